What follows belongs to an exercise in optimizing a design on an open flow for small area; a production flow would make more cautious choices.
RTL that was checked went through simulation tests only; none was proved equivalent to the original.
Runs are listed by start time; runs that overlapped did not see each other's results, and the first one shown may already differ from the original design.
Some runs may be left out. An edit can pass the tests and still lose a function that they never use.
Only the layout flow was run in run 1; the RTL was not checked for function there.
Power and IR drop assume default switching activity.

### design.v
module tlb_assoc_param #(
    parameter int ENTRIES = 64,
    parameter int ASID_W  = 8,
    parameter int CNT_W   = 16
) (
    input  logic              i_clk,
    input  logic              i_rst,
    input  logic              i_lk_valid,
    input  logic [31:0]       i_lk_va,
    input  logic [ASID_W-1:0] i_lk_asid,
    output logic              o_rsp_valid,
    output logic              o_rsp_hit,
    output logic              o_rsp_asid_neq,
    output logic [31:0]       o_rsp_pa,
    output logic [3:0]        o_rsp_domain,
    output logic [1:0]        o_rsp_ap,
    output logic              o_rsp_apx,
    input  logic              i_wr,
    input  logic [1:0]        i_wr_type,
    input  logic [19:0]       i_wr_va,
    input  logic [19:0]       i_wr_pa,
    input  logic [ASID_W-1:0] i_wr_asid,
    input  logic              i_wr_global,
    input  logic [3:0]        i_wr_domain,
    input  logic [7:0]        i_wr_ap,
    input  logic              i_wr_apx,
    input  logic              i_inv_all,
    input  logic              i_inv_mva,
    input  logic              i_inv_asid,
    input  logic [19:0]       i_inv_va,
    input  logic [ASID_W-1:0] i_inv_asid_val,
    output logic              o_full,
    output logic [CNT_W-1:0]  o_hit_cnt,
    output logic [CNT_W-1:0]  o_miss_cnt
);
    localparam int IDX_W = (ENTRIES > 1) ? $clog2(ENTRIES) : 1;
    function automatic logic [19:0] page_mask(input logic [1:0] t);
        case (t)
            2'd0:    page_mask = 20'hFF000;
            2'd1:    page_mask = 20'hFFF00;
            2'd2:    page_mask = 20'hFFFF0;
            default: page_mask = 20'hFFFFF;
        endcase
    endfunction
    function automatic logic [1:0] select_ap(input logic [1:0] t, input logic [31:0] va,
                                             input logic [7:0] ap);
        logic [1:0] sub;
        case (t)
            2'd2:    sub = va[15:14];
            2'd3:    sub = va[11:10];
            default: sub = 2'd3;
        endcase
        case (sub)
            2'd0:    select_ap = ap[1:0];
            2'd1:    select_ap = ap[3:2];
            2'd2:    select_ap = ap[5:4];
            default: select_ap = ap[7:6];
        endcase
    endfunction
    logic [ENTRIES-1:0] valid_q, valid_d;
    logic [1:0]         type_q   [ENTRIES];
    logic [19:0]        va_q     [ENTRIES];
    logic [19:0]        pa_q     [ENTRIES];
    logic [ASID_W-1:0]  asid_q   [ENTRIES];
    logic               global_q [ENTRIES];
    logic [3:0]         domain_q [ENTRIES];
    logic [7:0]         ap_q     [ENTRIES];
    logic               apx_q    [ENTRIES];
    logic [IDX_W-1:0]   ptr_q, ptr_d;
    logic [ENTRIES-1:0] lk_tag_hit, lk_asid_ok, lk_hit_vec, inv_mva_hit, inv_asid_hit;
    for (genvar gi = 0; gi < ENTRIES; gi++) begin : g_cmp
        logic [19:0] mask;
        assign mask              = page_mask(type_q[gi]);
        assign lk_tag_hit[gi]    = valid_q[gi] && ((i_lk_va[31:12] & mask) == va_q[gi]);
        assign lk_asid_ok[gi]    = global_q[gi] || (asid_q[gi] == i_lk_asid);
        assign inv_mva_hit[gi]   = valid_q[gi] && ((i_inv_va & mask) == va_q[gi])
                                   && (global_q[gi] || (asid_q[gi] == i_inv_asid_val));
        assign inv_asid_hit[gi]  = valid_q[gi] && !global_q[gi] && (asid_q[gi] == i_inv_asid_val);
    end
    assign lk_hit_vec = lk_tag_hit & lk_asid_ok;
    logic             any_hit, any_free, inv_any, blocked, wr_en;
    logic [IDX_W-1:0] hit_idx, free_idx, wr_idx;
    assign any_hit  = |lk_hit_vec;
    assign any_free = ~&valid_q;
    assign inv_any  = i_inv_all | i_inv_mva | i_inv_asid;
    assign blocked  = inv_any | i_wr;
    assign wr_en    = i_wr & ~inv_any;
    assign wr_idx   = any_free ? free_idx : ptr_q;
    always_comb begin
        hit_idx  = '0;
        free_idx = '0;
        for (int i = ENTRIES - 1; i >= 0; i--) begin
            if (lk_hit_vec[i]) hit_idx = IDX_W'(i);
            if (!valid_q[i])   free_idx = IDX_W'(i);
        end
    end
    logic [19:0] sel_mask;
    logic [31:0] sel_pa;
    logic [1:0]  sel_ap;
    logic        rsp_hit_d, rsp_neq_d;
    always_comb begin
        sel_mask  = page_mask(type_q[hit_idx]);
        sel_pa    = {pa_q[hit_idx] | (i_lk_va[31:12] & ~sel_mask), i_lk_va[11:0]};
        sel_ap    = select_ap(type_q[hit_idx], i_lk_va, ap_q[hit_idx]);
        rsp_hit_d = i_lk_valid & ~blocked & any_hit;
        rsp_neq_d = i_lk_valid & ~blocked & ~any_hit & |(lk_tag_hit & ~lk_asid_ok);
    end
    always_comb begin
        valid_d = valid_q;
        ptr_d   = ptr_q;
        if (i_inv_all) begin
            valid_d = '0;
            ptr_d   = '0;
        end else if (i_inv_mva) begin
            valid_d = valid_q & ~inv_mva_hit;
        end else if (i_inv_asid) begin
            valid_d = valid_q & ~inv_asid_hit;
        end else if (i_wr) begin
            valid_d[wr_idx] = 1'b1;
            if (!any_free) ptr_d = ptr_q + 1'b1;
        end
    end
    always_ff @(posedge i_clk) begin
        if (i_rst) begin
            valid_q <= '0;
            ptr_q   <= '0;
            o_full  <= 1'b0;
        end else begin
            valid_q <= valid_d;
            ptr_q   <= ptr_d;
            o_full  <= &valid_d;
        end
    end
    for (genvar gi = 0; gi < ENTRIES; gi++) begin : g_store
        always_ff @(posedge i_clk) begin
            if (wr_en && (wr_idx == IDX_W'(gi))) begin
                type_q[gi]   <= i_wr_type;
                va_q[gi]     <= i_wr_va & page_mask(i_wr_type);
                pa_q[gi]     <= i_wr_pa & page_mask(i_wr_type);
                asid_q[gi]   <= i_wr_asid;
                global_q[gi] <= i_wr_global;
                domain_q[gi] <= i_wr_domain;
                ap_q[gi]     <= i_wr_ap;
                apx_q[gi]    <= i_wr_apx;
            end
        end
    end
    always_ff @(posedge i_clk) begin
        if (i_rst) begin
            o_rsp_valid    <= 1'b0;
            o_rsp_hit      <= 1'b0;
            o_rsp_asid_neq <= 1'b0;
            o_rsp_pa       <= '0;
            o_rsp_domain   <= '0;
            o_rsp_ap       <= '0;
            o_rsp_apx      <= 1'b0;
        end else begin
            o_rsp_valid    <= i_lk_valid;
            o_rsp_hit      <= rsp_hit_d;
            o_rsp_asid_neq <= rsp_neq_d;
            if (rsp_hit_d) begin
                o_rsp_pa     <= sel_pa;
                o_rsp_domain <= domain_q[hit_idx];
                o_rsp_ap     <= sel_ap;
                o_rsp_apx    <= apx_q[hit_idx];
            end
        end
    end
    always_ff @(posedge i_clk) begin
        if (i_rst) begin
            o_hit_cnt  <= '0;
            o_miss_cnt <= '0;
        end else if (i_lk_valid) begin
            if (rsp_hit_d) begin
                if (o_hit_cnt != '1) o_hit_cnt <= o_hit_cnt + 1'b1;
            end else begin
                if (o_miss_cnt != '1) o_miss_cnt <= o_miss_cnt + 1'b1;
            end
        end
    end
endmodule
### run.sh
#!/bin/bash
# synth_recipe.tcl (not shown) runs the flow's synth.tcl, then flattens the netlist and writes it again
# the make line also repeats each setting of config.mk as NAME=value (left out here)
make -C /OpenROAD-flow-scripts/flow DESIGN_CONFIG=/design/flow/config.mk WORK_HOME=/design/flow/orfs CLKGATE_MAP_FILE= SYNTH_SCRIPT=/design/flow/synth_recipe.tcl finish
### config.mk
export PLATFORM = sky130hd
export DESIGN_NAME = tlb_assoc_param
export DESIGN_NICKNAME = tlb_assoc_param
export VERILOG_FILES = /design/flow/design.v
export SDC_FILE = /design/flow/constraint.sdc
export NUM_CORES = 4
export LEC_CHECK = 0
export CAP_MARGIN = 20
export CORE_MARGIN = 2
export CORE_UTILIZATION = 20
export PLACE_DENSITY = 0.25
export SETUP_SLACK_MARGIN = 0.2
export SLEW_MARGIN = 20
### constraint.sdc
create_clock -name core_clock -period 10.0 [get_ports {i_clk}]
set_input_delay 2.0000 -clock core_clock [delete_from_list [all_inputs] [get_ports {i_clk}]]
set_output_delay 2.0000 -clock core_clock [all_outputs]
set_load 0.01 [all_outputs]
==> results of run 1 <==
-- kinds of logic (layout without fill, tap and decap cells) --
group	count (synthesis)	in the layout
muxes	48	48
xor gates and xnor gates	2360	2360
DFF	4241	4241
AOI/OAI and AO/OA	3859	3859
adders and majority gates	7	7
other	0	358
buffers and inverters	1362	3246
and+or+nand+nor	4327	4327
-- cells in the mapped netlist (44+ instances only) --
cell / n / area share
edfxtp_1: 4096 / 0.60
xor2_1: 1289 / 0.055
xnor2_1: 1071 / 0.046
nor2_1: 1007 / 0.019
nand2_1: 947 / 0.017
clkbuf_1: 594 / 0.011
o21ai_0: 526 / 0.013
nand4_1: 484 / 0.015
a22oi_1: 468 / 0.017
a21oi_1: 465 / 0.011
nor4_1: 363 / 0.011
nand3_1: 354 / 0.0087
inv_1: 286 / 0.0053
nor3_1: 284 / 0.0070
o22ai_1: 252 / 0.0077
a22o_1: 214 / 0.0092
a221oi_1: 208 / 0.0089
a222oi_1: 197 / 0.0097
nand2b_1: 182 / 0.0056
a31oi_1: 181 / 0.0055
buf_1: 163 / 0.0030
a2111oi_0: 162 / 0.0070
nor2b_1: 155 / 0.0048
dfxtp_1: 145 / 0.014
o32ai_1: 136 / 0.0058
buf_2: 135 / 0.0033
o2111ai_1: 130 / 0.0056
buf_4: 109 / 0.0040
and3_1: 83 / 0.0025
o221ai_1: 76 / 0.0033
a211oi_1: 65 / 0.0024
o31ai_1: 61 / 0.0022
o211ai_1: 57 / 0.0021
a21boi_0: 56 / 0.0021
buf_6: 52 / 0.0029
nand3b_1: 51 / 0.0019
or3_1: 51 / 0.0016
or4_1: 50 / 0.0018
or2_2: 47 / 0.0014
mux2i_1: 46 / 0.0023
and4_1: 45 / 0.0019
a32oi_1: 44 / 0.0019
and2_1: 44 / 0.0013
-- cell type report --
class | instances | area (um^2) | share of cell area
repair buffers | 1910 | 17800 | 0.0701
inverters | 306 | 1190 | 0.00469
clock buffers | 767 | 15900 | 0.0625
diodes | 358 | 896 | 0.00352
well taps | 13600 | 17000 | 0.0669
flip-flops and latches | 4241 | 126000 | 0.495
multi-input cells | 10600 | 73700 | 0.290
clock inverters | 263 | 2000 | 0.00784
-- path summary, 6_finish.rpt --
kind / startpoint / to / cells past startpoint
worst min register to register: o_rsp_pa[6] / o_rsp_pa[6] / 2
worst max-delay path: i_lk_asid[7] / o_rsp_pa[23] / 28
worst max register to register: type_q[12][1] / o_rsp_pa[23] / 32
worst min-delay path: o_rsp_pa[6] / o_rsp_pa[6] / 2
-- critical path, delay by kind of cell --
| family | cells | cell delay (ns) |
|---|---|---|
| buffers and inverters | 9 | 2.05 |
| and+or+nand+nor | 8 | 2.20 |
| AOI/OAI and AO/OA | 10 | 3.97 |
| xor gates and xnor gates | 1 | 0.19 |
-- power groups by stage --
stage               sequential, uW  clock, uW  combinational [uW]
floorplan                    19900          0                1030
global placement             19900          0                2950
detailed placement           19900          0                2940
CTS                          19500      21200                2940
global route                 19500      21700                2990
finish                       19500      20700                2970
-- layer usage --
layer	routed length (um)	vias to the layer above	track usage
met1	651000	89800	0.379
met4	92600	12	0.148
met5	76	-	0
met2	699000	8090	0.462
met3	85700	1785	0.0370
li1	-	66800	-
-- registers in the layout, summed over array words and instances (netlist names), 4 cells and up --
register / cells
ap_q: 512
apx_q: 64
asid_q: 512
domain_q: 256
global_q: 64
o_hit_cnt: 16
o_miss_cnt: 16
o_rsp_domain: 4
o_rsp_pa: 32
pa_q: 1280
ptr_q: 6
type_q: 128
va_q: 1280
valid_q: 64
-- per-stage QoR --
stage | std cells | instance area (um^2) | utilization | TNS (ns)
2_1_floorplan | 16200 | 204000 | - | 0
3_3_place_gp | 30700 | 235000 | 0.231 | -18.34
3_5_place_dp | 30700 | 236000 | 0.231 | -4.04
4_1_cts | 31700 | 253000 | 0.249 | 0
5_1_grt | 32000 | 254000 | 0.249 | 0
6_report | 32100 | 254000 | 0.250 | 0
==> out/qor.yml, run 1 <==
synth_simple_gate_area_share: 0.109
yosysUniqueCellTypes: 114
port_buffers: 213
grt_pass1_wl_um: 1900000
crit_path_start_kind: "input pin"
grt_pass1_vias: 158000
die_area_um2: 1030000
p_switching_uw: 11200
final_cell_mix: "edfxtp_1 (4096), buf_4 (1478), xor2_1 (1289)"
post-place-ws_ns: -0.541
first_pass_iters: 8
cp_data_arrival_time_ns: 10.50
r2r_slack_ns: 1.04
relSlewSlack: 0.0706
syn_nets: 16400
cts_buffers: 592
coreArea_um2: 1020000
area_growth_pct: 24.7
hpwl_um: 1060000
die_h_um: 1010
overflow: 0
hold_viol: 0
hold_class: "register to register"
max_stage_delay_ns: 0.90
seqPwrFrac: 0.451
antenna_found_initial: 304
clockPowerShare: 0.480
final.fill_count: 107000
gr-usage-all-layers: 0.287
fmax_ghz: 0.105
synthAdderAreaFrac: 0.000429
synth.cell_area_um2: 204000
drtIter0Drc: 22800
criticalPathCategory: "input pin to register"
cts.sink_count: 4241
yosys_most_used_dff: "edfxtp_1"
cts_setup_buffers: 0
drive_gt1_frac: 0.162
cts_max_path_buffers: 5
path_clk_slew_ns: 0.06
vias: 167000
cp_common_cell: "buf_4"
postCtsResizedCells: 0
worst_pin_slew_ns: 1.39
yosysWarnings: 9
slew_violations: 0
peakVddDrop_uv: 129
fp.dieW_um: 1010
layout_commonest_cell: "edfxtp_1"
status: "timing/DRC/antenna clean"
htree_levels: 6
viasPerCell: 5.19
synthMuxAreaShare: 0.00237
final.min_clock_period_ns: 9.51
critPathRequiredTime_ns: 10.99
ys_ff_latch: 4241
p_int_uw: 31900
synth_edf_count: 4096
async_flop_share: 0
worst_path_max_delay_cell: "a21oi_1"
route.detailed.drc: 0
clk_latency_ns: 1.09
avgSynthCellArea_um2: 12.6
p_per_area_nw_per_um2: 170
ant_nets: 0
critPathCaptureType: "register"
setup_viol_count_final: 0
drt_wl_total_um: 1530000
final_nets: 17800
place_congestion: 0.932
cap_violations: 0
ctsHoldBuffers: 0
fin_skew_ns: 0.0682
sw_frac_of_total: 0.260
cts_tree: "built"
min_period_over_period: 0.951
setup_slack_ns: 0.490
io_pins: 214
rows: 371
p_leak_uw: 0.0803
pwr-share-comb: 0.069
cp_max_fo: 13
synth_comb_area_leader: "compound AO/OA/AOI/OAI gates"
routedWlPerCell_um: 47.7
syn_inst: 16200
whs_ns: 0.454
power.total_uw: 43200
synth_xor_area_frac: 0.101
initial_core_util: 0.200
cts_root_buf: "clkbuf_16"
seq_area_frac_synth: 0.617
grt_max_degree: 73
synth_compound_area_frac: 0.141
rsz0062_at_grt: "no"
==> run 2: changes to the inputs <==
==> design.v (replaced) <==
module tlb_assoc_param #(
    parameter int ENTRIES = 64,
    parameter int ASID_W  = 8,
    parameter int CNT_W   = 16
) (
    input  logic              i_clk,
    input  logic              i_rst,
    input  logic              i_lk_valid,
    input  logic [31:0]       i_lk_va,
    input  logic [ASID_W-1:0] i_lk_asid,
    output logic              o_rsp_valid,
    output logic              o_rsp_hit,
    output logic              o_rsp_asid_neq,
    output logic [31:0]       o_rsp_pa,
    output logic [3:0]        o_rsp_domain,
    output logic [1:0]        o_rsp_ap,
    output logic              o_rsp_apx,
    input  logic              i_wr,
    input  logic [1:0]        i_wr_type,
    input  logic [19:0]       i_wr_va,
    input  logic [19:0]       i_wr_pa,
    input  logic [ASID_W-1:0] i_wr_asid,
    input  logic              i_wr_global,
    input  logic [3:0]        i_wr_domain,
    input  logic [7:0]        i_wr_ap,
    input  logic              i_wr_apx,
    input  logic              i_inv_all,
    input  logic              i_inv_mva,
    input  logic              i_inv_asid,
    input  logic [19:0]       i_inv_va,
    input  logic [ASID_W-1:0] i_inv_asid_val,
    output logic              o_full,
    output logic [CNT_W-1:0]  o_hit_cnt,
    output logic [CNT_W-1:0]  o_miss_cnt
);
    localparam int IDX_W = (ENTRIES > 1) ? $clog2(ENTRIES) : 1;
    logic [ENTRIES-1:0] valid_q;
    logic [ENTRIES-1:0] t3_q;
    logic [ENTRIES-1:0] global_q;
    logic [19:0]        va_q     [ENTRIES];
    logic [19:0]        pa_q     [ENTRIES];
    logic [ASID_W-1:0]  asid_q   [ENTRIES];
    logic [3:0]         domain_q [ENTRIES];
    logic [7:0]         ap_q     [ENTRIES];
    logic [ENTRIES-1:0] apx_q;
    logic [IDX_W-1:0]   ptr_q;
    logic inv_any, blocked, wr_en, cmp_inv;
    assign inv_any = i_inv_all | i_inv_mva | i_inv_asid;
    assign blocked = inv_any | i_wr;
    assign wr_en   = i_wr & ~inv_any;
    assign cmp_inv = i_inv_mva | i_inv_asid;
    logic [19:0]       cmp_va;
    logic [ASID_W-1:0] cmp_asid;
    assign cmp_va   = cmp_inv ? i_inv_va       : i_lk_va[31:12];
    assign cmp_asid = cmp_inv ? i_inv_asid_val : i_lk_asid;
    logic [ENTRIES-1:0] match, neq_vec, asid_only;
    for (genvar gi = 0; gi < ENTRIES; gi++) begin : g_cmp
        logic c_hi, c_mid, tag_eq, asid_eq;
        assign c_hi    = t3_q[gi] | pa_q[gi][2];
        assign c_mid   = t3_q[gi] | pa_q[gi][1];
        assign tag_eq  = (cmp_va[19:12] == va_q[gi][19:12])
                       & (~c_hi     | (cmp_va[11:8] == va_q[gi][11:8]))
                       & (~c_mid    | (cmp_va[7:4]  == va_q[gi][7:4]))
                       & (~t3_q[gi] | (cmp_va[3:0]  == va_q[gi][3:0]));
        assign asid_eq = (cmp_asid == asid_q[gi]);
        assign match[gi]     = valid_q[gi] & tag_eq & (global_q[gi] | asid_eq);
        assign neq_vec[gi]   = valid_q[gi] & tag_eq & ~global_q[gi] & ~asid_eq;
        assign asid_only[gi] = valid_q[gi] & ~global_q[gi] & asid_eq;
    end
    localparam int GS = 8;
    localparam int NG = ENTRIES / GS;
    logic [ENTRIES-1:0] hit_oh, free_oh, ptr_oh, wr_oh;
    logic [ENTRIES-1:0] hit_before, valid_before;    
    logic [NG-1:0]      g_hit, g_full;
    logic [NG:0]        gh_before, gf_before;        
    assign gh_before[0] = 1'b0;
    assign gf_before[0] = 1'b1;
    for (genvar gg = 0; gg < NG; gg++) begin : g_grp
        assign hit_before[gg*GS]   = 1'b0;
        assign valid_before[gg*GS] = 1'b1;
        for (genvar k = 1; k < GS; k++) begin : g_in
            assign hit_before[gg*GS+k]   = hit_before[gg*GS+k-1] | match[gg*GS+k-1];
            assign valid_before[gg*GS+k] = valid_before[gg*GS+k-1] & valid_q[gg*GS+k-1];
        end
        assign g_hit[gg]       = |match[gg*GS +: GS];
        assign g_full[gg]      = &valid_q[gg*GS +: GS];
        assign gh_before[gg+1] = gh_before[gg] | g_hit[gg];
        assign gf_before[gg+1] = gf_before[gg] & g_full[gg];
        for (genvar k = 0; k < GS; k++) begin : g_oh
            assign hit_oh[gg*GS+k]  = match[gg*GS+k] & ~hit_before[gg*GS+k] & ~gh_before[gg];
            assign free_oh[gg*GS+k] = ~valid_q[gg*GS+k] & valid_before[gg*GS+k] & gf_before[gg];
            assign ptr_oh[gg*GS+k]  = (ptr_q == IDX_W'(gg*GS+k));
        end
    end
    logic any_hit, any_free;
    assign any_hit  = gh_before[NG];
    assign any_free = ~gf_before[NG];
    assign wr_oh    = any_free ? free_oh : ptr_oh;
    logic [ENTRIES-1:0] valid_d;
    always_comb begin
        if (i_inv_all)       valid_d = '0;
        else if (i_inv_mva)  valid_d = valid_q & ~match;
        else if (i_inv_asid) valid_d = valid_q & ~asid_only;
        else if (i_wr)       valid_d = valid_q | wr_oh;
        else                 valid_d = valid_q;
    end
    always_ff @(posedge i_clk) begin
        if (i_rst) begin
            valid_q <= '0;
            ptr_q   <= '0;
            o_full  <= 1'b0;
        end else begin
            valid_q <= valid_d;
            o_full  <= &valid_d;
            if (i_inv_all)                ptr_q <= '0;
            else if (wr_en && !any_free)  ptr_q <= ptr_q + 1'b1;
        end
    end
    logic        wr_t3, wr_c_hi, wr_c_mid;
    logic [19:0] wr_pa_enc;
    assign wr_t3     = (i_wr_type == 2'd3);
    assign wr_c_hi   = (i_wr_type != 2'd0);
    assign wr_c_mid  = i_wr_type[1];
    assign wr_pa_enc = {i_wr_pa[19:4], wr_t3 ? i_wr_pa[3:0] : {1'b0, wr_c_hi, wr_c_mid, 1'b0}};
    for (genvar gi = 0; gi < ENTRIES; gi++) begin : g_store
        always_ff @(posedge i_clk) begin
            if (wr_en && wr_oh[gi]) begin
                t3_q[gi]     <= wr_t3;
                va_q[gi]     <= i_wr_va;
                pa_q[gi]     <= wr_pa_enc;
                asid_q[gi]   <= i_wr_asid;
                global_q[gi] <= i_wr_global;
                domain_q[gi] <= i_wr_domain;
                ap_q[gi]     <= i_wr_ap;
                apx_q[gi]    <= i_wr_apx;
            end
        end
    end
    logic [19:0] s_pa;
    logic [3:0]  s_dom;
    logic [7:0]  s_ap;
    logic        s_apx, s_t3;
    always_comb begin
        s_pa  = '0;
        s_dom = '0;
        s_ap  = '0;
        s_apx = 1'b0;
        s_t3  = 1'b0;
        for (int i = 0; i < ENTRIES; i++) begin
            s_pa  = s_pa  | (pa_q[i]     & {20{hit_oh[i]}});
            s_dom = s_dom | (domain_q[i] & {4{hit_oh[i]}});
            s_ap  = s_ap  | (ap_q[i]     & {8{hit_oh[i]}});
            s_apx = s_apx | (apx_q[i]    & hit_oh[i]);
            s_t3  = s_t3  | (t3_q[i]     & hit_oh[i]);
        end
    end
    logic        s_c_hi, s_c_mid;
    logic [31:0] sel_pa;
    logic [1:0]  sub, sel_ap;
    assign s_c_hi  = s_t3 | s_pa[2];
    assign s_c_mid = s_t3 | s_pa[1];
    assign sel_pa  = {s_pa[19:12],
                      s_c_hi  ? s_pa[11:8] : i_lk_va[23:20],
                      s_c_mid ? s_pa[7:4]  : i_lk_va[19:16],
                      s_t3    ? s_pa[3:0]  : i_lk_va[15:12],
                      i_lk_va[11:0]};
    assign sub     = s_t3 ? i_lk_va[11:10] : (s_pa[1] ? i_lk_va[15:14] : 2'd3);
    always_comb begin
        case (sub)
            2'd0:    sel_ap = s_ap[1:0];
            2'd1:    sel_ap = s_ap[3:2];
            2'd2:    sel_ap = s_ap[5:4];
            default: sel_ap = s_ap[7:6];
        endcase
    end
    logic rsp_hit_d, rsp_neq_d;
    assign rsp_hit_d = i_lk_valid & ~blocked & any_hit;
    assign rsp_neq_d = i_lk_valid & ~blocked & ~any_hit & |neq_vec;
    always_ff @(posedge i_clk) begin
        if (i_rst) begin
            o_rsp_valid    <= 1'b0;
            o_rsp_hit      <= 1'b0;
            o_rsp_asid_neq <= 1'b0;
            o_rsp_pa       <= '0;
            o_rsp_domain   <= '0;
            o_rsp_ap       <= '0;
            o_rsp_apx      <= 1'b0;
        end else begin
            o_rsp_valid    <= i_lk_valid;
            o_rsp_hit      <= rsp_hit_d;
            o_rsp_asid_neq <= rsp_neq_d;
            if (rsp_hit_d) begin
                o_rsp_pa     <= sel_pa;
                o_rsp_domain <= s_dom;
                o_rsp_ap     <= sel_ap;
                o_rsp_apx    <= s_apx;
            end
        end
    end
    always_ff @(posedge i_clk) begin
        if (i_rst) begin
            o_hit_cnt  <= '0;
            o_miss_cnt <= '0;
        end else if (i_lk_valid) begin
            if (rsp_hit_d) begin
                if (o_hit_cnt != '1) o_hit_cnt <= o_hit_cnt + 1'b1;
            end else begin
                if (o_miss_cnt != '1) o_miss_cnt <= o_miss_cnt + 1'b1;
            end
        end
    end
endmodule
==> flow/run.sh (new file) <==
#!/bin/bash
# Own layout flow: the standard ORFS flow, with two changes.
#  1. Synthesis maps the logic with an area-recovering ABC script (flow/abc_area.script)
#     instead of ORFS's area script, which buffers and upsizes after mapping.
#     Registers are mapped by dfflibmap before ABC runs, so they are unchanged.
#  2. CTS runs without dummy loads and with larger sink clusters of clkbuf_16.
# Each step's full output goes to a log file in the work folder.
set -euo pipefail
W=$(pwd)
rm -rf "$W/scripts_abc"
cp -r "$FLOW_HOME/scripts" "$W/scripts_abc"
cp "$W/flow/abc_area.script" "$W/scripts_abc/abc_area.script"
SCRIPTS_DIR="$W/scripts_abc" bash standard.sh synth > "$W/run_synth.log" 2>&1
export CTS_ARGS="-sink_clustering_enable -repair_clock_nets -dont_use_dummy_load -sink_clustering_size 30 -sink_clustering_max_diameter 80 -buf_list sky130_fd_sc_hd__clkbuf_16"
bash standard.sh finish > "$W/run_finish.log" 2>&1
==> flow/abc_area.script (new file) <==
strash
&get -n
&dch
&nf -R 1000
&put
topo
==> standard.sh (new file) <==
#!/bin/bash
# synth_recipe.tcl (not shown) runs the flow's synth.tcl, then flattens the netlist and writes it again
# the make line also repeats each setting of config.mk as NAME=value (left out here)
make -C /OpenROAD-flow-scripts/flow DESIGN_CONFIG=/design/flow/config.mk WORK_HOME=/design/flow/orfs CLKGATE_MAP_FILE= SYNTH_SCRIPT=/design/flow/synth_recipe.tcl "${@:-finish}"
--- a/config.mk
+++ b/config.mk
@@ -5,9 +5,10 @@
 export SDC_FILE = /design/flow/constraint.sdc
 export NUM_CORES = 4
 export LEC_CHECK = 0
+export ABC_AREA = 1
 export CAP_MARGIN = 20
 export CORE_MARGIN = 2
-export CORE_UTILIZATION = 20
-export PLACE_DENSITY = 0.25
+export CORE_UTILIZATION = 50
+export PLACE_DENSITY = 0.6
 export SETUP_SLACK_MARGIN = 0.2
 export SLEW_MARGIN = 20
removed: run.sh
==> out/qor.yml, run 2 <==
io_pins: 214  # unchanged
relSlewSlack: 0.198  # +0.128
cp_common_cell: "buf_4"
place_congestion: 0.989  # +6.2%
async_flop_share: 0  # unchanged
grt_pass1_wl_um: 712000  # -63%
crit_path_start_kind: "input pin"
worst_path_max_delay_cell: "a221oi_1"
min_period_over_period: 0.962  # +0.0110
clk_latency_ns: 0.93  # -0.16 ns
fmax_ghz: 0.104  # -1.1%
setup_slack_ns: 0.380  # -0.110 ns
critPathRequiredTime_ns: 10.80  # -0.19 ns
critPathCaptureType: "register"
area_growth_pct: 12.7
layout_commonest_cell: "edfxtp_1"
max_stage_delay_ns: 0.84  # -0.06 ns
fin_skew_ns: 0.115  # +0.0471 ns
cts.sink_count: 4177  # -1.5%
r2r_start: "valid_q[0]"
grt_max_degree: 130  # +78%
hold_class: "register to register"
cap_violations: 0  # unchanged
syn_inst: 9706  # -40%
synth.cell_area_um2: 162000  # -21%
yosysWarnings: 6  # -3
drive_gt1_frac: 0.109  # -0.0530
grt_pass1_vias: 92700  # -41%
htree_levels: 4  # -2
ys_ff_latch: 4177  # -1.5%
vias: 96900  # -42%
p_leak_uw: 0.0568  # -29%
yosysMostFrequentCell: "edfxtp_1"
fp.dieW_um: 573  # -43%
ant_nets: 0  # unchanged
setup_viol_count_final: 0  # unchanged
yosys_most_used_dff: "edfxtp_1"
drt_wl_total_um: 509000  # -67%
yosysUniqueCellTypes: 54  # -53%
r2r_slack_ns: 1.38  # +0.34 ns
p_per_area_nw_per_um2: 160  # -5.9%
die_area_um2: 328000  # -68%
die_h_um: 573  # -43%
hold_viol: 0  # unchanged
peakVddDrop_uv: 167  # +29%
setup_tns_ns: 0  # unchanged
synth_edf_count: 4032  # -1.6%
hold_end: "o_rsp_pa[19]"
synth_top_area_frac: 0.748  # +0.145
viasPerCell: 6.39  # +23%
final_nets: 11000  # -38%
rsz0062_at_grt: "no"
path_clk_slew_ns: 0.11  # +0.05 ns
route.detailed.drc: 0  # unchanged
cp_data_arrival_time_ns: 10.42  # -0.08 ns
worst_pin_slew_ns: 1.20  # -0.190 ns
r2r_end: "o_full"
antenna_found_initial: 25  # -92%
rows: 208  # -44%
synth_top_area_cell: "edfxtp_1"
hpwl_um: 329000  # -69%
min_from: "o_rsp_pa[19]"
first_pass_iters: 8  # unchanged
overflow: 0  # unchanged
status: "timing/DRC/antenna clean"
r2r_cells: 29  # -9.4%
hold_depth: 2  # unchanged
initial_core_util: 0.503  # +0.303
gr-usage-all-layers: 0.303  # +0.0154
slew_violations: 0  # unchanged
avgSynthCellArea_um2: 16.7  # +32%
post-place-ws_ns: -0.578  # -0.0374 ns
synthTopCellsByCount: "edfxtp_1 (4032), xor2_1 (953), xnor2_1 (570)"
final.fill_count: 25000  # -77%
drtIter0Drc: 13400  # -41%
criticalPathCategory: "input pin to register"
routedWlPerCell_um: 33.6  # -30%
cts_tree: "built"
cts_root_buf: "clkbuf_16"
cts_max_path_buffers: 4  # -1
cp_max_fo: 13  # unchanged
coreArea_um2: 322000  # -68%
syn_nets: 9851  # -40%
synth.area.top_cells: "edfxtp_1 (75%), xor2_1 (5.2%), xnor2_1 (3.1%)"
final.min_clock_period_ns: 9.62  # +0.110 ns
port_buffers: 213  # unchanged
final_cell_mix: "edfxtp_1 (4032), xor2_1 (953), buf_4 (630)"
seq_area_frac_synth: 0.766  # +0.149
cts_buffers: 186  # -69%
-- run 2: cell count changes after synthesis, moves of 157 or more --
cell	delta
clkbuf_1	-594
o21ai_0	-260
buf_1	-163
nor4_1	-204
xor2_1	-336
nor2_1	-600
a21oi_1	-251
o22ai_1	-208
nand2_1	-442
xnor2_1	-501
inv_1	-286
nor3_1	-157
-- run 2: final cells by class --
cell class	count	area, um^2	area share
Tap cell	4305	5390	0.0295
Antenna cell	16	40.0	0.000219
Inverter	72	273	0.00149
Timing Repair Buffer	956	8980	0.0492
Multi-Input combinational cell	5457	39200	0.215
Clock buffer	186	4650	0.0255
Sequential cell	4177	124000	0.679
-- run 2: worst max path at each step --
stage               slack, ns  cells after the start          end  startpoint
floorplan               -2.83                     29  o_rsp_ap[1]   i_inv_mva
global placement        -0.69                     30  o_rsp_ap[1]   i_inv_mva
detailed placement      -0.58                     30  o_rsp_ap[1]   i_inv_mva
CTS                      0.40                     32  o_rsp_ap[1]   i_inv_mva
global route             0.24                     35  o_rsp_ap[1]   i_inv_mva
finish                   0.38                     35  o_rsp_ap[1]   i_inv_mva
-- run 2: where the power goes --
group	total [uW]	internal (uW)	switching (uW)
combinational	1480	455	1030
clock	8490	3340	5150
sequential	19200	19200	22.5
-- run 2: critical path, delay by kind of cell --
family,cells,cell delay [ns]
AO/OA/AOI/OAI,8,2.65
AND/OR/NAND/NOR,15,2.58
buffers and inverters,10,2.10
XOR/XNOR,1,0.17
multiplexers,1,0.72
-- run 2: cells by family after synthesis --
| family | Yosys count | synth area share |
|---|---|---|
| AND/OR/NAND/NOR | 2050 | 0.0629 |
| AO/OA/AOI/OAI | 1848 | 0.0851 |
| flip-flops | 4177 | 0.766 |
| XOR/XNOR | 1523 | 0.0824 |
| adder cells (fa/ha/maj) | 6 | 0.000464 |
| multiplexers | 30 | 0.00185 |
| buffers and inverters | 72 | 0.00167 |
-- run 2: layer usage --
metal,GRT usage,up-vias,wire length [um]
met3,0.0337,667,38400
li1,-,41200,-
met5,0.00232,-,108
met4,0.122,2,23800
met2,0.488,4671,241000
met1,0.423,50300,205000
-- run 2: timing repair --
item | 4_1_cts | 5_1_grt
gates resized for setup | 0 | 1
endpoints found under the setup margin | 0 | 2
endpoints found under the hold margin | 0 | 0
hold buffers | 0 | 0
setup buffers | 0 | 3
-- run 2: per-stage QoR --
step / power [uW] / cells / hold WS [ns] / instance area [um^2] / util
finish: 29200 / 15200 / 0.462 / 183000 / 0.567
global route: 29900 / 15200 / 0.471 / 183000 / 0.567
CTS: 29300 / 15100 / 0.464 / 182000 / 0.567
detailed placement: 21100 / 15000 / 0.448 / 178000 / 0.553
global placement: 21000 / 15000 / 0.443 / 178000 / 0.553
floorplan: 20300 / 9706 / 0.470 / 162000 / -
==> run 3: changes to the inputs <==
==> run.sh (new file) <==
#!/bin/bash
# synth_recipe.tcl (not shown) runs the flow's synth.tcl, then flattens the netlist and writes it again
# the make line also repeats each setting of config.mk as NAME=value (left out here)
make -C /OpenROAD-flow-scripts/flow DESIGN_CONFIG=/design/flow/config.mk WORK_HOME=/design/flow/orfs CLKGATE_MAP_FILE= SYNTH_SCRIPT=/design/flow/synth_recipe.tcl finish
removed: flow/run.sh
removed: flow/abc_area.script
removed: standard.sh
==> out/qor.yml, run 3 <==
post-place-ws_ns: 0.704  # +1.28 ns
grt_pass1_wl_um: 801000  # +13%
yosysWarnings: 6  # unchanged
synth_top_area_cell: "edfxtp_1"
yosysMostFrequentCell: "edfxtp_1"
postCtsResizedCells: 0  # unchanged
worst_path_max_delay_cell: "nand4_1"
area_growth_pct: 12.7  # about the same
worst_pin_slew_ns: 1.22  # +0.0199 ns
grt_util_met1: 0.432  # +0.00934
cts_max_path_buffers: 4  # unchanged
cts_tree: "built"
p_per_area_nw_per_um2: 185  # +16%
min_period_over_period: 0.848  # -0.114
yosysUniqueCellTypes: 81  # +50%
seq_area_frac_synth: 0.695  # -0.0710
die_area_um2: 362000  # +10%
fmax_ghz: 0.118  # +13%
status: "timing/DRC/antenna clean"
power.total_uw: 37100  # +27%
grt_max_degree: 65  # -50%
setup_tns_ns: 0  # unchanged
place_congestion: 0.997  # +0.75%
fp.dieW_um: 601  # +5.0%
layout_commonest_cell: "edfxtp_1"
syn_nets: 15000  # +52%
viasPerCell: 5.69  # -11%
rows: 219  # +5.3%
yosys_most_used_dff: "edfxtp_1"
routedWlPerCell_um: 27.7  # -17%
grt_pass1_vias: 109000  # +18%
die_h_um: 601  # +5.0%
path_clk_slew_ns: 0.06  # -0.05 ns
overflow: 0  # unchanged
place_area_um2: 187000  # +5.2%
cts_setup_buffers: 0  # unchanged
coreArea_um2: 356000  # +11%
syn_inst: 14900  # +53%
avgSynthCellArea_um2: 12.0  # -28%
route.detailed.drc: 0  # unchanged
vias: 117000  # +20%
htree_levels: 5  # +1
drtIter0Drc: 14100  # +5.6%
crit_buf_inv: 7  # -3
cts_root_buf: "clkbuf_16"
use_met3: 0.0403  # +0.00667
max_stage_delay_ns: 0.55  # -0.29 ns
ys_ff_latch: 4177  # unchanged
synth_top_area_frac: 0.678  # -0.0693
hold_viol: 0  # unchanged
cts.sink_count: 4177  # unchanged
setup_slack_ns: 1.52  # +1.14 ns
first_pass_iters: 17  # +9
drive_gt1_frac: 0.0922  # -0.0164
top_usage_layer: "met2"
rsz0062_at_grt: "no"
critPathCaptureType: "register"
initial_core_util: 0.502  # -0.00160
final_area_um2: 201000  # +10%
cap_violations: 0  # unchanged
p_leak_uw: 0.0747  # +32%
async_flop_share: 0  # unchanged
criticalPathCategory: "input pin to register"
antenna_found_initial: 20  # -20%
cp_data_arrival_time_ns: 9.36  # -1.06 ns
hold_class: "register to register"
path_delay_family: "simple AND/OR/NAND/NOR gates"
final.min_clock_period_ns: 8.48  # -1.14 ns
io_pins: 214  # unchanged
cp_common_cell: "nor2_1"
place_inst: 19700  # +32%
relSlewSlack: 0.178  # -0.0208
final.fill_count: 29400  # +17%
final_nets: 15500  # +41%
cp_max_fo: 54  # +41
fin_skew_ns: 0.0584  # -0.0569 ns
synth_edf_count: 4032  # unchanged
peakVddDrop_uv: 180  # +7.8%
gr-usage-all-layers: 0.308  # +0.00561
critPathRequiredTime_ns: 10.88  # +0.08 ns
synth.area.top_cells: "edfxtp_1 (68%), nand2_1 (8.1%), xor2_1 (4.6%)"
setup_viol_count_final: 0  # unchanged
ctsHoldBuffers: 0  # unchanged
clk_latency_ns: 1.00  # +0.07 ns
fin_cells: 20500  # +35%
final_cell_mix: "edfxtp_1 (4032), nand2_1 (3829), inv_1 (1260)"
port_buffers: 213  # unchanged
drt_wl_total_um: 568000  # +12%
crit_path_start_kind: "input pin"
use_met2: 0.490  # +0.00167
ant_nets: 0  # unchanged
synthTopCellsByCount: "edfxtp_1 (4032), nand2_1 (3841), inv_1 (1271)"
multi_input_area_um2: 46600  # +19%
cts_buffers: 432  # +130%
ff_latch_area_um2: 124000  # unchanged
hpwl_um: 372000  # +13%
synth.cell_area_um2: 178000  # +10%
slew_violations: 0  # unchanged
[run 3: cell count changes after synthesis, moves of 345 or more]
cell     delta
a22oi_1   -345
inv_1    +1271
nand2_1  +3336
nand3_1   +406
nor2_1    +695
xnor2_1   -502
[run 3: kinds of logic (layout without fill, tap and decap cells)]
| group | after synthesis | after routing | synth area share |
|---|---|---|---|
| buf+inv | 1845 | 2711 | 0.0481 |
| compound gates | 1291 | 1291 | 0.0503 |
| flops | 4177 | 4177 | 0.695 |
| other cells | 0 | 12 | 0 |
| fa+ha+maj | 6 | 6 | 0.000421 |
| simple gates | 6543 | 6543 | 0.157 |
| xor+xnor | 1013 | 1013 | 0.0497 |
[run 3: per-stage QoR]
stage | util | hold slack [ns]
2_1_floorplan | - | 0.487
3_3_place_gp | 0.526 | 0.462
3_5_place_dp | 0.526 | 0.466
4_1_cts | 0.565 | 0.475
5_1_grt | 0.566 | 0.501
6_report | 0.566 | 0.483
[run 3: final cells by class]
cell class / instances / share of cell area
Multi-Input combinational cell: 8853 / 0.232
Sequential cell: 4177 / 0.616
Antenna cell: 12 / 0.000149
Inverter: 1300 / 0.0243
Clock inverter: 268 / 0.0134
Tap cell: 4751 / 0.0296
Clock buffer: 537 / 0.0569
Timing Repair Buffer: 606 / 0.0274
[run 3: per-layer routing]
metal,routed length (um),vias up
met5,0,-
met2,261000,5179
met3,45100,925
met4,26300,0
li1,-,52600
met1,236000,57900
[run 3: worst paths after layout]
| kind | start | endpoint | slack (ns) | cells after the start |
|---|---|---|---|---|
| setup / recovery | i_inv_asid | o_rsp_pa[25] | 1.52 | 26 |
| hold / removal | o_rsp_pa[16] | o_rsp_pa[16] | 0.48 | 2 |
| setup reg to reg | valid_q[0] | o_full | 3.69 | 18 |
| hold reg to reg | o_rsp_pa[16] | o_rsp_pa[16] | 0.48 | 2 |
[run 3: worst min-delay path, delay by kind of cell (launching register included)]
family	cells	cell delay (ns)
AO/OA/AOI/OAI	1	0.05
AND/OR/NAND/NOR	1	0.06
flip-flops	1	0.32
[run 3: power breakdown]
group	total [uW]	leakage [uW]	internal, uW	switching, uW
clock network	16200	0.00692	9340	6890
logic	1680	0.0303	416	1260
registers	19200	0.0375	19200	27.8
==> run 4: changes to the inputs <==
==> flow/run.sh (new file) <==
#!/bin/bash
# Own layout flow: the standard ORFS flow, with these changes.
#  1. Synthesis maps the logic with an area-recovering ABC script (flow/abc_area.script)
#     instead of ORFS's area script, which buffers and upsizes after mapping.
#     Registers are mapped by dfflibmap before ABC runs, so they are unchanged.
#  2. Port buffers are buf_1 instead of clkdlybuf4s50_1 (every port still gets one).
#  3. CTS runs without dummy loads and with larger sink clusters of clkbuf_16.
# Each step's full output goes to a log file in the work folder.
set -euo pipefail
W=$(pwd)
rm -rf "$W/scripts_abc"
cp -r "$FLOW_HOME/scripts" "$W/scripts_abc"
cp "$W/flow/abc_area.script" "$W/scripts_abc/abc_area.script"
SCRIPTS_DIR="$W/scripts_abc" bash standard.sh synth > "$W/run_synth.log" 2>&1
export BUFFER_PORTS_ARGS="-buffer_cell sky130_fd_sc_hd__buf_1"
export CTS_ARGS="-sink_clustering_enable -repair_clock_nets -dont_use_dummy_load -sink_clustering_size 25 -sink_clustering_max_diameter 80 -buf_list sky130_fd_sc_hd__clkbuf_16"
bash standard.sh finish > "$W/run_finish.log" 2>&1
==> flow/abc_area.script (new file) <==
strash
dc2
&get -n
&dch
&nf -R 1000 -p
&put
topo
==> standard.sh (new file) <==
#!/bin/bash
# synth_recipe.tcl (not shown) runs the flow's synth.tcl, then flattens the netlist and writes it again
# the make line also repeats each setting of config.mk as NAME=value (left out here)
make -C /OpenROAD-flow-scripts/flow DESIGN_CONFIG=/design/flow/config.mk WORK_HOME=/design/flow/orfs CLKGATE_MAP_FILE= SYNTH_SCRIPT=/design/flow/synth_recipe.tcl "${@:-finish}"
--- a/config.mk
+++ b/config.mk
@@ -6,9 +6,9 @@
 export NUM_CORES = 4
 export LEC_CHECK = 0
 export ABC_AREA = 1
-export CAP_MARGIN = 20
+export CAP_MARGIN = 10
 export CORE_MARGIN = 2
-export CORE_UTILIZATION = 50
-export PLACE_DENSITY = 0.6
+export CORE_UTILIZATION = 60
+export PLACE_DENSITY = 0.7
 export SETUP_SLACK_MARGIN = 0.2
-export SLEW_MARGIN = 20
+export SLEW_MARGIN = 10
removed: run.sh
==> out/qor.yml, run 4 <==
r2r_end: "o_rsp_ap[0]"
initial_core_util: 0.604  # +0.103
grt_max_degree: 77  # +18%
peakVddDrop_uv: 209  # +16%
first_pass_iters: 9  # -8
final_nets: 10800  # -30%
die_area_um2: 272000  # -25%
cp_data_arrival_time_ns: 10.55  # +1.19 ns
ant_nets: 0  # unchanged
syn_nets: 9648  # -36%
synthTopCellsByCount: "edfxtp_1 (4032), xnor2_1 (688), a22oi_1 (474)"
io_pins: 214  # unchanged
final.fill_count: 18100  # -39%
use_met2: 0.541  # +0.0508
cts_root_buf: "clkbuf_16"
cts_buffers: 192  # -56%
path_delay_family: "compound AO/OA/AOI/OAI gates"
min_from: "o_rsp_pa[23]"
status: "timing/DRC/antenna clean"
crit_buf_inv: 10  # +3
crit_path_start_kind: "input pin"
utilization: 0.672  # +0.106
overflow: 0  # unchanged
grt_pass1_wl_um: 690000  # -14%
top_usage_layer: "met2"
hold_class: "register to register"
cts_max_path_buffers: 3  # -1
r2r_slack_ns: 1.98  # -1.71 ns
antenna_found_initial: 39  # +95%
place_inst: 14000  # -29%
seq_area_frac_synth: 0.772  # +0.0771
cts_tree: "built"
yosys_most_used_dff: "edfxtp_1"
hpwl_um: 315000  # -15%
final.min_clock_period_ns: 9.83  # +1.36 ns
setup_viol_count_final: 0  # unchanged
drt_wl_total_um: 489000  # -14%
critPathRequiredTime_ns: 10.71  # -0.17 ns
cp_max_fo: 22  # -59%
relSlewSlack: 0.0721  # -0.106
use_met3: 0.0546  # +0.0143
routedWlPerCell_um: 34.4  # +24%
worst_path_max_delay_cell: "a2111oi_1"
cap_violations: 0  # unchanged
rsz0062_at_grt: "yes"
synth_top_area_frac: 0.754  # +0.0753
path_clk_slew_ns: 0.10  # +0.04 ns
grt_pass1_vias: 92800  # -15%
route.detailed.drc: 0  # unchanged
synth.cell_area_um2: 161000  # -10%
area_growth_pct: 11.2
r2r_start: "asid_q[1][1]"
avgSynthCellArea_um2: 16.9  # +41%
place_congestion: 0.969  # -2.8%
die_h_um: 521  # -13%
gr-usage-all-layers: 0.356  # +0.0476
vias: 99300  # -15%
syn_inst: 9503  # -36%
setup_slack_ns: 0.166  # -1.36 ns
cp_common_cell: "buf_4"
rows: 189  # -14%
hold_depth: 2  # unchanged
layout_commonest_cell: "edfxtp_1"
fin_skew_ns: 0.108  # +0.0500 ns
grt_util_met1: 0.515  # +0.0822
fin_cells: 14200  # -31%
port_buffers: 213  # unchanged
slew_violations: 0  # unchanged
yosysMostFrequentCell: "edfxtp_1"
ys_ff_latch: 4177  # unchanged
viasPerCell: 6.98  # +23%
yosysUniqueCellTypes: 62  # -23%
whs_ns: 0.464  # -0.0189 ns
drive_gt1_frac: 0.110  # +0.0179
async_flop_share: 0  # unchanged
yosysWarnings: 6  # unchanged
p_per_area_nw_per_um2: 163  # -12%
max_stage_delay_ns: 0.73  # +0.18 ns
multi_input_area_um2: 38100  # -18%
htree_levels: 4  # -1
r2r_cells: 37  # +19
drtIter0Drc: 16000  # +13%
worst_pin_slew_ns: 1.38  # +0.157 ns
hold_viol: 0  # unchanged
criticalPathCategory: "input pin to register"
synth.area.top_cells: "edfxtp_1 (75%), xnor2_1 (3.8%), xor2_1 (2.3%)"
final_cell_mix: "edfxtp_1 (4032), xnor2_1 (688), buf_4 (682)"
coreArea_um2: 266000  # -25%
cts.sink_count: 4177  # unchanged
ff_latch_area_um2: 124000  # unchanged
min_period_over_period: 0.983  # +0.136
fp.dieW_um: 521  # -13%
fmax_ghz: 0.102  # -14%
clk_latency_ns: 0.93  # -0.07 ns
critPathCaptureType: "register"
hold_end: "o_rsp_pa[23]"
synth_edf_count: 4032  # unchanged
p_leak_uw: 0.0545  # -27%
synth_top_area_cell: "edfxtp_1"
post-place-ws_ns: -0.809  # -1.51 ns
==> run 4: how the worst max path moves through the flow <==
stage | startpoint | endpoint | slack, ns | cells past startpoint
floorplan | i_inv_mva | o_rsp_ap[0] | -3.50 | 36
global placement | i_inv_asid | o_rsp_pa[21] | -0.91 | 31
detailed placement | i_inv_asid | o_rsp_pa[12] | -0.81 | 34
CTS | i_inv_asid | o_rsp_pa[20] | 0.36 | 32
global route | i_inv_asid | o_rsp_ap[0] | 0.02 | 44
finish | i_inv_asid | o_rsp_pa[20] | 0.17 | 32
==> run 4: per-stage QoR <==
stage          cell area [um^2]  setup TNS [ns]  power, uW
3_5_place_dp             174000          -10.20      21000
5_1_grt                  179000               0      29700
3_3_place_gp             174000          -10.33      20900
2_1_floorplan            161000         -190.28      20200
4_1_cts                  178000               0      29100
6_report                 179000               0      29000
==> run 4: per-layer routing <==
metal | routed length, um | part of all wire
met1 | 189000 | 0.39
met2 | 224000 | 0.46
met3 | 51300 | 0.10
met4 | 24700 | 0.051
met5 | 60 | 0.00012
==> run 4: power by group <==
group,internal [uW],leakage [uW],switching (uW)
clock network,3420,0.00237,5050
logic,412,0.0147,1010
registers,19100,0.0375,3.55
total,23000,0.0545,6060
==> run 4: worst register-to-register path, delay by kind of cell (launching register included) <==
kind,cells,cell delay (ns)
AO/OA/AOI/OAI,7,1.49
XOR/XNOR,1,0.18
AND/OR/NAND/NOR,27,5.50
flip-flops,1,0.41
buffers and inverters,2,0.31
==> run 4: final cells by class <==
class	count	share of cell area
Antenna cell	40	0.000560
Tap cell	3533	0.0247
Multi-Input combinational cell	5280	0.213
Clock buffer	192	0.0269
Timing Repair Buffer	950	0.0396
Inverter	46	0.000967
Sequential cell	4177	0.694
==> run 4: kinds of logic after synthesis <==
group | Yosys count | share of synthesized area
and+or+nand+nor | 1911 | 0.0575
buffers and inverters | 46 | 0.00107
muxes | 29 | 0.00181
DFF | 4177 | 0.772
xor gates and xnor gates | 1115 | 0.0608
adders and majority gates | 6 | 0.000467
AOI/OAI and AO/OA | 2219 | 0.107
==> run 4: what timing repair did <==
action                     in CTS  in global routing
gates resized for setup         2                 10
hold buffers                    0                  0
setup endpoints to repair       2                 16
setup buffers                   0                  4
pin swaps                       0                  1
hold endpoints to repair        0                  0
==> run 5: changes to the inputs <==
--- a/config.mk
+++ b/config.mk
@@ -6,9 +6,9 @@
 export NUM_CORES = 4
 export LEC_CHECK = 0
 export ABC_AREA = 1
-export CAP_MARGIN = 10
+export CAP_MARGIN = 0
 export CORE_MARGIN = 2
-export CORE_UTILIZATION = 60
-export PLACE_DENSITY = 0.7
+export CORE_UTILIZATION = 50
+export PLACE_DENSITY = 0.6
 export SETUP_SLACK_MARGIN = 0.2
-export SLEW_MARGIN = 10
+export SLEW_MARGIN = 0
==> out/qor.yml, run 5 <==
place_congestion: 1.04  # +7.6%
cts_root_buf: "clkbuf_16"
crit_path_start_kind: "input pin"
area_growth_pct: 12.6
worst_pin_slew_ns: 1.30  # -0.0748 ns
relSlewSlack: 0.108  # +0.0359
critPathRequiredTime_ns: 10.80  # +0.09 ns
drt_wl_total_um: 502000  # +2.7%
criticalPathCategory: "input pin to register"
r2r_end: "o_full"
cp_max_fo: 9  # -59%
ctsHoldBuffers: 0  # unchanged
yosys_most_used_dff: "edfxtp_1"
syn_nets: 9648  # unchanged
hpwl_um: 319000  # +1.2%
ff_latch_area_um2: 124000  # unchanged
pwr-share-comb: 0.050  # about the same
seq_area_frac_synth: 0.772  # unchanged
rsz0062_at_grt: "no"
hold_class: "register to register"
p_leak_uw: 0.0553  # +1.3%
final_cell_mix: "edfxtp_1 (4032), buf_4 (736), xnor2_1 (688)"
critical_path_cell_count: 43  # +34%
r2r_start: "valid_q[16]"
final.min_clock_period_ns: 9.45  # -0.388 ns
rows: 208  # +10%
cts.sink_count: 4177  # unchanged
p_switching_uw: 6240  # +2.8%
cap_violations: 0  # unchanged
first_pass_iters: 9  # unchanged
yosysUniqueCellTypes: 62  # unchanged
fin_cells: 15100  # +6.0%
synth.area.top_cells: "edfxtp_1 (75%), xnor2_1 (3.8%), xor2_1 (2.3%)"
path_delay_family: "simple AND/OR/NAND/NOR gates"
fp.dieW_um: 571  # +9.5%
p_per_area_nw_per_um2: 162  # -0.12%
drtIter0Drc: 14000  # -12%
crit_buf_inv: 6  # -4
cts_tree: "built"
peakVddDrop_uv: 172  # -18%
avgSynthCellArea_um2: 16.9  # unchanged
place_inst: 14800  # +6.2%
r2r_cells: 16  # -57%
grt_max_degree: 73  # -5.2%
synth.cell_area_um2: 161000  # unchanged
synth_top_area_frac: 0.754  # unchanged
gr-usage-all-layers: 0.302  # -0.0536
clockPowerShare: 0.298  # +0.006
grt_pass1_vias: 92300  # -0.52%
layout_commonest_cell: "edfxtp_1"
status: "timing/DRC/antenna clean"
min_from: "o_rsp_pa[19]"
cp-startpoint: "i_inv_asid"
hold_viol: 0  # unchanged
min_period_over_period: 0.945  # -0.0388
htree_levels: 4  # unchanged
die_h_um: 571  # +9.5%
ys_ff_latch: 4177  # unchanged
setup_viol_count_final: 0  # unchanged
fmax_ghz: 0.106  # +4.1%
grt_pass1_wl_um: 703000  # +2.0%
crit_end: "o_rsp_ap[0]"
yosysMostFrequentCell: "edfxtp_1"
overflow: 0  # unchanged
max_stage_delay_ns: 0.44  # -0.29 ns
yosysWarnings: 6  # unchanged
synthTopCellsByCount: "edfxtp_1 (4032), xnor2_1 (688), a22oi_1 (474)"
routedWlPerCell_um: 33.3  # -3.1%
seqPwrFrac: 0.652  # -0.007
synth_edf_count: 4032  # unchanged
path_clk_slew_ns: 0.10  # about the same
io_pins: 214  # unchanged
ant_nets: 0  # unchanged
viasPerCell: 6.53  # -6.5%
antenna_found_initial: 37  # -5.1%
r2r_slack_ns: 1.55  # -0.43 ns
multi_input_area_um2: 38100  # +0.21%
async_flop_share: 0  # unchanged
fin_skew_ns: 0.106  # -0.00213 ns
initial_core_util: 0.501  # -0.103
sw_frac_of_total: 0.212  # +0.00341
port_buffers: 213  # unchanged
cts_max_path_buffers: 4  # +1
worst_path_max_delay_cell: "or4_4"
final.fill_count: 24800  # +37%
clk_latency_ns: 0.97  # +0.04 ns
cts_buffers: 200  # +4.2%
coreArea_um2: 320000  # +21%
die_area_um2: 326000  # +20%
p_int_uw: 23200  # +0.73%
cp_data_arrival_time_ns: 10.25  # -0.30 ns
drive_gt1_frac: 0.120  # +0.00978
slew_violations: 0  # unchanged
final_nets: 10900  # +0.92%
critPathCaptureType: "register"
route.detailed.drc: 0  # unchanged
synth_top_area_cell: "edfxtp_1"
syn_inst: 9503  # unchanged
setup_tns_ns: 0  # unchanged
vias: 98500  # -0.86%
[run 5: cell types whose count changed in the layout (fill, tap and decap cells not counted), moves of 6 or more]
cell,previous run,this run
buf_2,16,22
clkbuf_16,192,201
diode_2,40,21
buf_12,53,83
buf_4,682,736
[run 5: worst min-delay path by stage]
| stage | slack (ns) | depth (start not counted) | end |
|---|---|---|---|
| finish | 0.46 | 2 | o_rsp_pa[19] |
| global route | 0.48 | 2 | o_rsp_pa[12] |
| CTS | 0.46 | 2 | o_rsp_pa[15] |
| detailed placement | 0.45 | 2 | o_rsp_pa[15] |
| global placement | 0.45 | 2 | o_rsp_pa[12] |
| floorplan | 0.47 | 2 | o_rsp_pa[12] |
[run 5: power groups by stage]
stage               Clock [uW]  Sequential, uW  Combinational (uW)
finish                    8770           19200                1460
global route              9450           19200                1550
CTS                       8880           19200                1460
detailed placement           0           19600                1460
global placement             0           19600                1430
floorplan                    0           19600                 681
[run 5: layer usage]
metal | global-route usage | vias to the layer above | routed length [um] | share of wire
met5 | 0 | - | 111 | 0.00022
met4 | 0.136 | 18 | 25000 | 0.050
met3 | 0.0398 | 725 | 41800 | 0.083
met2 | 0.467 | 5148 | 232000 | 0.46
met1 | 0.431 | 50900 | 204000 | 0.41
li1 | - | 41700 | - | -
[run 5: cell families (layout without fill, tap and decap cells)]
logic type                 Yosys count  in the layout  share of synthesized area
xor gates and xnor gates          1115           1115                     0.0608
AOI/OAI and AO/OA                 2219           2219                      0.107
and+or+nand+nor                   1911           1911                     0.0575
muxes                               29             29                    0.00181
DFF                               4177           4177                      0.772
buffers and inverters               46           1287                    0.00107
other                                0             21                          0
adders and majority gates            6              6                   0.000467
[run 5: what timing repair did]
item                       CTS  global route
gates cloned                 0             1
resized for setup            2            36
setup buffers                0             6
pin swaps                    0            12
setup endpoints to repair    1            10
[run 5: area by class of cell]
cell class,instances,share of cell area
Multi-Input combinational cell,5280,0.211
Sequential cell,4177,0.685
Timing Repair Buffer,1041,0.0453
Inverter,46,0.000954
Clock buffer,200,0.0277
Tap cell,4305,0.0298
Antenna cell,21,0.000290
[run 5: worst reg2reg max path, delay by kind of cell (launching register included)]
family             cells  cell delay, ns
and+or+nand+nor       14            7.07
DFF                    1            0.64
AOI/OAI and AO/OA      2            0.56
[run 5: metrics by stage]
| step | instance area (um^2) | total power (uW) | hold WS, ns | util | setup slack (ns) |
|---|---|---|---|---|---|
| 4_1_cts | 181000 | 29500 | 0.462 | 0.564 | 0.242 |
| 3_3_place_gp | 176000 | 21000 | 0.446 | 0.548 | -0.782 |
| 6_report | 181000 | 29400 | 0.461 | 0.565 | 0.555 |
| 3_5_place_dp | 176000 | 21000 | 0.450 | 0.548 | -0.897 |
| 5_1_grt | 181000 | 30200 | 0.479 | 0.565 | 0.230 |
| 2_1_floorplan | 161000 | 20200 | 0.470 | - | -3.50 |
==> run 6: changes to the inputs <==
--- a/config.mk
+++ b/config.mk
@@ -6,9 +6,9 @@
 export NUM_CORES = 4
 export LEC_CHECK = 0
 export ABC_AREA = 1
-export CAP_MARGIN = 0
+export CAP_MARGIN = 10
 export CORE_MARGIN = 2
 export CORE_UTILIZATION = 50
 export PLACE_DENSITY = 0.6
 export SETUP_SLACK_MARGIN = 0.2
-export SLEW_MARGIN = 0
+export SLEW_MARGIN = 10
==> out/qor.yml, run 6 <==
worst_pin_slew_ns: 1.34  # +0.0385 ns
critPathRequiredTime_ns: 10.80  # about the same
yosysWarnings: 6  # unchanged
p_int_uw: 23200  # about the same
yosysMostFrequentCell: "edfxtp_1"
vias: 98600  # +0.095%
synth.cell_area_um2: 161000  # unchanged
cts_max_path_buffers: 4  # unchanged
relSlewSlack: 0.103  # -0.00504
wl_met1_um: 203000  # -0.23%
die_area_um2: 326000  # unchanged
ys_ff_latch: 4177  # unchanged
drt_wl_total_um: 503000  # about the same
crit_path_start_kind: "input pin"
seqPwrFrac: 0.652  # about the same
min_period_over_period: 0.952  # +0.00776
p_leak_uw: 0.0553  # about the same
hold_viol: 0  # unchanged
synth_simple_gate_area_share: 0.0575  # unchanged
die_h_um: 571  # unchanged
crit_end: "o_rsp_ap[0]"
drtIter0Drc: 14200  # +0.98%
cp-startpoint: "i_inv_asid"
p_switching_uw: 6240  # about the same
place_area_um2: 176000  # about the same
post-place-ws_ns: -0.897  # -0.00000100 ns
clockPowerShare: 0.299  # about the same
rows: 208  # unchanged
crit_buf_inv: 7  # +1
final.fill_count: 24800  # -0.0040%
critical_path_cell_count: 43  # unchanged
hpwl_um: 319000  # about the same
cts_tree: "built"
port_buffers: 213  # unchanged
yosys_most_used_dff: "edfxtp_1"
viasPerCell: 6.54  # +0.10%
ant_nets: 0  # unchanged
fmax_ghz: 0.105  # -0.82%
synth_top_area_cell: "edfxtp_1"
grt_pass1_vias: 92300  # unchanged
max_stage_delay_ns: 0.44  # about the same
criticalPathCategory: "input pin to register"
drive_gt1_frac: 0.120  # about the same
final_cell_mix: "edfxtp_1 (4032), buf_4 (736), xnor2_1 (688)"
final.min_clock_period_ns: 9.52  # +0.0776 ns
r2r_cells: 16  # unchanged
seq_area_frac_synth: 0.772  # unchanged
synth.area.top_cells: "edfxtp_1 (75%), xnor2_1 (3.8%), xor2_1 (2.3%)"
synth_comb_area_leader: "compound AO/OA/AOI/OAI gates"
setup_tns_ns: 0  # unchanged
p_per_area_nw_per_um2: 162  # about the same
r2r_end: "o_full"
route.detailed.drc: 0  # unchanged
grt_max_degree: 73  # unchanged
coreArea_um2: 320000  # unchanged
syn_inst: 9503  # unchanged
cp_data_arrival_time_ns: 10.32  # +0.07 ns
overflow: 0  # unchanged
synth_edf_count: 4032  # unchanged
rsz0062_at_grt: "no"
gr-usage-all-layers: 0.302  # unchanged
path_clk_slew_ns: 0.10  # about the same
yosysUniqueCellTypes: 62  # unchanged
pwr-share-comb: 0.050  # about the same
final_area_um2: 181000  # about the same
ff_latch_area_um2: 124000  # unchanged
syn_nets: 9648  # unchanged
area_growth_pct: 12.6  # about the same
synth_top_area_frac: 0.754  # unchanged
multi_input_area_um2: 38100  # about the same
routedWlPerCell_um: 33.4  # about the same
path_delay_family: "simple AND/OR/NAND/NOR gates"
async_flop_share: 0  # unchanged
wl_met3_um: 42400  # +1.3%
initial_core_util: 0.501  # unchanged
synth_xor_area_frac: 0.0608  # unchanged
synth_compound_area_frac: 0.107  # unchanged
ctsHoldBuffers: 0  # unchanged
r2r_slack_ns: 1.29  # -0.26 ns
status: "timing/DRC/antenna clean"
hold_class: "register to register"
antenna_found_initial: 37  # unchanged
grt_pass1_wl_um: 703000  # unchanged
htree_levels: 4  # unchanged
fp.dieW_um: 571  # unchanged
sw_frac_of_total: 0.212  # about the same
critPathCaptureType: "register"
cp_max_fo: 9  # unchanged
cts_buffers: 200  # unchanged
setup_viol_count_final: 0  # unchanged
worst_path_max_delay_cell: "or4_4"
synthAdderAreaFrac: 0.000467  # unchanged
synthTopCellsByCount: "edfxtp_1 (4032), xnor2_1 (688), a22oi_1 (474)"
first_pass_iters: 7  # -2
fin_skew_ns: 0.106  # -0.000574 ns
top_layer: "met5"
setup_slack_ns: 0.477  # -0.0776 ns
cts_root_buf: "clkbuf_16"
avgSynthCellArea_um2: 16.9  # unchanged
clk_latency_ns: 0.97  # about the same
cts.sink_count: 4177  # unchanged
peakVddDrop_uv: 171  # -0.66%
final_nets: 10900  # -0.0092%
slew_violations: 0  # unchanged
cap_violations: 0  # unchanged
wl_met2_um: 232000  # about the same
io_pins: 214  # unchanged
r2r_start: "valid_q[16]"
synthMuxAreaShare: 0.00181  # unchanged
place_congestion: 1.04  # unchanged
layout_commonest_cell: "edfxtp_1"
==> run 6: cell count changes in the layout (fill, tap and decap cells not counted) <==
cell,previous run,this run
a2111oi_1,17,18
a2111oi_0,83,81
a2111oi_2,2,3
clkbuf_2,39,38
==> run 6: stage by stage <==
step / instances / hold WS (ns) / utilization / power, uW
after floorplan: 9503 / 0.470 / - / 20200
after CTS: 15000 / 0.462 / 0.564 / 29500
after global routing: 15100 / 0.479 / 0.565 / 30200
after detailed placement: 14800 / 0.450 / 0.548 / 21000
final: 15100 / 0.460 / 0.565 / 29400
after global placement: 14800 / 0.446 / 0.548 / 21000
==> run 6: cell families after synthesis <==
group                      after synthesis
AOI/OAI and AO/OA                     2219
xor gates and xnor gates              1115
adders and majority gates                6
buffers and inverters                   46
DFF                                   4177
muxes                                   29
and+or+nand+nor                       1911
==> run 6: area by class of cell <==
type                    count  area share
flip-flops and latches   4177       0.685
multi-input cells        5280       0.211
repair buffers           1040      0.0452
well taps                4305      0.0298
clock buffers             200      0.0277
inverters                  46    0.000954
diodes                     21    0.000290
==> run 6: worst reg2reg max path: cells and delay by family (launching register included) <==
kind / cells / cell delay [ns]
AO/OA/AOI/OAI: 2 / 0.56
flip-flops: 1 / 0.64
AND/OR/NAND/NOR: 14 / 7.31
==> run 6: what timing repair did <==
item	in CTS	in global routing
cloned	0	1
setup endpoints to repair	1	10
setup buffers	0	6
gates resized for setup	2	37
pin swaps	0	12
==> run 6: power by group through the flow <==
| stage | Combinational, uW | Clock [uW] | Sequential [uW] |
|---|---|---|---|
| global placement | 1430 | 0 | 19600 |
| global route | 1550 | 9450 | 19200 |
| detailed placement | 1460 | 0 | 19600 |
| floorplan | 681 | 0 | 19600 |
| CTS | 1460 | 8880 | 19200 |
| finish | 1460 | 8780 | 19200 |
==> run 6: layer usage <==
layer  up-vias  GRT usage
met5         -          0
met4        18      0.136
met3       758     0.0398
met2      5167      0.467
met1     50900      0.431
li1      41700          -
==> run 6: how the worst min path moves through the flow <==
| stage | from | to | slack (ns) | cells past startpoint |
|---|---|---|---|---|
| 2_1_floorplan | o_rsp_pa[12] | o_rsp_pa[12] | 0.47 | 2 |
| 3_3_place_gp | o_rsp_pa[12] | o_rsp_pa[12] | 0.45 | 2 |
| 3_5_place_dp | o_rsp_pa[15] | o_rsp_pa[15] | 0.45 | 2 |
| 4_1_cts | o_rsp_pa[15] | o_rsp_pa[15] | 0.46 | 2 |
| 5_1_grt | o_rsp_pa[12] | o_rsp_pa[12] | 0.48 | 2 |
| 6_report | o_rsp_pa[15] | o_rsp_pa[15] | 0.46 | 2 |
==> run 7: changes to the inputs <==
--- a/config.mk
+++ b/config.mk
@@ -8,7 +8,7 @@
 export ABC_AREA = 1
 export CAP_MARGIN = 10
 export CORE_MARGIN = 2
-export CORE_UTILIZATION = 50
-export PLACE_DENSITY = 0.6
-export SETUP_SLACK_MARGIN = 0.2
+export CORE_UTILIZATION = 60
+export PLACE_DENSITY = 0.7
+export SETUP_SLACK_MARGIN = 0.5
 export SLEW_MARGIN = 10
==> out/qor.yml, run 7 <==
worst_pin_slew_ns: 1.41  # +0.0711 ns
setup_viol_count_final: 0  # unchanged
yosysUniqueCellTypes: 62  # unchanged
vias: 99200  # +0.70%
r2r_slack_ns: 1.99  # +0.70 ns
critPathCaptureType: "register"
port_buffers: 213  # unchanged
rows: 189  # -9.1%
min_period_over_period: 0.945  # -0.00749
drtIter0Drc: 16000  # +13%
p_int_uw: 23000  # -0.68%
layout_commonest_cell: "edfxtp_1"
cp_data_arrival_time_ns: 10.19  # -0.13 ns
crit_end: "o_rsp_ap[0]"
cp_max_fo: 7  # -2
r2r_start: "valid_q[3]"
seqPwrFrac: 0.659  # +0.007
power.total_uw: 29100  # -1.1%
r2r_end: "o_full"
cap_violations: 0  # unchanged
first_pass_iters: 9  # +2
place_congestion: 0.969  # -7.1%
async_flop_share: 0  # unchanged
grt_max_degree: 77  # +5.5%
area_growth_pct: 11.5
relSlewSlack: 0.0487  # -0.0543
coreArea_um2: 266000  # -17%
fmax_ghz: 0.106  # +0.79%
avgSynthCellArea_um2: 16.9  # unchanged
peakVddDrop_uv: 208  # +22%
p_leak_uw: 0.0548  # -0.91%
setup_slack_ns: 0.552  # +0.0749 ns
hold_class: "register to register"
fin_skew_ns: 0.109  # +0.00365 ns
syn_inst: 9503  # unchanged
hpwl_um: 315000  # -1.2%
ctsHoldBuffers: 0  # unchanged
antenna_found_initial: 39  # +5.4%
post-place-ws_ns: -0.809  # +0.0879 ns
cts_root_buf: "clkbuf_16"
p_switching_uw: 6080  # -2.6%
synth.cell_area_um2: 161000  # unchanged
worst_path_max_delay_cell: "or4_4"
critPathRequiredTime_ns: 10.74  # -0.06 ns
sw_frac_of_total: 0.209  # -0.00329
hold_viol: 0  # unchanged
utilization: 0.674  # +0.109
criticalPathCategory: "input pin to register"
rsz0062_at_grt: "yes"
grt_pass1_vias: 92800  # +0.50%
yosysWarnings: 6  # unchanged
route.detailed.drc: 0  # unchanged
max_stage_delay_ns: 0.42  # -0.02 ns
path_clk_slew_ns: 0.09  # about the same
clk_latency_ns: 0.93  # -0.04 ns
synth_edf_count: 4032  # unchanged
synth_top_area_frac: 0.754  # unchanged
cts_tree: "built"
initial_core_util: 0.604  # +0.103
place_inst: 14000  # -5.8%
whs_ns: 0.467  # +0.00661 ns
synthTopCellsByCount: "edfxtp_1 (4032), xnor2_1 (688), a22oi_1 (474)"
htree_levels: 4  # unchanged
cp-startpoint: "i_inv_asid"
syn_nets: 9648  # unchanged
synth_top_area_cell: "edfxtp_1"
grt_pass1_wl_um: 690000  # -1.9%
viasPerCell: 6.97  # +6.6%
status: "timing/DRC/antenna clean"
die_area_um2: 272000  # -17%
seq_area_frac_synth: 0.772  # unchanged
routedWlPerCell_um: 34.5  # +3.3%
fin_cells: 14200  # -5.5%
cts_max_path_buffers: 3  # -1
p_per_area_nw_per_um2: 162  # about the same
clockPowerShare: 0.292  # -0.007
gr-usage-all-layers: 0.356  # +0.0536
ant_nets: 0  # unchanged
crit_path_start_kind: "input pin"
slew_violations: 0  # unchanged
pwr-share-comb: 0.050  # about the same
r2r_cells: 14  # -2
drive_gt1_frac: 0.115  # -0.00453
cts.sink_count: 4177  # unchanged
final.min_clock_period_ns: 9.45  # -0.0749 ns
yosysMostFrequentCell: "edfxtp_1"
die_h_um: 521  # -8.7%
synth.area.top_cells: "edfxtp_1 (75%), xnor2_1 (3.8%), xor2_1 (2.3%)"
overflow: 0  # unchanged
final_nets: 10800  # -0.66%
final_cell_mix: "edfxtp_1 (4032), buf_4 (697), xnor2_1 (688)"
fp.dieW_um: 521  # -8.7%
yosys_most_used_dff: "edfxtp_1"
drt_wl_total_um: 491000  # -2.3%
ys_ff_latch: 4177  # unchanged
io_pins: 214  # unchanged
cts_buffers: 192  # -4.0%
[run 7: cell counts after synthesis]
No cell type changed its count.
[run 7: cell families after synthesis]
logic type,share of synthesized area
multiplexers,0.00181
AO/OA/AOI/OAI,0.107
buffers and inverters,0.00107
flip-flops,0.772
adder cells (fa/ha/maj),0.000467
XOR/XNOR,0.0608
AND/OR/NAND/NOR,0.0575
[run 7: worst min path at each step]
stage	from	end	cells past startpoint
floorplan	o_rsp_pa[12]	o_rsp_pa[12]	2
global placement	o_rsp_pa[22]	o_rsp_pa[22]	2
detailed placement	o_rsp_pa[12]	o_rsp_pa[12]	2
CTS	o_rsp_pa[12]	o_rsp_pa[12]	2
global route	o_rsp_pa[12]	o_rsp_pa[12]	2
finish	o_rsp_pa[20]	o_rsp_pa[20]	2
[run 7: final cells by class]
type	instances	area, um^2
inverters	46	173
repair buffers	976	7360
well taps	3533	4420
fillers	18000	86700
multi-input cells	5280	38300
flip-flops and latches	4177	124000
clock buffers	192	4800
diodes	37	92.6
[run 7: power by group through the flow]
stage	Clock [uW]	Combinational, uW	Sequential (uW)
4_1_cts	8520	1410	19200
2_1_floorplan	0	681	19600
6_report	8470	1440	19200
3_3_place_gp	0	1380	19600
3_5_place_dp	0	1410	19600
5_1_grt	9050	1520	19200
[run 7: repair_timing]
item,CTS,global route
pin swaps,0,26
resized for setup,8,63
setup buffers,0,30
setup endpoints to repair,9,20
[run 7: through the flow]
step	setup TNS, ns	area (um^2)
2_1_floorplan	-190.28	161000
3_3_place_gp	-10.33	174000
3_5_place_dp	-10.20	174000
4_1_cts	0	178000
5_1_grt	0	179000
6_report	0	179000
[run 7: worst max-delay path, delay by kind of cell]
| kind | cells | cell delay [ns] |
|---|---|---|
| AND/OR/NAND/NOR | 29 | 5.65 |
| buffers and inverters | 7 | 1.08 |
| AO/OA/AOI/OAI | 6 | 0.99 |
| multiplexers | 1 | 0.33 |
| XOR/XNOR | 1 | 0.12 |
[run 7: per-layer routing]
metal  track usage  part of all wire  up-vias
met5             0           0.00012        -
met4         0.164             0.051       10
met3        0.0536              0.10      770
met2         0.541              0.46     6108
met1         0.515              0.39    50800
li1              -                 -    41600
==> run 8: changes to the inputs <==
--- a/config.mk
+++ b/config.mk
@@ -8,7 +8,7 @@
 export ABC_AREA = 1
 export CAP_MARGIN = 10
 export CORE_MARGIN = 2
-export CORE_UTILIZATION = 60
-export PLACE_DENSITY = 0.7
+export CORE_UTILIZATION = 65
+export PLACE_DENSITY = 0.75
 export SETUP_SLACK_MARGIN = 0.5
 export SLEW_MARGIN = 10
==> out/qor.yml, run 8 <==
synthTopCellsByCount: "edfxtp_1 (4032), xnor2_1 (688), a22oi_1 (474)"
rows: 182  # -3.7%
avgSynthCellArea_um2: 16.9  # unchanged
cts_root_buf: "clkbuf_16"
crit_path_start_kind: "input pin"
ant_nets: 0  # unchanged
hpwl_um: 313000  # -0.62%
slew_violations: 0  # unchanged
antenna_found_initial: 40  # +2.6%
clk_latency_ns: 0.92  # about the same
cp_max_fo: 38  # +31
drtIter0Drc: 18100  # +13%
fp.dieW_um: 501  # -3.9%
crit_end: "o_rsp_ap[0]"
syn_nets: 9648  # unchanged
area_growth_pct: 11.1
fmax_ghz: 0.107  # +0.90%
synth_top_area_cell: "edfxtp_1"
synth_edf_count: 4032  # unchanged
final.min_clock_period_ns: 9.36  # -0.0842 ns
async_flop_share: 0  # unchanged
hold_viol: 0  # unchanged
wl_met1_um: 180000  # -5.0%
coreArea_um2: 246000  # -7.5%
io_pins: 214  # unchanged
cp_data_arrival_time_ns: 10.21  # +0.02 ns
cts_max_path_buffers: 3  # unchanged
viasPerCell: 7.30  # +4.8%
synth.cell_area_um2: 161000  # unchanged
die_area_um2: 251000  # -7.6%
place_inst: 13700  # -2.2%
final_nets: 10800  # -0.18%
drive_gt1_frac: 0.112  # -0.00317
first_pass_iters: 10  # +1
r2r_end: "o_rsp_ap[0]"
route.detailed.drc: 0  # unchanged
initial_core_util: 0.653  # +0.0488
hold_class: "register to register"
p_leak_uw: 0.0546  # -0.20%
grt_max_degree: 96  # +25%
relSlewSlack: 0.186  # +0.137
grt_pass1_wl_um: 699000  # +1.3%
path_clk_slew_ns: 0.09  # about the same
r2r_start: "asid_q[1][1]"
die_h_um: 501  # -3.9%
vias: 102000  # +2.3%
wl_met2_um: 224000  # -0.51%
worst_path_max_delay_cell: "nor4_1"
cap_violations: 0  # unchanged
seq_area_frac_synth: 0.772  # unchanged
final_area_um2: 178000  # -0.36%
yosysUniqueCellTypes: 62  # unchanged
port_buffers: 213  # unchanged
cts_tree: "built"
p_switching_uw: 6110  # +0.59%
p_int_uw: 23000  # about the same
grt_pass1_vias: 94700  # +2.1%
seqPwrFrac: 0.658  # about the same
synth.area.top_cells: "edfxtp_1 (75%), xnor2_1 (3.8%), xor2_1 (2.3%)"
criticalPathCategory: "input pin to register"
cts.sink_count: 4177  # unchanged
min_period_over_period: 0.936  # -0.00842
ys_ff_latch: 4177  # unchanged
r2r_slack_ns: 2.31  # +0.32 ns
critPathRequiredTime_ns: 10.84  # +0.10 ns
place_congestion: 1.05  # +7.9%
sw_frac_of_total: 0.210  # +0.000912
ctsHoldBuffers: 0  # unchanged
status: "timing/DRC/antenna clean"
yosysMostFrequentCell: "edfxtp_1"
pwr-share-comb: 0.051  # about the same
top_layer: "met5"
overflow: 0  # unchanged
p_per_area_nw_per_um2: 163  # +0.52%
layout_commonest_cell: "edfxtp_1"
drt_wl_total_um: 499000  # +1.6%
worst_pin_slew_ns: 1.21  # -0.204 ns
yosysWarnings: 6  # unchanged
wl_met3_um: 62800  # +23%
fin_cells: 13900  # -2.4%
fin_skew_ns: 0.0819  # -0.0275 ns
cp_common_cell: "buf_4"
htree_levels: 4  # unchanged
rsz0062_at_grt: "no"
routedWlPerCell_um: 35.9  # +4.1%
setup_viol_count_final: 0  # unchanged
synth_top_area_frac: 0.754  # unchanged
peakVddDrop_uv: 193  # -7.4%
gr-usage-all-layers: 0.394  # +0.0375
cp-startpoint: "i_inv_asid"
place_area_um2: 173000  # -0.19%
r2r_cells: 37  # +23
cts_buffers: 193  # +0.52%
utilization: 0.726  # +0.0518
syn_inst: 9503  # unchanged
yosys_most_used_dff: "edfxtp_1"
final_cell_mix: "edfxtp_1 (4032), xnor2_1 (688), buf_4 (678)"
critPathCaptureType: "register"
max_stage_delay_ns: 0.69  # +0.27 ns
clockPowerShare: 0.291  # about the same
[run 8: changes by cell type in the layout (fill, tap and decap cells not counted), sizes merged]
cell    previous run  this run
buf              932       909
diode             37        29
inv                7         8
clkinv            39        38
clkbuf           236       240
[run 8: critical path: cells and delay by family]
kind                   cells  cell delay [ns]
and+or+nand+nor           21             4.43
AOI/OAI and AO/OA          8             1.70
buffers and inverters      7             1.67
muxes                      1             0.37
[run 8: kinds of logic after synthesis]
family	share of synthesized area
AO/OA/AOI/OAI	0.107
AND/OR/NAND/NOR	0.0575
adder cells (fa/ha/maj)	0.000467
XOR/XNOR	0.0608
flip-flops	0.772
multiplexers	0.00181
buffers and inverters	0.00107
[run 8: per-stage QoR]
step,TNS (ns),hold slack (ns),power (uW),setup slack [ns]
6_report,0,0.485,29100,0.636
3_5_place_dp,-13.76,0.447,21000,-0.824
3_3_place_gp,-6.42,0.445,21000,-0.670
5_1_grt,0,0.483,29700,0.479
4_1_cts,0,0.473,29100,0.427
2_1_floorplan,-190.28,0.470,20200,-3.50
[run 8: final cells by class]
cell class	count	area [um^2]
Fill cell	15000	67500
Inverter	46	173
Tap cell	3220	4030
Multi-Input combinational cell	5280	38100
Clock buffer	193	4830
Sequential cell	4177	124000
Antenna cell	29	72.6
Timing Repair Buffer	956	7230
[run 8: layer usage]
| metal | vias to the layer above | track usage |
|---|---|---|
| met3 | 1133 | 0.0806 |
| met4 | 24 | 0.216 |
| li1 | 41500 | - |
| met1 | 51100 | 0.555 |
| met2 | 7802 | 0.583 |
| met5 | - | 0 |
[run 8: worst min-delay path by stage]
stage / slack, ns / startpoint / endpoint / cells after the start
finish: 0.48 / o_rsp_pa[17] / o_rsp_pa[17] / 2
global route: 0.48 / o_rsp_pa[19] / o_rsp_pa[19] / 2
CTS: 0.47 / o_rsp_pa[19] / o_rsp_pa[19] / 2
detailed placement: 0.45 / o_rsp_pa[19] / o_rsp_pa[19] / 2
global placement: 0.45 / o_rsp_pa[17] / o_rsp_pa[17] / 2
floorplan: 0.47 / o_rsp_pa[12] / o_rsp_pa[12] / 2
[run 8: power groups by stage]
stage                     clock network [uW]  registers [uW]  logic, uW
after floorplan                            0           19600        681
after global placement                     0           19600       1410
after detailed placement                   0           19600       1440
after CTS                               8480           19200       1450
after global routing                    9020           19200       1540
final                                   8480           19200       1480
[run 8: repair_timing]
action / CTS / global route
setup buffers: 1 / 11
resized for setup: 7 / 31
pin swaps: 1 / 11
endpoints found under the setup margin: 12 / 37
cloned: 0 / 0
==> run 9: changes to the inputs <==
--- a/design.v
+++ b/design.v
@@ -122,18 +122,18 @@
     assign wr_c_hi   = (i_wr_type != 2'd0);
     assign wr_c_mid  = i_wr_type[1];
     assign wr_pa_enc = {i_wr_pa[19:4], wr_t3 ? i_wr_pa[3:0] : {1'b0, wr_c_hi, wr_c_mid, 1'b0}};
+    localparam int EW = 1 + 20 + 20 + ASID_W + 1 + 4 + 8 + 1;
+    logic [EW-1:0] wr_word;
+    assign wr_word = {wr_t3, i_wr_va, wr_pa_enc, i_wr_asid, i_wr_global, i_wr_domain, i_wr_ap, i_wr_apx};
     for (genvar gi = 0; gi < ENTRIES; gi++) begin : g_store
+        logic          we, keep;
+        logic [EW-1:0] cur, nxt;
+        assign we   = wr_en & wr_oh[gi];
+        assign keep = ~we;
+        assign cur  = {t3_q[gi], va_q[gi], pa_q[gi], asid_q[gi], global_q[gi], domain_q[gi], ap_q[gi], apx_q[gi]};
+        tlb_entry_sel #(.W(EW)) u_sel (.i_q(cur), .i_d(wr_word), .i_we(we), .i_keep(keep), .o_nxt(nxt));
         always_ff @(posedge i_clk) begin
-            if (wr_en && wr_oh[gi]) begin
-                t3_q[gi]     <= wr_t3;
-                va_q[gi]     <= i_wr_va;
-                pa_q[gi]     <= wr_pa_enc;
-                asid_q[gi]   <= i_wr_asid;
-                global_q[gi] <= i_wr_global;
-                domain_q[gi] <= i_wr_domain;
-                ap_q[gi]     <= i_wr_ap;
-                apx_q[gi]    <= i_wr_apx;
-            end
+            {t3_q[gi], va_q[gi], pa_q[gi], asid_q[gi], global_q[gi], domain_q[gi], ap_q[gi], apx_q[gi]} <= nxt;
         end
     end
     logic [19:0] s_pa;
@@ -210,3 +210,14 @@
         end
     end
 endmodule
+module tlb_entry_sel #(
+    parameter int W = 1
+) (
+    input  logic [W-1:0] i_q,
+    input  logic [W-1:0] i_d,
+    input  logic         i_we,
+    input  logic         i_keep,
+    output logic [W-1:0] o_nxt
+);
+    assign o_nxt = (i_q & {W{i_keep}}) | (i_d & {W{i_we}});
+endmodule
--- a/config.mk
+++ b/config.mk
@@ -8,7 +8,9 @@
 export ABC_AREA = 1
 export CAP_MARGIN = 10
 export CORE_MARGIN = 2
-export CORE_UTILIZATION = 65
-export PLACE_DENSITY = 0.75
-export SETUP_SLACK_MARGIN = 0.5
+export CORE_UTILIZATION = 50
+export PLACE_DENSITY = 0.6
+export SETUP_SLACK_MARGIN = 0.2
 export SLEW_MARGIN = 10
+export SYNTH_HIERARCHICAL = 1
+export SYNTH_MINIMUM_KEEP_SIZE = 0
==> out/qor.yml, run 9 <==
yosysUniqueCellTypes: 56  # -9.7%
cap_violations: 0  # unchanged
cts_max_path_buffers: 4  # +1
critPathRequiredTime_ns: 10.78  # -0.06 ns
place_area_um2: 172000  # -0.74%
crit_path_start_kind: "input pin"
avgSynthCellArea_um2: 11.5  # -32%
min_period_over_period: 0.977  # +0.0405
cts.sink_count: 4177  # unchanged
cp_max_fo: 13  # -66%
final_cell_mix: "dfxtp_1 (4177), a22o_1 (4072), buf_4 (1034)"
path_clk_slew_ns: 0.08  # about the same
grt_max_degree: 67  # -30%
syn_nets: 13600  # +41%
cp_data_arrival_time_ns: 10.55  # +0.34 ns
synth_edf_count: 0  # -100%
final_area_um2: 178000  # -0.52%
hold_viol: 0  # unchanged
antenna_found_initial: 52  # +30%
p_per_area_nw_per_um2: 158  # -2.9%
seq_area_frac_synth: 0.538  # -0.234
synth.cell_area_um2: 156000  # -3.2%
overflow: 0  # unchanged
gr-usage-all-layers: 0.424  # +0.0301
hold_class: "register to register"
coreArea_um2: 309000  # +26%
fin_cells: 19200  # +38%
synth_top_area_cell: "dfxtp_1"
yosys_most_used_dff: "dfxtp_1"
whs_ns: 0.461  # -0.0235 ns
die_h_um: 562  # +12%
critPathCaptureType: "register"
drtIter0Drc: 19400  # +7.5%
setup_tns_ns: 0  # unchanged
clk_latency_ns: 0.97  # +0.05 ns
fmax_ghz: 0.102  # -4.1%
cp_common_cell: "buf_4"
fin_skew_ns: 0.0923  # +0.0104 ns
port_buffers: 213  # unchanged
hold_depth: 2  # unchanged
relSlewSlack: 0.0750  # -0.111
die_area_um2: 316000  # +26%
grt_pass1_wl_um: 987000  # +41%
fp.dieW_um: 562  # +12%
routedWlPerCell_um: 36.4  # +1.5%
final.min_clock_period_ns: 9.77  # +0.405 ns
criticalPathCategory: "input pin to register"
max_stage_delay_ns: 0.68  # about the same
hpwl_um: 453000  # +45%
viasPerCell: 7.30  # about the same
cts_buffers: 203  # +5.2%
cts_tree: "built"
ant_nets: 0  # unchanged
setup_viol_count_final: 0  # unchanged
io_pins: 214  # unchanged
r2r_cells: 36  # -2.7%
synthTopCellsByCount: "dfxtp_1 (4177), a22o_1 (4072), xnor2_1 (711)"
power.total_uw: 28100  # -3.4%
async_flop_share: 0  # unchanged
ctsHoldBuffers: 0  # unchanged
syn_inst: 13500  # +42%
synth_top_area_frac: 0.538  # -0.216
yosysMostFrequentCell: "dfxtp_1"
drt_wl_total_um: 698000  # +40%
grt_pass1_vias: 133000  # +40%
htree_levels: 4  # unchanged
final_nets: 15100  # +40%
synth.area.top_cells: "dfxtp_1 (54%), a22o_1 (23%), xnor2_1 (4.0%)"
rows: 204  # +12%
first_pass_iters: 10  # unchanged
peakVddDrop_uv: 147  # -24%
place_inst: 18900  # +38%
worst_pin_slew_ns: 1.37  # +0.165 ns
cts_root_buf: "clkbuf_16"
worst_path_max_delay_cell: "nor4_1"
slew_violations: 0  # unchanged
layout_commonest_cell: "dfxtp_1"
route.detailed.drc: 0  # unchanged
vias: 140000  # +38%
status: "timing/DRC/antenna clean"
p_leak_uw: 0.0664  # +22%
drive_gt1_frac: 0.108  # -0.00373
rsz0062_at_grt: "yes"
place_congestion: 0.969  # -7.3%
area_growth_pct: 14.1
ys_ff_latch: 4177  # unchanged
yosysWarnings: 12  # +6
initial_core_util: 0.503  # -0.150
[run 9: final timing paths]
path                 from           end  slack (ns)
min reg2reg  o_rsp_pa[22]  o_rsp_pa[22]        0.46
max reg2reg    va_q[0][4]   o_rsp_ap[0]        2.21
min          o_rsp_pa[22]  o_rsp_pa[22]        0.46
max            i_inv_asid   o_rsp_ap[0]        0.23
[run 9: metrics by stage]
stage / utilization / setup WS (ns)
2_1_floorplan: - / -3.14
3_3_place_gp: 0.556 / -1.86
3_5_place_dp: 0.557 / -1.14
4_1_cts: 0.573 / 0.219
5_1_grt: 0.574 / 0.170
6_report: 0.574 / 0.231
[run 9: cell families (layout without fill, tap and decap cells)]
logic type	count (synthesis)	in the layout	synth area share
compound gates	6272	6272	0.338
flops	4177	4177	0.538
simple gates	1745	1745	0.0551
xor+xnor	1147	1147	0.0646
buf+inv	100	1626	0.00241
mux	29	29	0.00187
fa+ha+maj	6	6	0.000483
other cells	0	34	0
[run 9: layout make-up]
| cell class | instances | area (um^2) |
|---|---|---|
| sequential | 4177 | 83600 |
| antenna | 34 | 85.1 |
| clock buffer | 203 | 5080 |
| inverter | 100 | 417 |
| multi-input combinational | 9199 | 72900 |
| fill | 26200 | 132000 |
| timing repair buffer | 1323 | 10200 |
| tap | 4120 | 5150 |
[run 9: timing repair]
| item | 4_1_cts | 5_1_grt |
|---|---|---|
| setup buffers | 1 | 8 |
| endpoints found under the setup margin | 11 | 24 |
| endpoints found under the hold margin | 0 | 0 |
| pin swaps | 0 | 4 |
| resized for setup | 6 | 46 |
[run 9: report_power, final]
part	internal, uW	switching (uW)
logic	658	1400
clock network	3630	5470
registers	16800	144
[run 9: worst max-delay path: cells and delay by family]
family	cells	cell delay [ns]
compound gates	11	2.97
mux	1	0.30
buf+inv	13	2.42
simple gates	12	2.69
xor+xnor	1	0.08
[run 9: metal layers]
metal  routed length, um  part of all wire  up-vias  global-route usage
met3               89800              0.13     1557               0.133
met5                 210           0.00030        -                   0
li1                    -                 -    58300                   -
met2              284000              0.41     9094               0.596
met1              280000              0.40    70900               0.574
met4               43300             0.062       30               0.234
==> run 10: changes to the inputs <==
--- a/config.mk
+++ b/config.mk
@@ -8,9 +8,9 @@
 export ABC_AREA = 1
 export CAP_MARGIN = 10
 export CORE_MARGIN = 2
-export CORE_UTILIZATION = 50
-export PLACE_DENSITY = 0.6
-export SETUP_SLACK_MARGIN = 0.2
+export CORE_UTILIZATION = 60
+export PLACE_DENSITY = 0.7
+export SETUP_SLACK_MARGIN = 0.5
 export SLEW_MARGIN = 10
 export SYNTH_HIERARCHICAL = 1
 export SYNTH_MINIMUM_KEEP_SIZE = 0
==> out/qor.yml, run 10 <==
synth_edf_count: 0  # unchanged
cp_data_arrival_time_ns: 10.18  # -0.37 ns
first_pass_iters: 9  # -1
ys_ff_latch: 4177  # unchanged
routedWlPerCell_um: 35.8  # -1.8%
hold_class: "register to register"
crit_path_start_kind: "input pin"
critPathCaptureType: "register"
grt_pass1_wl_um: 941000  # -4.7%
p_per_area_nw_per_um2: 158  # about the same
cts.sink_count: 4177  # unchanged
rows: 186  # -8.8%
area_growth_pct: 13.5
initial_core_util: 0.604  # +0.101
drtIter0Drc: 22600  # +16%
drive_gt1_frac: 0.105  # -0.00314
overflow: 0  # unchanged
hpwl_um: 419000  # -7.5%
max_stage_delay_ns: 0.53  # -0.15 ns
yosysMostFrequentCell: "dfxtp_1"
cts_buffers: 202  # -0.49%
coreArea_um2: 257000  # -17%
critPathRequiredTime_ns: 10.81  # +0.03 ns
cts_root_buf: "clkbuf_16"
relSlewSlack: 0.0439  # -0.0310
final.min_clock_period_ns: 9.37  # -0.398 ns
io_pins: 214  # unchanged
p_leak_uw: 0.0663  # -0.12%
status: "timing/DRC/antenna clean"
synth_top_area_frac: 0.538  # unchanged
syn_nets: 13600  # unchanged
syn_inst: 13500  # unchanged
viasPerCell: 7.76  # +6.3%
gr-usage-all-layers: 0.476  # +0.0526
ff_latch_area_um2: 83600  # unchanged
final.fill_count: 19400  # -26%
drt_wl_total_um: 657000  # -5.8%
cts_tree: "built"
worst_pin_slew_ns: 1.43  # +0.0592 ns
vias: 142000  # +1.9%
path_clk_slew_ns: 0.09  # about the same
yosysWarnings: 12  # unchanged
layout_commonest_cell: "dfxtp_1"
worst_path_max_delay_cell: "nor4_1"
power.total_uw: 28000  # -0.54%
cap_violations: 0  # unchanged
rsz0062_at_grt: "yes"
clk_latency_ns: 0.97  # about the same
final_cell_mix: "dfxtp_1 (4177), a22o_1 (4072), buf_4 (937)"
slew_violations: 0  # unchanged
die_area_um2: 263000  # -17%
whs_ns: 0.488  # +0.0265 ns
setup_slack_ns: 0.629  # +0.398 ns
synth_top_area_cell: "dfxtp_1"
cts_max_path_buffers: 4  # unchanged
cp_common_cell: "buf_4"
fp.dieW_um: 513  # -8.7%
async_flop_share: 0  # unchanged
synth.area.top_cells: "dfxtp_1 (54%), a22o_1 (23%), xnor2_1 (4.0%)"
place_inst: 18100  # -4.2%
fin_skew_ns: 0.0911  # -0.00116 ns
die_h_um: 513  # -8.7%
port_buffers: 213  # unchanged
peakVddDrop_uv: 169  # +15%
yosys_most_used_dff: "dfxtp_1"
setup_tns_ns: 0  # unchanged
route.detailed.drc: 0  # unchanged
ant_nets: 0  # unchanged
place_congestion: 1.02  # +5.8%
antenna_found_initial: 60  # +15%
final_nets: 15100  # -0.37%
setup_viol_count_final: 0  # unchanged
post-place-ws_ns: -1.12  # +0.0213 ns
crit_buf_inv: 9  # -4
avgSynthCellArea_um2: 11.5  # unchanged
fin_cells: 18400  # -4.1%
grt_pass1_vias: 135000  # +1.6%
grt_max_degree: 84  # +25%
fmax_ghz: 0.107  # +4.2%
seq_area_frac_synth: 0.538  # unchanged
synth.cell_area_um2: 156000  # unchanged
yosysUniqueCellTypes: 56  # unchanged
min_period_over_period: 0.937  # -0.0398
multi_input_area_um2: 72900  # about the same
criticalPathCategory: "input pin to register"
cp_max_fo: 10  # -3
path_delay_family: "simple AND/OR/NAND/NOR gates"
hold_viol: 0  # unchanged
synthTopCellsByCount: "dfxtp_1 (4177), a22o_1 (4072), xnor2_1 (711)"
htree_levels: 4  # unchanged
## run 10: cell counts after synthesis
Identical to the previous run, type by type.
## run 10: repair_timing
item	in CTS	in global routing
pin swaps	1	12
resized for setup	11	61
endpoints found under the setup margin	14	26
setup buffers	1	6
gates cloned	0	1
hold buffers	0	0
## run 10: kinds of logic after synthesis
kind of cell    share of synthesized area
buf+inv                           0.00241
fa+ha+maj                        0.000483
simple gates                       0.0551
compound gates                      0.338
xor+xnor                           0.0646
mux                               0.00187
flops                               0.538
## run 10: final cells by class
cell class,count,share of cell area
inverters,100,0.00225
flip-flops and latches,4177,0.474
multi-input cells,9199,0.413
repair buffers,1268,0.0582
well taps,3384,0.0240
diodes,34,0.000482
clock buffers,202,0.0286
## run 10: power breakdown
part	internal [uW]	switching [uW]	leakage (uW)	total, uW
sequential	16800	144	0.0337	17000
combinational	658	1360	0.0301	2020
clock	3610	5370	0.00249	8980
total	21100	6870	0.0663	28000
## run 10: final timing paths
path / startpoint / to / slack (ns) / cells past startpoint
hold reg to reg: pa_q[63][10] / pa_q[63][10] / 0.49 / 1
hold / removal: pa_q[63][10] / pa_q[63][10] / 0.49 / 1
setup / recovery: i_inv_asid / o_rsp_ap[1] / 0.63 / 37
setup reg to reg: valid_q[8] / o_full / 2.12 / 17
## run 10: through the flow
step / instance area, um^2 / utilization
6_report: 177000 / 0.686
5_1_grt: 177000 / 0.686
4_1_cts: 176000 / 0.684
3_5_place_dp: 171000 / 0.665
3_3_place_gp: 171000 / 0.665
2_1_floorplan: 156000 / -
## run 10: routing by layer
| metal | track usage | up-vias | wire length, um |
|---|---|---|---|
| met5 | 0 | - | 203 |
| met4 | 0.292 | 30 | 47700 |
| met3 | 0.166 | 2417 | 101000 |
| met2 | 0.670 | 11500 | 267000 |
| met1 | 0.625 | 70300 | 241000 |
| li1 | - | 58200 | - |

re-timing with driven ports:
The results above use ideal ports. As a check the final layouts listed here were re-extracted and re-timed, cells and wires unchanged. Step 1 sets driving cells, clkbuf_16 on the clock port and buf_2 on the other inputs (assumed; they add their load-dependent delay and slew). Step 2, shift: input delay + t, output delay - t, t = (earliest + latest rising clock arrival at the registers) / 2. This alone moves slack from input paths to output paths. a / b / c = ideal / step 1 / step 2; a / b = the first two.
run	shift t [ns]	slack for setup (ns)	pins driven straight from the clock port
run 1	1.216	0.490 / 0.559 / -0.656	1
run 2	0.994	0.380 / 0.473 / -0.522	1
run 3	1.081	1.524 / 1.535 / 0.455	1
run 4	0.972	0.166 / 0.243 / -0.729	1
run 5	1.010	0.555 / 0.627 / -0.384	1
run 6	1.011	0.477 / 0.549 / -0.463	1
run 7	0.969	0.552 / 0.629 / -0.340	1
run 8	0.977	0.636 / 0.705 / -0.272	1
run 9	1.037	0.231 / 0.320 / -0.717	1
run 10	1.034	0.629 / 0.717 / -0.317	1
Met with ideal ports but missed after step 2: setup timing in 9 of these runs. The setup slack of run 1, which loses most, moves by +0.069 ns with the drivers and by -1.146 ns with both steps.
